This design comes from an exercise in tuning for small area on the open sky130 flow, not from production work. Only simulation tests tie the RTL to the original design; equivalence was not proved. The runs stand in the order in which they began. Some may have run side by side, so a run need not build on the results above it, and the first need not be the original design. The series may have gaps, and a smaller design here may also do less where the tests do not look. Power figures rest on the tool's default switching activity, not on a simulated workload.

`config.mk`:
```
export PLATFORM = sky130hd
export DESIGN_NAME = retire_trace_buffer
export DESIGN_NICKNAME = retire_trace_buffer
export VERILOG_FILES = /design/flow/design.v
export SDC_FILE = /design/flow/constraint.sdc
export NUM_CORES = 4
export LEC_CHECK = 0
export CAP_MARGIN = 20
export CORE_MARGIN = 2
export CORE_UTILIZATION = 40
export SLEW_MARGIN = 20
```
`constraint.sdc`:
```
create_clock -name core_clock -period 8.0 [get_ports {clk_i}]
set_input_delay 1.6000 -clock core_clock [delete_from_list [all_inputs] [get_ports {clk_i}]]
set_output_delay 1.6000 -clock core_clock [all_outputs]
set_load 0.01 [all_outputs]
```
`design.v`:
```
package riscv_pkg;
  localparam int XLEN        = 32;
  localparam int TRACE_SEQ_W = 16;
  typedef struct packed {
    logic [XLEN-1:0] pc;
    logic [XLEN-1:0] instr;
    logic [4:0]      reg_addr;
    logic [XLEN-1:0] reg_data;
    logic [XLEN-1:0] mem_addr;
    logic [XLEN-1:0] mem_data;
    logic            mem_wrt;
    logic            mem_read;
  } retire_rec_t;
  typedef struct packed {
    retire_rec_t            rec;
    logic [TRACE_SEQ_W-1:0] seq;
  } trace_entry_t;
  localparam int ENTRY_W = 5 * XLEN + 5 + 2 + TRACE_SEQ_W;
endpackage
module trace_fifo_mem #(
  parameter int DEPTH = 16
) (
  input  logic               clk,
  input  logic [DEPTH-1:0]   wr_sel,      
  input  logic [DEPTH-1:0]   hold_sel,    
  input  logic [riscv_pkg::ENTRY_W-1:0] wr_data,
  input  logic [DEPTH-1:0]   rd_sel,      
  output logic [riscv_pkg::ENTRY_W-1:0] rd_data
);
  localparam int W = riscv_pkg::ENTRY_W;
  logic [W-1:0] mem [DEPTH];
  always_ff @(posedge clk) begin
    for (int i = 0; i < DEPTH; i++)
      mem[i] <= ({W{wr_sel[i]}} & wr_data) | ({W{hold_sel[i]}} & mem[i]);
  end
  always_comb begin
    rd_data = '0;
    for (int i = 0; i < DEPTH; i++)
      rd_data = rd_data | ({W{rd_sel[i]}} & mem[i]);
  end
endmodule
module retire_trace_buffer #(
  parameter int DEPTH  = 16,
  parameter int DROP_W = 16
) (
  input  logic                     clk_i,
  input  logic                     rstn_i,
  input  logic                     clear_i,
  input  logic                     update_i,
  input  logic [riscv_pkg::XLEN-1:0]          pc_i,
  input  logic [riscv_pkg::XLEN-1:0]          instr_i,
  input  logic [4:0]               reg_addr_i,
  input  logic [riscv_pkg::XLEN-1:0]          reg_data_i,
  input  logic [riscv_pkg::XLEN-1:0]          mem_addr_i,
  input  logic [riscv_pkg::XLEN-1:0]          mem_data_i,
  input  logic                     mem_wrt_i,
  input  logic                     mem_read_i,
  output logic                     trace_valid_o,
  input  logic                     trace_ready_i,
  output logic [riscv_pkg::XLEN-1:0]          trace_pc_o,
  output logic [riscv_pkg::XLEN-1:0]          trace_instr_o,
  output logic [4:0]               trace_reg_addr_o,
  output logic [riscv_pkg::XLEN-1:0]          trace_reg_data_o,
  output logic [riscv_pkg::XLEN-1:0]          trace_mem_addr_o,
  output logic [riscv_pkg::XLEN-1:0]          trace_mem_data_o,
  output logic                     trace_mem_wrt_o,
  output logic                     trace_mem_read_o,
  output logic [riscv_pkg::TRACE_SEQ_W-1:0]   trace_seq_o,
  output logic [$clog2(DEPTH):0]   count_o,
  output logic                     overflow_o,
  output logic [DROP_W-1:0]        drop_cnt_o
);
  localparam int AW = $clog2(DEPTH);
  localparam int CW = AW + 1;
  localparam logic [CW-1:0] FULL_CNT = CW'(DEPTH);
  logic [AW-1:0]          wr_ptr;
  logic [DEPTH-1:0]       wr_oh;
  logic [DEPTH-1:0]       rd_oh;    
  logic [CW-1:0]          count;
  logic [riscv_pkg::TRACE_SEQ_W-1:0] seq;
  logic                   overflow;
  logic [DROP_W-1:0]      drop_cnt;
  logic                   full, pop, push, drop;
  logic [DEPTH-1:0]       wr_sel, hold_sel;
  logic [riscv_pkg::ENTRY_W-1:0]     wr_bits, head_bits;
  riscv_pkg::trace_entry_t           head;
  assign full = (count == FULL_CNT);
  assign pop  = (count != '0) && trace_ready_i;
  assign push = update_i && !clear_i && (!full || pop);
  assign drop = update_i && full && !pop && !clear_i;
  assign wr_bits = {pc_i, instr_i, reg_addr_i, reg_data_i, mem_addr_i, mem_data_i,
                    mem_wrt_i, mem_read_i, seq};
  always_comb begin
    for (int i = 0; i < DEPTH; i++) begin
      wr_sel[i]   = push && wr_oh[i];
      hold_sel[i] = !push || (wr_ptr != AW'(i));
    end
  end
  trace_fifo_mem #(.DEPTH(DEPTH)) u_mem (
    .clk      (clk_i),
    .wr_sel   (wr_sel),
    .hold_sel (hold_sel),
    .wr_data  (wr_bits),
    .rd_sel   (rd_oh),
    .rd_data  (head_bits)
  );
  always_ff @(posedge clk_i or negedge rstn_i) begin
    if (!rstn_i) begin
      wr_ptr   <= '0;
      wr_oh    <= DEPTH'(1);
      rd_oh    <= DEPTH'(1);
      count    <= '0;
      seq      <= '0;
      overflow <= 1'b0;
      drop_cnt <= '0;
    end else if (clear_i) begin
      wr_ptr   <= '0;
      wr_oh    <= DEPTH'(1);
      rd_oh    <= DEPTH'(1);
      count    <= '0;
      seq      <= '0;
      overflow <= 1'b0;
      drop_cnt <= '0;
    end else begin
      if (push) begin
        wr_ptr <= wr_ptr + 1'b1;
        wr_oh  <= {wr_oh[DEPTH-2:0], wr_oh[DEPTH-1]};
      end
      if (pop)  rd_oh <= {rd_oh[DEPTH-2:0], rd_oh[DEPTH-1]};
      if (push && !pop)      count <= count + 1'b1;
      else if (!push && pop) count <= count - 1'b1;
      if (update_i) seq <= seq + 1'b1;
      if (drop) begin
        overflow <= 1'b1;
        if (drop_cnt != '1) drop_cnt <= drop_cnt + 1'b1;
      end
    end
  end
  assign head             = head_bits;
  assign trace_valid_o    = (count != '0);
  assign trace_pc_o       = head.rec.pc;
  assign trace_instr_o    = head.rec.instr;
  assign trace_reg_addr_o = head.rec.reg_addr;
  assign trace_reg_data_o = head.rec.reg_data;
  assign trace_mem_addr_o = head.rec.mem_addr;
  assign trace_mem_data_o = head.rec.mem_data;
  assign trace_mem_wrt_o  = head.rec.mem_wrt;
  assign trace_mem_read_o = head.rec.mem_read;
  assign trace_seq_o      = head.seq;
  assign count_o          = count;
  assign overflow_o       = overflow;
  assign drop_cnt_o       = drop_cnt;
endmodule
```
`run.sh`:
```
#!/bin/bash
# synth_recipe.tcl (not shown) runs the flow's synth.tcl, then flattens the netlist and writes it again
# the make line also repeats each setting of config.mk as NAME=value (left out here)
make -C /OpenROAD-flow-scripts/flow DESIGN_CONFIG=/design/flow/config.mk WORK_HOME=/design/flow/orfs CLKGATE_MAP_FILE= SYNTH_SCRIPT=/design/flow/synth_recipe.tcl finish
```
==> impl_metrics.env, run 1 <==
export IMPL_synth_edff_count=0
export IMPL_place_gp_congestion=0.781
export IMPL_num_rows=191
export IMPL_dr_pass1_iters=6
export IMPL_io_pins=378
export IMPL_max_freq_ghz=0.165
export IMPL_die_h_um=525
export IMPL_overflow=0
export IMPL_routed_wl_um=449000
export IMPL_critPathArrivalTime_ns=4.45
export IMPL_initialDrtViolationCount=13400
export IMPL_core_area_um2=271000
export IMPL_root_buffer="clkbuf_16"
export IMPL_drive_gt1_share_pct=7.99
export IMPL_layout_commonest_cell="a22o_1"
export IMPL_required_ns=6.40
export IMPL_grt_max_degree=118
export IMPL_crit_type="reg -> out"
export IMPL_fin_skew_ns=0.104
export IMPL_port_buffers=377
export IMPL_fin_tns_setup_ns=0
export IMPL_cts_tree="done"
export IMPL_initial_core_util_pct=40.2
export IMPL_path_cells="buf_4 -> a22o_1 -> a221oi_1 -> nand4_1 -> clkdlybuf4s50_1"
export IMPL_report_final_slew_viol_count=0
export IMPL_clk_latency_ns=1.00
export IMPL_ys_warn_count=3
export IMPL_drc=0
export IMPL_drv_cap=0
export IMPL_num_vias=90100
export IMPL_vias_per_cell=7.15
export IMPL_layout_common_cells="3660 x a22o_1, 2928 x dfxtp_1, 732 x a221oi_1"
export IMPL_stdcell_count=12600
export IMPL_crit_family="buffers and inverters"
export IMPL_synthDistinctLibCells=58
export IMPL_crit_path_top_delay_cell="dfrtp_4"
export IMPL_multi_input_area_um2=41800
export IMPL_synth_nets=9454
export IMPL_synth_seq_area_share_pct=55.6
export IMPL_ant_nets=0
export IMPL_die_x_um=525
export IMPL_power_density_nw_per_um2=295
export IMPL_ys_async_sr_fraction_pct=2.47
export IMPL_cts_buffers_inserted=326
export IMPL_critPathCaptureType="output port"
export IMPL_hold_class="reg -> reg"
export IMPL_post_drt_wl_per_cell_um=35.6
export IMPL_h_tree_depth=5
export IMPL_path_max_fanout=41
export IMPL_register_area_um2=60500
export IMPL_postCtsHoldBufs=0
export IMPL_fin_crit_sh_pct=75.6
export IMPL_setup_viol_count_final=0
export IMPL_grtUsageTotal_pct=30.8
export IMPL_synthFlopType="dfxtp_1"
export IMPL_cts_resized=0
export IMPL_synthCells=9272
export IMPL_place_inst=12000
export IMPL_fillers=24200
export IMPL_antenna_found_initial=65
export IMPL_post_cts_buffers=0
export IMPL_vdd_ir_drop_worst_mv=0.169
export IMPL_hpwl_um=212000
export IMPL_clk_pin_slew_ns=0.06
export IMPL_clock_sinks=3002
export IMPL_grt_pass1_vias=86900
export IMPL_slew_headroom_pct=18.2
export IMPL_start_kind="register"
export IMPL_clockBufferDepth=4
export IMPL_rsz0062_at_grt="false"
export IMPL_cpPeakStageDelay_ns=1.14
export IMPL_synthToLayoutAreaGrowth_pct=13.6
export IMPL_grt_pass1_wl_um=637000
export IMPL_final_hold_viol_count=0
export IMPL_layout_nets=8950
export IMPL_period_needed_ns=6.05
export IMPL_leakage_nw=46.6
export IMPL_dieArea_um2=276000
export IMPL_synth_area_um2=109000
export IMPL_synth_seq_cells=3002
export IMPL_critical_path_buf_inv_count=2
export IMPL_worstMarginPinSlew_ns=1.23
export IMPL_status="timing/DRC/antenna clean"
export IMPL_synth_area_per_cell_um2=11.7
==> state kept, by name, indices dropped and copies added (netlist names) <==
signal and cells:
u_mem.mem 2928, drop_cnt 16, rd_oh 16, seq 16, wr_oh 16, count 5
wr_ptr 4, overflow 1
==> path summary, 6_finish.rpt <==
path	startpoint	endpoint	slack (ns)	cells after the start
setup reg to reg	count[4]	u_mem.mem[9][92]	4.34	5
setup / recovery	rd_oh[6]	trace_seq_o[7]	1.95	5
hold / removal	wr_oh[7]	wr_oh[7]	0.47	1
max in group asynchronous	rstn_i	rd_oh[11]	6.17	2
hold reg to reg	wr_oh[7]	wr_oh[7]	0.47	1
min in group asynchronous	rstn_i	rd_oh[7]	0.60	1
==> worst register-to-register path: cells and delay by family (launching register included) <==
| kind | cells | cell delay [ns] |
|---|---|---|
| AO/OA/AOI/OAI | 2 | 1.26 |
| buffers and inverters | 1 | 0.66 |
| flip-flops | 1 | 0.51 |
| AND/OR/NAND/NOR | 2 | 1.16 |
==> logic make-up after synthesis <==
logic type	after synthesis	synth area share, %
flip-flops	3002	55.6
multiplexers	14	0.139
adder cells (fa/ha/maj)	10	0.122
XOR/XNOR	14	0.113
buffers and inverters	1385	6.10
AO/OA/AOI/OAI	4476	35.9
AND/OR/NAND/NOR	371	1.97
==> per-stage QoR <==
stage                     cell area (µm²)  util, %  setup slack, ns  power (mW)  hold WS (ns)
after floorplan                    109000        -             4.43        19.5         0.441
after global placement             113000     41.7             2.32        21.3         0.459
after detailed placement           113000     41.7             2.23        21.4         0.464
after CTS                          123000     45.6             2.02        36.4         0.479
after global routing               123000     45.6             1.98        37.4         0.488
final                              123000     45.6             1.95        36.4         0.474
==> area by class of cell <==
| type | instances | area share [%] |
|---|---|---|
| flip-flops and latches | 3002 | 49.0 |
| multi-input cells | 4885 | 33.9 |
| clock buffers | 475 | 7.67 |
| repair buffers | 545 | 4.79 |
| well taps | 3570 | 3.62 |
| clock inverters | 87 | 0.927 |
| diodes | 28 | 0.0568 |
| inverters | 8 | 0.0243 |
==> cell usage after synthesis, types with 2 or more instances <==
cell type / n / area share (%)
mux2i_1: 5 / 0.046
a221oi_1: 732 / 5.9
nor3_1: 3 / 0.014
nand2_1: 51 / 0.18
inv_1: 8 / 0.028
buf_4: 81 / 0.56
ha_1: 9 / 0.10
a22o_1: 3660 / 29
xor2_1: 7 / 0.056
a211oi_1: 4 / 0.028
a21o_1: 17 / 0.12
o211ai_1: 3 / 0.021
dfstp_2: 2 / 0.048
mux2_2: 9 / 0.093
buf_6: 92 / 0.95
nand3_1: 23 / 0.11
clkbuf_1: 646 / 2.2
or3_1: 5 / 0.029
buf_2: 343 / 1.6
or4_1: 8 / 0.055
nand4_1: 193 / 1.1
nand3b_1: 3 / 0.021
a2111oi_0: 2 / 0.016
nor2_1: 28 / 0.097
buf_1: 214 / 0.74
and2_1: 21 / 0.12
nand2b_1: 7 / 0.040
dfrtp_1: 72 / 1.7
and3_1: 4 / 0.023
a21oi_1: 35 / 0.16
nor2b_1: 9 / 0.052
xnor2_1: 7 / 0.056
dfxtp_1: 2928 / 54
o31ai_1: 5 / 0.035
nor4_1: 5 / 0.029
and4_1: 3 / 0.024
o21ai_0: 6 / 0.028
o41ai_1: 2 / 0.016
==> power breakdown <==
part           total, mW  internal [mW]  leakage [nW]  switching, mW
registers           17.0           16.2          24.8          0.796
logic               4.22           2.10          16.7           2.12
clock network       15.2           8.99          5.21           6.24
==> metal layers <==
metal,share of wire (%),vias up,GRT usage [%],routed length (µm)
li1,-,36100,-,-
met1,40,46200,41.4,181000
met2,44,6545,47.0,199000
met3,11,1253,7.27,50600
met4,4.1,56,13.3,18500
met5,0.075,-,0,337
==> inputs of run 2 (changes only) <==
--- a/config.mk
+++ b/config.mk
@@ -8,4 +8,6 @@
 export CAP_MARGIN = 20
 export CORE_MARGIN = 2
-export CORE_UTILIZATION = 40
+export CORE_UTILIZATION = 60
+export CTS_BUF_LIST = sky130_fd_sc_hd__clkbuf_8
+export CTS_CLUSTER_SIZE = 20
 export SLEW_MARGIN = 20
==> run 2 against run 1 <==
- still clean on timing, DRC and antenna
- combinational power is 3% lower
- synthesized cell count stayed put
- cell area is 2.1% lower
- die area is 33% lower
- via count is 1.3% higher
- critical path depth stayed put
- clock skew is 0.063 ns lower
- global-route usage is 13 points higher
- sequential share of layout area is 1.1 points higher
- area after synthesis stayed put
==> impl_metrics.env, run 2 <==
export IMPL_root_buffer="clkbuf_8"
export IMPL_synth_top_area_cell="dfxtp_1"
export IMPL_r2r_end="u_mem.mem[0][100]"
export IMPL_grt_pass1_vias=88200
export IMPL_synth_area_um2=109000
export IMPL_status="timing/DRC/antenna clean"
export IMPL_crit_type="reg -> out"
export IMPL_grt_max_degree=120
export IMPL_start_kind="register"
export IMPL_drc=0
export IMPL_grt_pass1_wl_um=610000
export IMPL_ant_nets=0
export IMPL_power_density_nw_per_um2=282
export IMPL_routed_wl_um=422000
export IMPL_post_drt_wl_per_cell_um=36.2
export IMPL_initial_core_util_pct=60.3
export IMPL_ff2ff_path_depth=6
export IMPL_port_buffers=377
export IMPL_io_pins=378
export IMPL_die_h_um=430
export IMPL_num_rows=156
export IMPL_r2r_slack_ns=4.09
export IMPL_overflow=0
export IMPL_worstMarginPinSlew_ns=1.30
export IMPL_synth_seq_area_share_pct=55.6
export IMPL_cts_buffers_inserted=471
export IMPL_layout_common_cells="3660 x a22o_1, 2928 x dfxtp_1, 732 x a221oi_1"
export IMPL_hold_class="in -> async"
export IMPL_ys_async_sr_fraction_pct=2.47
export IMPL_final_hold_viol_count=0
export IMPL_leakage_nw=46.9
export IMPL_h_tree_depth=5
export IMPL_fin_crit_sh_pct=78.3
export IMPL_clk_latency_ns=1.17
export IMPL_die_x_um=430
export IMPL_synth_edff_count=0
export IMPL_core_area_um2=180000
export IMPL_path_cells="buf_4 -> a22o_1 -> a221oi_1 -> nand4_1 -> clkdlybuf4s50_1"
export IMPL_clockBufferDepth=4
export IMPL_largest_reg_flops=2928
export IMPL_synth_nets=9454
export IMPL_critPathCaptureType="output port"
export IMPL_crit_family="buffers and inverters"
export IMPL_final_area_um2=121000
export IMPL_place_gp_congestion=0.821
export IMPL_synth_seq_cells=3002
export IMPL_layout_nets=9102
export IMPL_hpwl_um=199000
export IMPL_slew_headroom_pct=13.5
export IMPL_p_total_mw=34.1
export IMPL_synth_area_per_cell_um2=11.7
export IMPL_path_max_fanout=55
export IMPL_pre_cts_ws_ns=1.99
export IMPL_synthToLayoutAreaGrowth_pct=11.2
export IMPL_setup_viol_count_final=0
export IMPL_drv_cap=0
export IMPL_dpl_instance_area_um2=111000
export IMPL_antenna_found_initial=46
export IMPL_largest_register="u_mem.mem"
export IMPL_grtUsageTotal_pct=43.7
export IMPL_synthDistinctLibCells=58
export IMPL_cpPeakStageDelay_ns=1.21
export IMPL_period_needed_ns=6.26
export IMPL_drive_gt1_share_pct=9.73
export IMPL_postCtsHoldBufs=0
export IMPL_fin_skew_ns=0.0409
export IMPL_critical_path_buf_inv_count=2
export IMPL_clock_sinks=3002
export IMPL_crit_path_top_delay_cell="dfrtp_4"
export IMPL_cts_tree="done"
export IMPL_num_vias=91300
export IMPL_fin_ws_ns=1.74
export IMPL_dieArea_um2=185000
export IMPL_layout_commonest_cell="a22o_1"
export IMPL_vias_per_cell=7.82
export IMPL_yosys_top_cells_area="dfxtp_1 54%, a22o_1 29%, a221oi_1 5.9%, clkbuf_1 2.2%, dfrtp_1 1.7%"
export IMPL_vdd_ir_drop_worst_mv=0.192
export IMPL_fin_tns_setup_ns=0
export IMPL_ys_warn_count=3
export IMPL_yosysMostFrequentCell="a22o_1"
export IMPL_critPathArrivalTime_ns=4.66
export IMPL_dr_pass1_iters=8
export IMPL_synthCells=9272
export IMPL_synth_commonest_cells="3660 x a22o_1, 2928 x dfxtp_1, 732 x a221oi_1"
export IMPL_required_ns=6.40
export IMPL_rr_startpoint="count[2]"
export IMPL_synth_top_area_share_pct=53.9
export IMPL_report_final_slew_viol_count=0
export IMPL_cts_resized=0
export IMPL_synthFlopType="dfxtp_1"
export IMPL_max_freq_ghz=0.160
export IMPL_rsz0062_at_grt="false"
export IMPL_initialDrtViolationCount=14000
export IMPL_clk_pin_slew_ns=0.07
export IMPL_post_cts_buffers=0
## run 2: cell counts after synthesis
Identical to the previous run, type by type.
## run 2: area by class of cell
cell class / count / area [µm²]
antenna: 39 / 97.6
clock buffer: 607 / 8350
clock inverter: 212 / 1010
fill: 13800 / 59500
inverter: 8 / 30.0
multi-input combinational: 4885 / 41800
sequential: 3002 / 60500
tap: 2370 / 2970
timing repair buffer: 552 / 6040
## run 2: where the power goes
group | switching, mW | internal [mW] | leakage [nW]
Clock | 6.08 | 6.92 | 5.48
Combinational | 2.00 | 2.10 | 16.7
Sequential | 0.781 | 16.2 | 24.8
Total | 8.86 | 25.2 | 46.9
## run 2: metrics by stage
step | hold slack (ns) | utilization (%) | cells
after floorplan | 0.441 | - | 9272
after global placement | 0.459 | 61.7 | 10800
after detailed placement | 0.464 | 61.7 | 10800
after CTS | 0.279 | 66.9 | 11600
after global routing | 0.326 | 67.0 | 11700
final | 0.324 | 67.0 | 11700
## run 2: how the worst max path moves through the flow
stage               startpoint             endpoint  slack (ns)  cells past startpoint
finish               rd_oh[15]      trace_seq_o[14]        1.74                      5
global route         rd_oh[15]  trace_reg_data_o[3]        1.81                      5
CTS                  rd_oh[15]  trace_reg_data_o[3]        1.82                      5
detailed placement    update_i    u_mem.mem[2][145]        1.99                      6
global placement      update_i    u_mem.mem[2][125]        2.14                      6
floorplan             update_i             count[4]        4.43                      8
## run 2: worst register-to-register path, delay by kind of cell, from the launching register on
kind	cells	cell delay (ns)
flops	1	0.47
simple gates	2	1.55
buf+inv	2	1.19
compound gates	2	0.66
## run 2: logic make-up after synthesis
group	count (synthesis)	synth area share (%)
compound gates	4476	35.9
xor+xnor	14	0.113
fa+ha+maj	10	0.122
buf+inv	1385	6.10
flops	3002	55.6
mux	14	0.139
simple gates	371	1.97
## run 2: layer usage
metal	routed length [µm]	global-route usage, %	vias up
li1	-	-	36400
met1	163000	58.9	46400
met2	188000	66.6	7184
met3	49800	8.88	1295
met4	21200	22.3	24
met5	161	0	-
==> inputs of run 3 (changes only) <==
--- a/config.mk
+++ b/config.mk
@@ -9,5 +9,5 @@
 export CORE_MARGIN = 2
 export CORE_UTILIZATION = 60
-export CTS_BUF_LIST = sky130_fd_sc_hd__clkbuf_8
+export CTS_CLUSTER_DIAMETER = 80
 export CTS_CLUSTER_SIZE = 20
 export SLEW_MARGIN = 20
==> run 3 against run 2 <==
- still clean on timing, DRC and antenna
- die area stayed put
- combinational power hardly changed
- clock power shrank 32%
- hold slack better by 0.16 ns
- critical path depth stayed put
- fmax rose by 4.5%
- cell area down 4.1%
- final cell count is 5.4% lower
- via count is 2.8% lower
- synthesized cell count did not move
- sequential share of layout area rose by 2.1 points
- worst setup slack better by 0.27 ns
==> impl_metrics.env, run 3 <==
export IMPL_status="timing/DRC/antenna clean"
export IMPL_synth_commonest_cells="3660 x a22o_1, 2928 x dfxtp_1, 732 x a221oi_1"
export IMPL_grtUsageTotal_pct=43.1
export IMPL_overflow=0
export IMPL_synth_area_per_cell_um2=11.7
export IMPL_dieArea_um2=185000
export IMPL_cts_resized=0
export IMPL_synth_edff_count=0
export IMPL_slew_headroom_pct=18.6
export IMPL_synth_top_area_share_pct=53.9
export IMPL_io_pins=378
export IMPL_fin_skew_ns=0.0277
export IMPL_routed_wl_um=416000
export IMPL_stdcell_count=11000
export IMPL_ys_warn_count=3
export IMPL_fin_crit_sh_pct=74.9
export IMPL_crit_type="reg -> out"
export IMPL_yosys_top_cells_area="dfxtp_1 54%, a22o_1 29%, a221oi_1 5.9%, clkbuf_1 2.2%, dfrtp_1 1.7%"
export IMPL_crit_family="buffers and inverters"
export IMPL_post_drt_wl_per_cell_um=37.7
export IMPL_dr_pass1_iters=5
export IMPL_cpPeakStageDelay_ns=1.22
export IMPL_post_cts_buffers=0
export IMPL_critPathArrivalTime_ns=4.39
export IMPL_yosysMostFrequentCell="a22o_1"
export IMPL_place_gp_congestion=0.821
export IMPL_place_inst=10800
export IMPL_port_buffers=377
export IMPL_die_h_um=430
export IMPL_vdd_ir_drop_worst_mv=0.189
export IMPL_layout_nets=8800
export IMPL_synth_seq_cells=3002
export IMPL_report_final_slew_viol_count=0
export IMPL_h_tree_depth=4
export IMPL_drv_cap=0
export IMPL_drive_gt1_share_pct=4.91
export IMPL_vias_per_cell=8.04
export IMPL_setup_viol_count_final=0
export IMPL_clk_pin_slew_ns=0.09
export IMPL_final_hold_viol_count=0
export IMPL_die_x_um=430
export IMPL_period_needed_ns=5.99
export IMPL_path_cells="buf_4 -> a22o_1 -> a221oi_1 -> nand4_1 -> clkdlybuf4s50_1"
export IMPL_largest_register="u_mem.mem"
export IMPL_clk_latency_ns=0.87
export IMPL_ant_nets=0
export IMPL_leakage_nw=43.7
export IMPL_clockBufferDepth=3
export IMPL_synthDistinctLibCells=58
export IMPL_required_ns=6.40
export IMPL_postCtsHoldBufs=0
export IMPL_cts_buffers_inserted=168
export IMPL_critical_path_buf_inv_count=2
export IMPL_worstSetupStartpoint="rd_oh[15]"
export IMPL_grt_pass1_wl_um=600000
export IMPL_num_rows=156
export IMPL_core_area_um2=180000
export IMPL_clock_sinks=3002
export IMPL_layout_commonest_cell="a22o_1"
export IMPL_rsz0062_at_grt="false"
export IMPL_initial_core_util_pct=60.3
export IMPL_fin_tns_setup_ns=0
export IMPL_synth_top_area_cell="dfxtp_1"
export IMPL_cts_tree="done"
export IMPL_critPathCaptureType="output port"
export IMPL_hold_class="reg -> reg"
export IMPL_rr_startpoint="count[2]"
export IMPL_ys_async_sr_fraction_pct=2.47
export IMPL_path_max_fanout=55
export IMPL_hpwl_um=199000
export IMPL_crit_path_top_delay_cell="dfrtp_4"
export IMPL_synthFlopType="dfxtp_1"
export IMPL_synth_area_um2=109000
export IMPL_start_kind="register"
export IMPL_initialDrtViolationCount=14000
export IMPL_synth_seq_area_share_pct=55.6
export IMPL_layout_common_cells="3660 x a22o_1, 2928 x dfxtp_1, 732 x a221oi_1"
export IMPL_root_buffer="clkbuf_16"
export IMPL_synth_nets=9454
export IMPL_antenna_found_initial=47
export IMPL_grt_pass1_vias=85600
export IMPL_grt_max_degree=120
export IMPL_synthToLayoutAreaGrowth_pct=6.68
export IMPL_largest_reg_flops=2928
export IMPL_drc=0
export IMPL_num_vias=88800
export IMPL_hold_path_startpoint="u_mem.mem[0][141]"
export IMPL_p_total_mw=29.9
export IMPL_max_freq_ghz=0.167
export IMPL_worstMarginPinSlew_ns=1.22
export IMPL_synthCells=9272
export IMPL_power_density_nw_per_um2=258
[run 3: cell types whose count changed in the layout (fill, tap and decap cells not counted), sizes merged]
cell	delta
buf	+1
bufinv	-6
clkbuf	-420
clkinv	-41
clkinvlp	-1
diode	-6
inv	-160
[run 3: area by class of cell]
class,count,area (µm²)
diodes,33,82.6
clock buffers,187,4420
clock inverters,4,28.8
fillers,14100,64400
inverters,8,30.0
multi-input cells,4885,41800
flip-flops and latches,3002,60500
well taps,2370,2970
repair buffers,553,6050
[run 3: metrics by stage]
stage	cell area, µm²	util (%)	hold slack [ns]	worst slack [ns]
after floorplan	109000	-	0.441	4.43
after global placement	111000	61.7	0.459	2.14
after detailed placement	111000	61.7	0.464	1.99
after CTS	116000	64.2	0.485	2.12
after global routing	116000	64.3	0.492	2.10
final	116000	64.3	0.484	2.01
[run 3: cells by family (layout without fill, tap and decap cells)]
family	count (synthesis)	count (layout)	synth area share, %
AO/OA/AOI/OAI	4476	4476	35.9
flip-flops	3002	3002	55.6
buffers and inverters	1385	752	6.10
AND/OR/NAND/NOR	371	371	1.97
XOR/XNOR	14	14	0.113
multiplexers	14	14	0.139
adder cells (fa/ha/maj)	10	10	0.122
other	0	33	0
[run 3: worst paths after layout]
check / endpoint / slack [ns] / depth (start not counted)
max reg2reg: u_mem.mem[0][97] / 4.10 / 6
max in group asynchronous: rd_oh[11] / 6.23 / 2
max: trace_seq_o[14] / 2.01 / 5
min reg2reg: u_mem.mem[0][141] / 0.48 / 1
min in group asynchronous: drop_cnt[0] / 0.60 / 1
min: u_mem.mem[0][141] / 0.48 / 1
[run 3: power breakdown]
group / total [mW] / internal, mW / switching (mW)
logic: 4.09 / 2.10 / 1.99
registers: 16.9 / 16.2 / 0.779
clock network: 8.85 / 3.91 / 4.94
total: 29.9 / 22.2 / 7.71
[run 3: per-layer routing]
| metal | part of all wire, % | routed length [µm] | GRT usage (%) |
|---|---|---|---|
| met3 | 12 | 48300 | 8.69 |
| met2 | 44 | 184000 | 65.9 |
| met5 | 0.046 | 191 | 0 |
| met4 | 5.1 | 21200 | 20.8 |
| met1 | 39 | 162000 | 58.4 |
==> inputs of run 4 (changes only) <==
==> flow/run.sh (new file) <==
#!/bin/bash
# Standard ORFS layout (standard.sh, unchanged synthesis) with three placement/CTS choices:
#  - ports are buffered with buf_1 instead of the tool's default pick
#  - CTS clusters more sinks per leaf buffer and inserts no dummy loads
# All of make's output goes to flow_make.log in the work folder; ORFS keeps each step's
# own log under orfs/logs/.
set -euo pipefail
bash standard.sh \
  "BUFFER_PORTS_ARGS=-buffer_cell sky130_fd_sc_hd__buf_1" \
  "CTS_ARGS=-sink_clustering_enable -repair_clock_nets -dont_use_dummy_load -sink_clustering_size 25 -sink_clustering_max_diameter 90" \
  finish > flow_make.log 2>&1
==> standard.sh (new file) <==
#!/bin/bash
# synth_recipe.tcl (not shown) runs the flow's synth.tcl, then flattens the netlist and writes it again
# the make line also repeats each setting of config.mk as NAME=value (left out here)
make -C /OpenROAD-flow-scripts/flow DESIGN_CONFIG=/design/flow/config.mk WORK_HOME=/design/flow/orfs CLKGATE_MAP_FILE= SYNTH_SCRIPT=/design/flow/synth_recipe.tcl "${@:-finish}"
--- a/config.mk
+++ b/config.mk
@@ -9,5 +9,3 @@
 export CORE_MARGIN = 2
 export CORE_UTILIZATION = 60
-export CTS_CLUSTER_DIAMETER = 80
-export CTS_CLUSTER_SIZE = 20
 export SLEW_MARGIN = 20
removed: run.sh
==> run 4 against run 3 <==
- sequential power about the same
- clock skew up 0.030 ns
- hold slack worse by 0.0042 ns
- wire length up 0.30%
- clock-buffer cell count down 48
- combinational power down 11%
- critical endpoint is now trace_reg_data_o[13]
- fmax up 8.1%
- via count about the same
- clock power down 11%
- global-route usage down 0.14 points
- critical path type unchanged
- synthesized cell count unchanged
==> impl_metrics.env, run 4 <==
export IMPL_start_kind="register"
export IMPL_p_seq_share_pct=59.6
export IMPL_critPathCaptureType="output port"
export IMPL_synth_top_area_cell="dfxtp_1"
export IMPL_layout_nets=8741
export IMPL_drive_gt1_share_pct=4.14
export IMPL_synth_commonest_cells="3660 x a22o_1, 2928 x dfxtp_1, 732 x a221oi_1"
export IMPL_dieArea_um2=185000
export IMPL_power_density_nw_per_um2=254
export IMPL_synth_fa_ha_area_share_pct=0.122
export IMPL_worstSetupStartpoint="rd_oh[0]"
export IMPL_num_vias=88800
export IMPL_hold_class="reg -> reg"
export IMPL_crit_path_top_delay_cell="dfstp_4"
export IMPL_setup_viol_count_final=0
export IMPL_p_total_mw=28.5
export IMPL_cpPeakStageDelay_ns=1.24
export IMPL_muxShareOfSynthArea_pct=0.139
export IMPL_synthDistinctLibCells=58
export IMPL_yosysMostFrequentCell="a22o_1"
export IMPL_leakage_nw=42.0
export IMPL_worst_hold_slack_ns=0.480
export IMPL_hpwl_um=194000
export IMPL_port_buffers=377
export IMPL_h_tree_depth=4
export IMPL_switching_share_pct=26.4
export IMPL_synth_area_um2=109000
export IMPL_synth_comb_area_leader="compound AO/OA/AOI/OAI gates"
export IMPL_cts_tree="done"
export IMPL_layout_commonest_cell="a22o_1"
export IMPL_synthFlopType="dfxtp_1"
export IMPL_synth_top_area_share_pct=53.9
export IMPL_cts_resized=0
export IMPL_status="timing/DRC/antenna clean"
export IMPL_largest_register="u_mem.mem"
export IMPL_rsz0062_at_grt="false"
export IMPL_root_buffer="clkbuf_16"
export IMPL_place_gp_congestion=0.804
export IMPL_final_hold_viol_count=0
export IMPL_path_cells="buf_12 -> a22o_1 -> a221oi_1 -> nand4_1 -> buf_1"
export IMPL_post_cts_buffers=0
export IMPL_synth_compound_area_share_pct=35.9
export IMPL_drv_cap=0
export IMPL_switchingPower_mw=7.52
export IMPL_synth_edff_count=0
export IMPL_largest_reg_flops=2928
export IMPL_power_frac_comb_pct=12.8
export IMPL_synth_seq_cells=3002
export IMPL_yosys_top_cells_area="dfxtp_1 54%, a22o_1 29%, a221oi_1 5.9%, clkbuf_1 2.2%, dfrtp_1 1.7%"
export IMPL_worstMarginPinSlew_ns=1.24
export IMPL_overflow=0
export IMPL_report_final_slew_viol_count=0
export IMPL_clk_latency_ns=0.83
export IMPL_clk_pin_slew_ns=0.10
export IMPL_initialDrtViolationCount=13900
export IMPL_vias_per_cell=8.11
export IMPL_required_ns=6.40
export IMPL_io_pins=378
export IMPL_power_share_clock_pct=27.6
export IMPL_ys_async_sr_fraction_pct=2.47
export IMPL_grtUsageTotal_pct=43.0
export IMPL_max_freq_ghz=0.180
export IMPL_clock_sinks=3002
export IMPL_postCtsHoldBufs=0
export IMPL_period_needed_ns=5.54
export IMPL_die_x_um=430
export IMPL_synth_area_per_cell_um2=11.7
export IMPL_die_h_um=430
export IMPL_vdd_ir_drop_worst_mv=0.182
export IMPL_power_internal_mw=20.9
export IMPL_routed_wl_um=417000
export IMPL_crit_type="reg -> out"
export IMPL_core_area_um2=180000
export IMPL_grt_pass1_wl_um=597000
export IMPL_num_rows=156
export IMPL_synthXorXnorAreaFrac_pct=0.113
export IMPL_initial_core_util_pct=60.3
export IMPL_fin_tns_setup_ns=0
export IMPL_slew_headroom_pct=17.3
export IMPL_yosys_area_share_simple_pct=1.97
export IMPL_layout_common_cells="3660 x a22o_1, 2928 x dfxtp_1, 732 x a221oi_1"
export IMPL_post_drt_wl_per_cell_um=38.1
export IMPL_fin_crit_sh_pct=69.3
export IMPL_dr_pass1_iters=6
export IMPL_grt_max_degree=122
export IMPL_fin_skew_ns=0.0574
export IMPL_path_max_fanout=90
export IMPL_ys_warn_count=3
export IMPL_ant_nets=0
export IMPL_drc=0
export IMPL_grt_pass1_vias=84300
export IMPL_rr_startpoint="count[2]"
export IMPL_synth_seq_area_share_pct=55.6
export IMPL_clockBufferDepth=3
export IMPL_antenna_found_initial=52
export IMPL_hold_path_startpoint="wr_oh[1]"
export IMPL_synthCells=9272
export IMPL_synthToLayoutAreaGrowth_pct=3.22
export IMPL_critPathArrivalTime_ns=3.94
export IMPL_cts_buffers_inserted=139
export IMPL_synth_nets=9454
## run 4: cell counts after synthesis
No cell type changed its count.
## run 4: layout make-up
| type | count | area [µm²] |
|---|---|---|
| repair buffers | 523 | 3260 |
| well taps | 2370 | 2970 |
| multi-input cells | 4885 | 41800 |
| diodes | 31 | 77.6 |
| clock buffers | 139 | 3480 |
| flip-flops and latches | 3002 | 60500 |
| inverters | 8 | 30.0 |
| fillers | 14500 | 68200 |
## run 4: stage by stage
step | area (µm²) | util (%) | cells | worst slack, ns
final | 112000 | 62.2 | 11000 | 2.46
after detailed placement | 109000 | 60.2 | 10800 | 2.61
after global placement | 109000 | 60.2 | 10800 | 2.70
after global routing | 112000 | 62.2 | 11000 | 2.52
after CTS | 112000 | 62.1 | 10900 | 2.61
after floorplan | 109000 | - | 9272 | 4.43
## run 4: power by group through the flow
stage                     combinational [mW]  clock [mW]  sequential (mW)
after floorplan                         2.54           0             17.0
after global placement                  3.50           0             17.2
after detailed placement                3.56           0             17.2
after CTS                               3.58        7.85             16.9
after global routing                    3.83        8.36             17.1
final                                   3.64        7.87             17.0
## run 4: logic make-up after synthesis
kind of cell / count (synthesis)
and+or+nand+nor: 371
muxes: 14
adders and majority gates: 10
buffers and inverters: 1385
xor gates and xnor gates: 14
DFF: 3002
AOI/OAI and AO/OA: 4476
## run 4: layer usage
| layer | part of all wire [%] | vias to the layer above | track usage, % |
|---|---|---|---|
| li1 | - | 35400 | - |
| met1 | 39 | 45300 | 58.6 |
| met2 | 44 | 6900 | 65.3 |
| met3 | 12 | 1236 | 8.67 |
| met4 | 5.2 | 32 | 20.6 |
| met5 | 0.048 | - | 0 |
## run 4: worst paths after layout
path	endpoint	slack (ns)	cells past startpoint
hold / removal	wr_oh[1]	0.48	1
hold reg to reg	wr_oh[1]	0.48	1
setup reg to reg	u_mem.mem[6][113]	3.37	7
max in group asynchronous	rd_oh[0]	6.56	3
min in group asynchronous	wr_oh[12]	0.79	2
setup / recovery	trace_reg_data_o[13]	2.46	5
## run 4: critical path: cells and delay by family (launching register included)
family / cells / cell delay, ns
buffers and inverters: 2 / 1.22
DFF: 1 / 1.24
AOI/OAI and AO/OA: 2 / 0.31
and+or+nand+nor: 1 / 0.16
==> inputs of run 5 (changes only) <==
--- a/design.v
+++ b/design.v
@@ -75,5 +75,5 @@
   localparam logic [CW-1:0] FULL_CNT = CW'(DEPTH);
   logic [AW-1:0]          wr_ptr;
-  logic [DEPTH-1:0]       wr_oh;
+  logic                   full_r;
   logic [DEPTH-1:0]       rd_oh;    
   logic [CW-1:0]          count;
@@ -81,5 +81,5 @@
   logic                   overflow;
   logic [DROP_W-1:0]      drop_cnt;
-  logic                   full, pop, push, drop;
+  logic                   full, pop, push, push_h, drop;
   logic [DEPTH-1:0]       wr_sel, hold_sel;
   logic [riscv_pkg::ENTRY_W-1:0]     wr_bits, head_bits;
@@ -89,10 +89,11 @@
   assign push = update_i && !clear_i && (!full || pop);
   assign drop = update_i && full && !pop && !clear_i;
+  assign push_h = update_i && !clear_i && (!full_r || trace_ready_i);
   assign wr_bits = {pc_i, instr_i, reg_addr_i, reg_data_i, mem_addr_i, mem_data_i,
                     mem_wrt_i, mem_read_i, seq};
   always_comb begin
     for (int i = 0; i < DEPTH; i++) begin
-      wr_sel[i]   = push && wr_oh[i];
-      hold_sel[i] = !push || (wr_ptr != AW'(i));
+      wr_sel[i]   = push && (wr_ptr == AW'(i));
+      hold_sel[i] = !(push_h && (wr_ptr == AW'(i)));
     end
   end
@@ -108,5 +109,5 @@
     if (!rstn_i) begin
       wr_ptr   <= '0;
-      wr_oh    <= DEPTH'(1);
+      full_r   <= 1'b0;
       rd_oh    <= DEPTH'(1);
       count    <= '0;
@@ -116,5 +117,5 @@
     end else if (clear_i) begin
       wr_ptr   <= '0;
-      wr_oh    <= DEPTH'(1);
+      full_r   <= 1'b0;
       rd_oh    <= DEPTH'(1);
       count    <= '0;
@@ -123,11 +124,13 @@
       drop_cnt <= '0;
     end else begin
-      if (push) begin
-        wr_ptr <= wr_ptr + 1'b1;
-        wr_oh  <= {wr_oh[DEPTH-2:0], wr_oh[DEPTH-1]};
+      if (push) wr_ptr <= wr_ptr + 1'b1;
+      if (pop)  rd_oh <= {rd_oh[DEPTH-2:0], rd_oh[DEPTH-1]};
+      if (push && !pop) begin
+        count  <= count + 1'b1;
+        full_r <= (count == FULL_CNT - 1'b1);
+      end else if (!push && pop) begin
+        count  <= count - 1'b1;
+        full_r <= 1'b0;
       end
-      if (pop)  rd_oh <= {rd_oh[DEPTH-2:0], rd_oh[DEPTH-1]};
-      if (push && !pop)      count <= count + 1'b1;
-      else if (!push && pop) count <= count - 1'b1;
       if (update_i) seq <= seq + 1'b1;
       if (drop) begin
==> run 5 against run 4 <==
- sequential share of layout area increased by 0.058 points
- clock skew is 0.0063 ns lower
- clock-buffer cell count down 1
- critical path depth unchanged
- total power up 3.9%
- wire length fell by 1.2%
- sequential power is 3% higher
- synthesized cell count fell by 0.38%
- critical endpoint is now trace_seq_o[15]
==> impl_metrics.env, run 5 <==
export IMPL_status="timing/DRC/antenna clean"
export IMPL_report_final_slew_viol_count=0
export IMPL_synth_fa_ha_area_share_pct=0.124
export IMPL_fin_crit_sh_pct=69.4
export IMPL_clk_pin_slew_ns=0.10
export IMPL_period_needed_ns=5.56
export IMPL_slew_headroom_pct=13.1
export IMPL_ff2ff_path_depth=5
export IMPL_largest_reg_flops=2928
export IMPL_clockBufferDepth=3
export IMPL_cts_resized=0
export IMPL_start_kind="register"
export IMPL_drive_gt1_share_pct=3.91
export IMPL_synthDistinctLibCells=51
export IMPL_grt_pass1_vias=83400
export IMPL_num_vias=88000
export IMPL_register_area_um2=60200
export IMPL_clock_sinks=2987
export IMPL_hold_class="reg -> reg"
export IMPL_grt_max_degree=138
export IMPL_critPathArrivalTime_ns=3.96
export IMPL_die_h_um=426
export IMPL_synth_top_area_share_pct=54.7
export IMPL_core_area_um2=178000
export IMPL_crit_path_top_delay_cell="dfrtp_4"
export IMPL_yosys_area_share_simple_pct=1.99
export IMPL_power_internal_mw=21.6
export IMPL_synthToLayoutAreaGrowth_pct=3.99
export IMPL_initialDrtViolationCount=13500
export IMPL_switching_share_pct=26.8
export IMPL_leakage_nw=41.6
export IMPL_critPathCaptureType="output port"
export IMPL_worstMarginPinSlew_ns=1.30
export IMPL_grtUsageTotal_pct=43.4
export IMPL_ys_async_sr_fraction_pct=1.98
export IMPL_switchingPower_mw=7.93
export IMPL_max_freq_ghz=0.180
export IMPL_synthCells=9237
export IMPL_muxShareOfSynthArea_pct=0.194
export IMPL_yosys_top_cells_area="dfxtp_1 55%, a22o_1 30%, a221oi_1 6.0%, clkbuf_1 3.0%, buf_2 1.4%"
export IMPL_path_cells="buf_4 -> a22o_1 -> a221oi_1 -> nand4_1 -> buf_1"
export IMPL_cts_buffers_inserted=138
export IMPL_num_rows=155
export IMPL_vdd_ir_drop_worst_mv=0.208
export IMPL_p_seq_share_pct=59.1
export IMPL_hpwl_um=179000
export IMPL_final_hold_viol_count=0
export IMPL_h_tree_depth=4
export IMPL_place_gp_congestion=0.803
export IMPL_initial_core_util_pct=60.2
export IMPL_synth_seq_cells=2987
export IMPL_post_drt_wl_per_cell_um=37.8
export IMPL_power_share_clock_pct=26.4
export IMPL_drc=0
export IMPL_cpPeakStageDelay_ns=1.17
export IMPL_clk_latency_ns=0.83
export IMPL_dpl_instance_area_um2=108000
export IMPL_synth_top_area_cell="dfxtp_1"
export IMPL_hold_depth=1
export IMPL_fin_skew_ns=0.0511
export IMPL_power_frac_comb_pct=14.6
export IMPL_port_buffers=377
export IMPL_dieArea_um2=182000
export IMPL_synth_compound_area_share_pct=36.3
export IMPL_die_x_um=426
export IMPL_grt_pass1_wl_um=590000
export IMPL_overflow=0
export IMPL_fin_tns_setup_ns=0
export IMPL_cts_tree="done"
export IMPL_synth_area_per_cell_um2=11.6
export IMPL_multi_input_area_um2=41700
export IMPL_io_pins=378
export IMPL_ant_nets=0
export IMPL_antenna_found_initial=47
export IMPL_root_buffer="clkbuf_16"
export IMPL_yosysMostFrequentCell="a22o_1"
export IMPL_fillers=14100
export IMPL_postCtsHoldBufs=0
export IMPL_synth_area_um2=107000
export IMPL_drv_cap=0
export IMPL_synth_nets=9419
export IMPL_synth_comb_area_leader="compound AO/OA/AOI/OAI gates"
export IMPL_rsz0062_at_grt="false"
export IMPL_synth_edff_count=0
export IMPL_layout_common_cells="3660 x a22o_1, 2928 x dfxtp_1, 732 x a221oi_1"
export IMPL_dr_pass1_iters=8
export IMPL_setup_viol_count_final=0
export IMPL_path_max_fanout=56
export IMPL_routed_wl_um=412000
export IMPL_final_area_um2=111000
export IMPL_required_ns=6.40
export IMPL_crit_type="reg -> out"
export IMPL_largest_register="u_mem.mem"
export IMPL_post_cts_buffers=0
export IMPL_power_density_nw_per_um2=266
export IMPL_ys_warn_count=3
export IMPL_synthFlopType="dfxtp_1"
export IMPL_vias_per_cell=8.07
export IMPL_synthXorXnorAreaFrac_pct=0.115
export IMPL_layout_nets=8694
export IMPL_layout_commonest_cell="a22o_1"
export IMPL_synth_commonest_cells="3660 x a22o_1, 2928 x dfxtp_1, 852 x clkbuf_1"
export IMPL_synth_seq_area_share_pct=56.1
==> run 5: changes by cell type after synthesis, sizes merged, moves of 5 or more <==
| cell | delta |
|---|---|
| a21oi | -7 |
| a21o | -16 |
| buf | -219 |
| dfrtp | -14 |
| nand2 | +15 |
| mux2 | +5 |
| nor2b | +6 |
| and2 | -16 |
| nor2 | +20 |
| clkbuf | +205 |
| nand3 | -7 |
==> run 5: path summary, 6_finish.rpt <==
path / startpoint / endpoint / slack (ns)
max reg2reg: wr_ptr[3] / u_mem.mem[10][179] / 3.98
min in group asynchronous: rstn_i / drop_cnt[12] / 0.91
min: u_mem.mem[0][178] / u_mem.mem[0][178] / 0.47
max: rd_oh[7] / trace_seq_o[15] / 2.44
min reg2reg: u_mem.mem[0][178] / u_mem.mem[0][178] / 0.47
max in group asynchronous: rstn_i / rd_oh[9] / 6.44
==> run 5: per-layer routing <==
| layer | routed length (µm) | share of wire [%] | vias to the layer above | GRT usage [%] |
|---|---|---|---|---|
| met3 | 48300 | 12 | 1237 | 8.33 |
| met5 | 201 | 0.049 | - | 0 |
| met1 | 159000 | 38 | 44900 | 58.4 |
| met4 | 20800 | 5.0 | 32 | 21.2 |
| met2 | 184000 | 45 | 6609 | 66.9 |
| li1 | - | - | 35200 | - |
==> run 5: worst max-delay path: cells and delay by family, from the launching register on <==
family | cells | cell delay (ns)
compound gates | 2 | 0.33
buf+inv | 2 | 1.18
flops | 1 | 1.17
simple gates | 1 | 0.39
==> run 5: power by group through the flow <==
stage / logic (mW) / clock network [mW] / registers (mW)
global placement: 4.13 / 0 / 17.7
finish: 4.30 / 7.79 / 17.5
detailed placement: 4.23 / 0 / 17.7
global route: 4.56 / 8.31 / 17.6
floorplan: 3.03 / 0 / 17.4
CTS: 4.24 / 7.79 / 17.4
==> run 5: layout make-up <==
class	count	share of cell area (%)
Inverter	5	0.0169
Tap cell	2355	2.65
Multi-Input combinational cell	4882	37.5
Timing Repair Buffer	498	2.66
Antenna cell	31	0.0697
Clock buffer	138	3.10
Sequential cell	2987	54.0
==> run 5: logic make-up after synthesis <==
| group | after synthesis |
|---|---|
| compound gates | 4455 |
| fa+ha+maj | 10 |
| mux | 19 |
| buf+inv | 1368 |
| simple gates | 384 |
| xor+xnor | 14 |
| flops | 2987 |
==> run 5: through the flow <==
step	util, %	hold slack [ns]	worst slack (ns)	total power [mW]	cells
2_1_floorplan	-	0.449	4.38	20.5	9237
4_1_cts	62.5	0.478	2.49	29.4	10900
3_5_place_dp	60.6	0.464	2.73	22.0	10700
3_3_place_gp	60.6	0.461	2.82	21.8	10700
6_report	62.6	0.474	2.44	29.6	10900
5_1_grt	62.6	0.496	2.55	30.5	10900
==> inputs of run 6 (changes only) <==
--- a/config.mk
+++ b/config.mk
@@ -6,6 +6,6 @@
 export NUM_CORES = 4
 export LEC_CHECK = 0
-export CAP_MARGIN = 20
+export CAP_MARGIN = 5
 export CORE_MARGIN = 2
 export CORE_UTILIZATION = 60
-export SLEW_MARGIN = 20
+export SLEW_MARGIN = 5
==> run 6 against run 5 <==
- first-iteration DRC count rose by 2.3%
- combinational power hardly changed
- sequential share of layout area about the same
- hold slack better by 0.00097 ns
- total power increased by 0.11%
- sequential cell count stayed put
- critical endpoint unchanged
- worst setup slack worse by 0.0097 ns
- register-to-register slack barely moved
- largest cell class unchanged
- highest routed layer unchanged
==> impl_metrics.env, run 6 <==
export IMPL_status="timing/DRC/antenna clean"
export IMPL_report_final_slew_viol_count=0
export IMPL_crit_type="reg -> out"
export IMPL_num_rows=155
export IMPL_die_h_um=426
export IMPL_grt_max_degree=138
export IMPL_drc=0
export IMPL_cpPeakStageDelay_ns=1.15
export IMPL_synthCells=9237
export IMPL_antenna_found_initial=50
export IMPL_fin_ws_ns=2.43
export IMPL_postCtsHoldBufs=0
export IMPL_r2r_slack_ns=3.99
export IMPL_path_max_fanout=56
export IMPL_layout_commonest_cell="a22o_1"
export IMPL_ys_warn_count=3
export IMPL_port_buffers=377
export IMPL_critical_path_buf_inv_count=2
export IMPL_synth_edff_count=0
export IMPL_clk_latency_ns=0.86
export IMPL_path_cells="buf_4 -> a22o_1 -> a221oi_1 -> nand4_1 -> buf_1"
export IMPL_fin_tns_setup_ns=0
export IMPL_synth_area_per_cell_um2=11.6
export IMPL_ff2ff_path_depth=5
export IMPL_grt_pass1_wl_um=591000
export IMPL_cts_tree="done"
export IMPL_hpwl_um=179000
export IMPL_die_x_um=426
export IMPL_io_pins=378
export IMPL_synthDistinctLibCells=51
export IMPL_synthToLayoutAreaGrowth_pct=3.98
export IMPL_synth_commonest_cells="3660 x a22o_1, 2928 x dfxtp_1, 852 x clkbuf_1"
export IMPL_worstMarginPinSlew_ns=1.33
export IMPL_grt_pass1_vias=83200
export IMPL_largest_register="u_mem.mem"
export IMPL_path_depth=5
export IMPL_grtUsageTotal_pct=43.4
export IMPL_rsz0062_at_grt="false"
export IMPL_layout_common_cells="3660 x a22o_1, 2928 x dfxtp_1, 732 x a221oi_1"
export IMPL_layout_nets=8694
export IMPL_yosysMostFrequentCell="a22o_1"
export IMPL_fin_skew_ns=0.0464
export IMPL_synthFlopType="dfxtp_1"
export IMPL_dieArea_um2=182000
export IMPL_overflow=0
export IMPL_ys_async_sr_fraction_pct=1.98
export IMPL_largest_reg_flops=2928
export IMPL_num_vias=88100
export IMPL_synth_top_area_share_pct=54.7
export IMPL_pre_cts_ws_ns=2.74
export IMPL_hold_class="reg -> reg"
export IMPL_place_gp_congestion=0.803
export IMPL_fin_crit_sh_pct=69.6
export IMPL_required_ns=6.40
export IMPL_initial_core_util_pct=60.2
export IMPL_synth_nets=9419
export IMPL_final_hold_viol_count=0
export IMPL_clock_sinks=2987
export IMPL_synth_area_um2=107000
export IMPL_post_cts_buffers=0
export IMPL_post_drt_wl_per_cell_um=37.9
export IMPL_power_density_nw_per_um2=266
export IMPL_p_total_mw=29.6
export IMPL_cts_buffers_inserted=139
export IMPL_h_tree_depth=4
export IMPL_synth_seq_area_share_pct=56.1
export IMPL_synth_top_area_cell="dfxtp_1"
export IMPL_crit_family="buffers and inverters"
export IMPL_yosys_top_cells_area="dfxtp_1 55%, a22o_1 30%, a221oi_1 6.0%, clkbuf_1 3.0%, buf_2 1.4%"
export IMPL_cts_resized=0
export IMPL_initialDrtViolationCount=13900
export IMPL_r2r_end="u_mem.mem[7][46]"
export IMPL_leakage_nw=41.6
export IMPL_root_buffer="clkbuf_16"
export IMPL_vias_per_cell=8.09
export IMPL_rr_startpoint="wr_ptr[2]"
export IMPL_max_freq_ghz=0.180
export IMPL_critPathArrivalTime_ns=3.97
export IMPL_vdd_ir_drop_worst_mv=0.201
export IMPL_ant_nets=0
export IMPL_critPathCaptureType="output port"
export IMPL_clk_pin_slew_ns=0.10
export IMPL_dr_pass1_iters=6
export IMPL_routed_wl_um=413000
export IMPL_endpoint="trace_seq_o[15]"
export IMPL_crit_path_top_delay_cell="dfrtp_4"
export IMPL_setup_viol_count_final=0
export IMPL_clockBufferDepth=3
export IMPL_start_kind="register"
export IMPL_drv_cap=0
export IMPL_period_needed_ns=5.57
export IMPL_drive_gt1_share_pct=3.90
export IMPL_synth_seq_cells=2987
export IMPL_slew_headroom_pct=11.1
export IMPL_core_area_um2=178000
export IMPL_worstSetupStartpoint="rd_oh[7]"
==> run 6: final cells by class <==
cell class | instances | area (µm²)
Fill cell | 14100 | 66500
Sequential cell | 2987 | 60200
Multi-Input combinational cell | 4882 | 41700
Clock buffer | 139 | 3480
Tap cell | 2355 | 2950
Timing Repair Buffer | 497 | 2930
Antenna cell | 35 | 87.6
Inverter | 5 | 18.8
==> run 6: worst min-delay path by stage <==
| stage | startpoint | endpoint | slack [ns] | cells after the start |
|---|---|---|---|---|
| floorplan | full_r | full_r | 0.45 | 1 |
| global placement | u_mem.mem[2][156] | u_mem.mem[2][156] | 0.46 | 1 |
| detailed placement | u_mem.mem[4][153] | u_mem.mem[4][153] | 0.46 | 1 |
| CTS | u_mem.mem[0][178] | u_mem.mem[0][178] | 0.48 | 1 |
| global route | u_mem.mem[2][33] | u_mem.mem[2][33] | 0.50 | 1 |
| finish | u_mem.mem[0][178] | u_mem.mem[0][178] | 0.47 | 1 |
==> run 6: power by group <==
part           switching, mW  internal (mW)  leakage (nW)
Clock                   4.71           3.13          1.71
Sequential             0.984           16.5          24.6
Combinational           2.25           2.05          15.3
==> run 6: layer usage <==
layer / track usage (%) / routed length [µm] / vias to the layer above
li1: - / - / 35200
met1: 58.2 / 160000 / 45200
met2: 67.2 / 185000 / 6482
met3: 8.30 / 46700 / 1215
met4: 21.2 / 20500 / 30
met5: 0 / 206 / -
==> run 6: cell families after synthesis <==
logic type	share of synthesized area [%]
buffers and inverters	5.14
AO/OA/AOI/OAI	36.3
adder cells (fa/ha/maj)	0.124
multiplexers	0.194
XOR/XNOR	0.115
AND/OR/NAND/NOR	1.99
flip-flops	56.1
==> run 6: per-stage QoR <==
| step | cell area (µm²) | cells | hold slack [ns] | utilization [%] |
|---|---|---|---|---|
| final | 111000 | 10900 | 0.475 | 62.6 |
| after global routing | 111000 | 10900 | 0.497 | 62.6 |
| after floorplan | 107000 | 9237 | 0.449 | - |
| after CTS | 111000 | 10900 | 0.478 | 62.6 |
| after global placement | 108000 | 10700 | 0.461 | 60.6 |
| after detailed placement | 108000 | 10700 | 0.464 | 60.6 |
==> inputs of run 7 (changes only) <==
--- a/design.v
+++ b/design.v
@@ -34,9 +34,40 @@
       mem[i] <= ({W{wr_sel[i]}} & wr_data) | ({W{hold_sel[i]}} & mem[i]);
   end
-  always_comb begin
-    rd_data = '0;
-    for (int i = 0; i < DEPTH; i++)
-      rd_data = rd_data | ({W{rd_sel[i]}} & mem[i]);
+  localparam int NG = (DEPTH + 2) / 3;
+  for (genvar b = 0; b < W; b++) begin : g_rd
+    logic [NG-1:0] grp_n;
+    for (genvar g = 0; g < NG; g++) begin : g_grp
+      if (3 * g + 3 <= DEPTH) begin : g_3
+        trace_rd_aoi3 u_aoi (
+          .s ({rd_sel[3*g+2], rd_sel[3*g+1], rd_sel[3*g]}),
+          .d ({mem[3*g+2][b], mem[3*g+1][b], mem[3*g][b]}),
+          .y (grp_n[g])
+        );
+      end else if (3 * g + 2 == DEPTH) begin : g_2
+        trace_rd_aoi2 u_aoi (
+          .s ({rd_sel[3*g+1], rd_sel[3*g]}),
+          .d ({mem[3*g+1][b], mem[3*g][b]}),
+          .y (grp_n[g])
+        );
+      end else begin : g_1
+        assign grp_n[g] = ~(rd_sel[3*g] & mem[3*g][b]);
+      end
+    end
+    assign rd_data[b] = ~&grp_n;
   end
+endmodule
+module trace_rd_aoi3 (
+  input  logic [2:0] s,
+  input  logic [2:0] d,
+  output logic       y
+);
+  assign y = ~|(s & d);
+endmodule
+module trace_rd_aoi2 (
+  input  logic [1:0] s,
+  input  logic [1:0] d,
+  output logic       y
+);
+  assign y = ~|(s & d);
 endmodule
 module retire_trace_buffer #(
--- a/config.mk
+++ b/config.mk
@@ -6,6 +6,8 @@
 export NUM_CORES = 4
 export LEC_CHECK = 0
-export CAP_MARGIN = 5
+export CAP_MARGIN = 20
 export CORE_MARGIN = 2
 export CORE_UTILIZATION = 60
-export SLEW_MARGIN = 5
+export SLEW_MARGIN = 20
+export SYNTH_HIERARCHICAL = 1
+export SYNTH_MINIMUM_KEEP_SIZE = 0
==> run 7 against run 6 <==
- still clean
- critical path depth unchanged
- global-route usage decreased by 2.7 points
- fmax decreased by 1.4%
- total power decreased by 1.9%
- synthesized cell count decreased by 5.6%
- hold slack improved by 0.0024 ns
- worst setup slack got worse by 0.077 ns
- wire length decreased by 7.2%
- register-to-register slack improved by 0.36 ns
- clock skew increased by 0.0044 ns
- first-iteration DRC count increased by 32%
- clock power decreased by 2%
- largest cell class unchanged
- highest routed layer unchanged
==> impl_metrics.env, run 7 <==
export IMPL_status="timing/DRC/antenna clean"
export IMPL_layout_common_cells="2928 x a22o_1, 2928 x dfxtp_1, 915 x a222oi_1"
export IMPL_synthDistinctLibCells=53
export IMPL_leakage_nw=40.5
export IMPL_num_rows=154
export IMPL_postCtsHoldBufs=0
export IMPL_cts_resized=0
export IMPL_post_cts_buffers=0
export IMPL_cpPeakStageDelay_ns=1.18
export IMPL_largest_reg_flops=2928
export IMPL_synth_edff_count=0
export IMPL_synth_commonest_cells="2928 x a22o_1, 2928 x dfxtp_1, 915 x a222oi_1"
export IMPL_drc=0
export IMPL_max_freq_ghz=0.177
export IMPL_routed_wl_um=383000
export IMPL_hold_depth=1
export IMPL_clockBufferDepth=3
export IMPL_vias_per_cell=8.00
export IMPL_ant_nets=0
export IMPL_crit_type="reg -> out"
export IMPL_grtUsageTotal_pct=40.7
export IMPL_synth_area_per_cell_um2=12.1
export IMPL_h_tree_depth=4
export IMPL_cts_tree="done"
export IMPL_synth_area_um2=106000
export IMPL_die_x_um=424
export IMPL_port_buffers=377
export IMPL_hpwl_um=174000
export IMPL_overflow=0
export IMPL_initialDrtViolationCount=18300
export IMPL_ff2ff_path_depth=4
export IMPL_layout_nets=8484
export IMPL_start_kind="register"
export IMPL_slew_headroom_pct=8.83
export IMPL_root_buffer="clkbuf_16"
export IMPL_path_cells="buf_12 -> a222oi_1 -> and3_1 -> nand4_1 -> buf_1"
export IMPL_clk_latency_ns=0.85
export IMPL_num_vias=85300
export IMPL_grt_max_degree=141
export IMPL_clock_sinks=2987
export IMPL_required_ns=6.40
export IMPL_period_needed_ns=5.64
export IMPL_path_max_fanout=140
export IMPL_power_density_nw_per_um2=266
export IMPL_synthCells=8719
export IMPL_report_final_slew_viol_count=0
export IMPL_synthFlopType="dfxtp_1"
export IMPL_drv_cap=0
export IMPL_place_gp_congestion=0.808
export IMPL_ys_async_sr_fraction_pct=1.98
export IMPL_synth_seq_area_share_pct=56.9
export IMPL_fin_tns_setup_ns=0
export IMPL_vdd_ir_drop_worst_mv=0.255
export IMPL_initial_core_util_pct=60.2
export IMPL_largest_register="u_mem.mem"
export IMPL_die_h_um=424
export IMPL_yosys_top_cells_area="dfxtp_1 55%, a22o_1 24%, a222oi_1 8.7%, buf_2 3.2%, dfrtp_1 1.4%"
export IMPL_dieArea_um2=179000
export IMPL_dr_pass1_iters=11
export IMPL_synth_top_area_cell="dfxtp_1"
export IMPL_worstMarginPinSlew_ns=1.37
export IMPL_clk_pin_slew_ns=0.09
export IMPL_setup_viol_count_final=0
export IMPL_fin_ws_ns=2.36
export IMPL_r2r_end="u_mem.mem[2][26]"
export IMPL_rr_startpoint="wr_ptr[3]"
export IMPL_synth_top_area_share_pct=55.5
export IMPL_synth_seq_cells=2987
export IMPL_r2r_slack_ns=4.35
export IMPL_cts_buffers_inserted=138
export IMPL_hold_class="reg -> reg"
export IMPL_final_hold_viol_count=0
export IMPL_core_area_um2=176000
export IMPL_io_pins=378
export IMPL_pre_cts_ws_ns=2.97
export IMPL_rsz0062_at_grt="false"
export IMPL_critPathCaptureType="output port"
export IMPL_grt_pass1_vias=82200
export IMPL_critPathArrivalTime_ns=4.04
export IMPL_ys_warn_count=9
export IMPL_synth_nets=8902
export IMPL_hold_path_startpoint="u_mem.mem[15][179]"
export IMPL_crit_path_top_delay_cell="dfstp_4"
export IMPL_fin_skew_ns=0.0508
export IMPL_post_drt_wl_per_cell_um=35.9
export IMPL_antenna_found_initial=42
export IMPL_drive_gt1_share_pct=3.71
export IMPL_grt_pass1_wl_um=561000
export IMPL_fin_crit_sh_pct=70.5
export IMPL_hold_path_end="u_mem.mem[15][179]"
export IMPL_synthToLayoutAreaGrowth_pct=3.40
[run 7: cells by family after synthesis]
logic type,count (synthesis),share of synthesized area (%)
AND/OR/NAND/NOR,735,3.73
multiplexers,7,0.0722
adder cells (fa/ha/maj),11,0.137
buffers and inverters,1054,5.71
flip-flops,2987,56.9
XOR/XNOR,17,0.141
AO/OA/AOI/OAI,3908,33.3
[run 7: power by group]
part	total, mW	leakage (nW)	internal, mW	switching, mW
registers	17.4	24.6	16.4	0.980
logic	3.97	14.2	1.83	2.14
clock network	7.72	1.70	3.10	4.61
total	29.1	40.5	21.3	7.73
[run 7: stage by stage]
step | std cells | hold WS (ns) | instance area [µm²] | power, mW | utilization, %
2_1_floorplan | 8719 | 0.438 | 106000 | 20.0 | -
3_3_place_gp | 10500 | 0.451 | 106000 | 21.4 | 60.2
3_5_place_dp | 10500 | 0.452 | 106000 | 21.5 | 60.2
4_1_cts | 10600 | 0.477 | 109000 | 28.9 | 62.2
5_1_grt | 10700 | 0.489 | 109000 | 29.9 | 62.2
6_report | 10700 | 0.477 | 109000 | 29.1 | 62.2
[run 7: per-module statistics from Yosys, one instance, submodules excluded, excerpt]
module,flip-flops and latches,times used,area [µm²]
trace_rd_aoi3,0,915,10.0
retire_trace_buffer,59,1,3330
[run 7: final cells by class]
| type | count | area, µm² |
|---|---|---|
| Timing Repair Buffer | 488 | 2820 |
| Fill cell | 13700 | 66300 |
| Tap cell | 2340 | 2930 |
| Sequential cell | 2987 | 60200 |
| Multi-Input combinational cell | 4678 | 39800 |
| Antenna cell | 23 | 57.6 |
| Inverter | 8 | 30.0 |
| Clock buffer | 138 | 3450 |
[run 7: worst max-delay path by stage]
| stage | from | to | slack, ns | cells after the start |
|---|---|---|---|---|
| finish | rd_oh[0] | trace_seq_o[1] | 2.36 | 5 |
| global route | rd_oh[0] | trace_seq_o[5] | 2.41 | 5 |
| CTS | rd_oh[0] | trace_seq_o[1] | 2.46 | 5 |
| detailed placement | clear_i | u_mem.mem[6][138] | 2.97 | 8 |
| global placement | clear_i | u_mem.mem[15][82] | 2.93 | 8 |
| floorplan | rd_oh[6] | trace_instr_o[0] | 2.53 | 3 |
[run 7: worst max-delay path, delay by kind of cell, from the launching register on]
| family | cells | cell delay (ns) |
|---|---|---|
| AO/OA/AOI/OAI | 1 | 0.27 |
| buffers and inverters | 2 | 1.11 |
| AND/OR/NAND/NOR | 2 | 0.56 |
| flip-flops | 1 | 1.18 |
[run 7: routing by layer]
layer / up-vias / wire length [µm] / track usage, %
met5: - / 218 / 0
li1: 34800 / - / -
met3: 992 / 50200 / 9.43
met4: 34 / 16900 / 19.1
met1: 42600 / 149000 / 56.0
met2: 6929 / 167000 / 60.7
==> inputs of run 8 (changes only) <==
--- a/design.v
+++ b/design.v
@@ -34,40 +34,35 @@
       mem[i] <= ({W{wr_sel[i]}} & wr_data) | ({W{hold_sel[i]}} & mem[i]);
   end
-  localparam int NG = (DEPTH + 2) / 3;
-  for (genvar b = 0; b < W; b++) begin : g_rd
-    logic [NG-1:0] grp_n;
-    for (genvar g = 0; g < NG; g++) begin : g_grp
-      if (3 * g + 3 <= DEPTH) begin : g_3
-        trace_rd_aoi3 u_aoi (
-          .s ({rd_sel[3*g+2], rd_sel[3*g+1], rd_sel[3*g]}),
-          .d ({mem[3*g+2][b], mem[3*g+1][b], mem[3*g][b]}),
-          .y (grp_n[g])
-        );
-      end else if (3 * g + 2 == DEPTH) begin : g_2
-        trace_rd_aoi2 u_aoi (
-          .s ({rd_sel[3*g+1], rd_sel[3*g]}),
-          .d ({mem[3*g+1][b], mem[3*g][b]}),
-          .y (grp_n[g])
-        );
-      end else begin : g_1
-        assign grp_n[g] = ~(rd_sel[3*g] & mem[3*g][b]);
-      end
-    end
-    assign rd_data[b] = ~&grp_n;
+  localparam int NG = DEPTH / 3;
+  localparam int NT = NG + DEPTH % 3;
+  logic [W-1:0] term_n [NT];
+  for (genvar g = 0; g < NG; g++) begin : g_grp
+    trace_rd_aoi3 #(.W(W)) u_aoi (
+      .s  (rd_sel[3*g +: 3]),
+      .d0 (mem[3*g]),
+      .d1 (mem[3*g+1]),
+      .d2 (mem[3*g+2]),
+      .y  (term_n[g])
+    );
+  end
+  for (genvar i = 3 * NG; i < DEPTH; i++) begin : g_rest
+    assign term_n[NG + i - 3 * NG] = ~({W{rd_sel[i]}} & mem[i]);
+  end
+  always_comb begin
+    rd_data = '1;
+    for (int t = 0; t < NT; t++) rd_data = rd_data & term_n[t];
+    rd_data = ~rd_data;
   end
 endmodule
-module trace_rd_aoi3 (
-  input  logic [2:0] s,
-  input  logic [2:0] d,
-  output logic       y
+module trace_rd_aoi3 #(
+  parameter int W = 1
+) (
+  input  logic [2:0]   s,
+  input  logic [W-1:0] d0,
+  input  logic [W-1:0] d1,
+  input  logic [W-1:0] d2,
+  output logic [W-1:0] y
 );
-  assign y = ~|(s & d);
-endmodule
-module trace_rd_aoi2 (
-  input  logic [1:0] s,
-  input  logic [1:0] d,
-  output logic       y
-);
-  assign y = ~|(s & d);
+  assign y = ~(({W{s[0]}} & d0) | ({W{s[1]}} & d1) | ({W{s[2]}} & d2));
 endmodule
 module retire_trace_buffer #(
==> run 8 against run 7 <==
- utilization is 1.6 points lower
- critical path type unchanged
- largest cell class unchanged
- critical path depth did not move
- total power is 0.93% higher
- die area is 3.0% higher
==> impl_metrics.env, run 8 <==
export IMPL_hpwl_um=179000
export IMPL_hold_class="reg -> reg"
export IMPL_layout_nets=8504
export IMPL_vdd_ir_drop_worst_mv=0.208
export IMPL_crit_path_top_delay_cell="dfstp_4"
export IMPL_period_needed_ns=5.60
export IMPL_dieArea_um2=185000
export IMPL_stdcell_count=10700
export IMPL_status="timing/DRC/antenna clean"
export IMPL_fin_ws_ns=2.40
export IMPL_largest_register="u_mem.mem"
export IMPL_synthDistinctLibCells=51
export IMPL_root_buffer="clkbuf_16"
export IMPL_place_gp_congestion=0.816
export IMPL_die_h_um=430
export IMPL_crit_family="flip-flops"
export IMPL_setup_viol_count_final=0
export IMPL_final_hold_viol_count=0
export IMPL_p_total_mw=29.3
export IMPL_largest_reg_flops=2928
export IMPL_grt_pass1_wl_um=571000
export IMPL_path_cells="buf_4 -> a222oi_1 -> and3_1 -> nand4_1 -> buf_1"
export IMPL_fin_tns_setup_ns=0
export IMPL_clk_pin_slew_ns=0.08
export IMPL_routed_wl_um=395000
export IMPL_pre_cts_ws_ns=2.91
export IMPL_cpPeakStageDelay_ns=1.38
export IMPL_antenna_found_initial=43
export IMPL_dr_pass1_iters=9
export IMPL_worstMarginPinSlew_ns=1.21
export IMPL_grtUsageTotal_pct=40.6
export IMPL_fin_skew_ns=0.0624
export IMPL_fillers=14300
export IMPL_synth_seq_cells=2987
export IMPL_clockBufferDepth=3
export IMPL_synth_commonest_cells="2928 x a22o_1, 2928 x dfxtp_1, 915 x a222oi_1"
export IMPL_required_ns=6.40
export IMPL_rr_startpoint="count[4]"
export IMPL_rsz0062_at_grt="false"
export IMPL_synth_top_area_cell="dfxtp_1"
export IMPL_slew_headroom_pct=19.1
export IMPL_num_vias=86000
export IMPL_path_max_fanout=55
export IMPL_cts_resized=0
export IMPL_critPathArrivalTime_ns=4.00
export IMPL_synth_top_area_share_pct=53.8
export IMPL_post_drt_wl_per_cell_um=36.9
export IMPL_drive_gt1_share_pct=3.88
export IMPL_path_depth=5
export IMPL_num_rows=156
export IMPL_leakage_nw=40.5
export IMPL_final_area_um2=109000
export IMPL_grt_max_degree=158
export IMPL_synth_area_per_cell_um2=12.1
export IMPL_r2r_end="u_mem.mem[6][100]"
export IMPL_synthCells=9023
export IMPL_die_x_um=430
export IMPL_synth_area_um2=109000
export IMPL_postCtsHoldBufs=0
export IMPL_fin_crit_sh_pct=70.1
export IMPL_ff2ff_path_depth=6
export IMPL_worstSetupStartpoint="rd_oh[0]"
export IMPL_dpl_instance_area_um2=106000
export IMPL_endpoint="trace_seq_o[9]"
export IMPL_synthFlopType="dfxtp_1"
export IMPL_clk_latency_ns=0.85
export IMPL_report_final_slew_viol_count=0
export IMPL_clock_sinks=2987
export IMPL_critical_path_buf_inv_count=2
export IMPL_initialDrtViolationCount=18300
export IMPL_drv_cap=0
export IMPL_cts_buffers_inserted=139
export IMPL_initial_core_util_pct=60.3
export IMPL_io_pins=378
export IMPL_ant_nets=0
export IMPL_cts_tree="done"
export IMPL_core_area_um2=181000
export IMPL_final_util_pct=60.6
export IMPL_synth_nets=9206
export IMPL_vias_per_cell=8.02
export IMPL_overflow=0
export IMPL_critPathCaptureType="output port"
export IMPL_drc=0
export IMPL_synth_seq_area_share_pct=55.2
export IMPL_ys_async_sr_fraction_pct=1.98
export IMPL_power_density_nw_per_um2=268
export IMPL_post_cts_buffers=0
export IMPL_crit_type="reg -> out"
export IMPL_start_kind="register"
export IMPL_grt_pass1_vias=82000
export IMPL_port_buffers=377
export IMPL_layout_common_cells="2928 x a22o_1, 2928 x dfxtp_1, 915 x a222oi_1"
export IMPL_synthToLayoutAreaGrowth_pct=0.544
export IMPL_max_freq_ghz=0.178
export IMPL_ys_warn_count=12
export IMPL_worst_hold_slack_ns=0.472
export IMPL_yosys_top_cells_area="dfxtp_1 54%, a22o_1 24%, a222oi_1 8.4%, buf_6 4.1%, buf_2 3.1%"
export IMPL_r2r_slack_ns=4.28
export IMPL_place_inst=10500
export IMPL_h_tree_depth=4
export IMPL_synth_edff_count=0
-- run 8: cell types whose count changed after synthesis, sizes merged, moves of 5 or more --
cell | before | now
clkbuf | 226 | 236
xor2 | 13 | 8
buf | 820 | 1108
nand2 | 244 | 249
o31ai | 13 | 8
nor2b | 4 | 9
-- run 8: area by class of cell --
cell class	instances	area, µm²	area share, %
repair buffers	501	3000	2.74
inverters	10	37.5	0.0343
well taps	2370	2970	2.71
diodes	26	65.1	0.0594
flip-flops and latches	2987	60200	55.0
clock buffers	139	3480	3.18
multi-input cells	4682	39700	36.3
-- run 8: worst reg2reg max path: stages (launching register included) --
cell and delay (ns):
dfrtp_1 0.54, nor2b_1 0.24, a21boi_1 0.51, nand2_1 0.36
nor2_4 0.92, buf_12 0.62, a22o_1 0.49
-- run 8: kinds of logic (layout without fill, tap and decap cells) --
| group | Yosys count | after routing | share of synthesized area (%) |
|---|---|---|---|
| DFF | 2987 | 2987 | 55.2 |
| AOI/OAI and AO/OA | 3908 | 3908 | 32.3 |
| and+or+nand+nor | 737 | 737 | 3.58 |
| buffers and inverters | 1354 | 650 | 8.51 |
| other | 0 | 26 | 0 |
| xor gates and xnor gates | 15 | 15 | 0.121 |
| muxes | 11 | 11 | 0.109 |
| adders and majority gates | 11 | 11 | 0.133 |
-- run 8: layer usage --
layer	global-route usage, %	vias up	wire, µm
met5	0	-	141
met4	20.0	22	18300
met3	7.99	1061	50000
met2	61.0	6826	173000
met1	56.0	43200	154000
li1	-	34800	-
-- run 8: worst min-delay path by stage --
| stage | from | endpoint | slack, ns | depth (start not counted) |
|---|---|---|---|---|
| floorplan | u_mem.mem[0][181] | u_mem.mem[0][181] | 0.44 | 1 |
| CTS | u_mem.mem[2][33] | u_mem.mem[2][33] | 0.48 | 1 |
| finish | u_mem.mem[0][34] | u_mem.mem[0][34] | 0.47 | 1 |
| global placement | u_mem.mem[2][181] | u_mem.mem[2][181] | 0.45 | 1 |
| global route | u_mem.mem[13][175] | u_mem.mem[13][175] | 0.49 | 1 |
| detailed placement | u_mem.mem[10][70] | u_mem.mem[10][70] | 0.45 | 1 |
-- run 8: report_power, final --
part	internal, mW	switching (mW)
clock network	3.13	4.68
logic	1.91	2.26
registers	16.4	0.962
total	21.4	7.90
==> inputs of run 9 (changes only) <==
==> flow/run.sh (replaced) <==
#!/bin/bash
# Standard ORFS layout (standard.sh, unchanged synthesis) with two placement/CTS choices:
#  - ports are buffered with buf_1 instead of the tool's default pick
#  - CTS clusters more sinks per leaf buffer and inserts no dummy loads
# All of make's output goes to flow_make.log in the work folder; ORFS keeps each step's
# own log under orfs/logs/.
set -euo pipefail
bash standard.sh \
  "BUFFER_PORTS_ARGS=-buffer_cell sky130_fd_sc_hd__buf_1" \
  "CTS_ARGS=-sink_clustering_enable -repair_clock_nets -dont_use_dummy_load -buf_list sky130_fd_sc_hd__clkbuf_8 -sink_clustering_size 16 -sink_clustering_max_diameter 60" \
  finish > flow_make.log 2>&1
==> run 9 against run 8 <==
- clock skew grew 0.0091 ns
- non-clock buffer count stayed put
- area after synthesis unchanged
- synthesized cell count unchanged
- register-to-register slack improved by 0.03 ns
- sequential cell count unchanged
- still clean on timing, DRC and antenna
- worst setup slack lost 0.14 ns
- die area stayed put
- fmax down 2.5%
- largest cell class unchanged
==> impl_metrics.env, run 9 <==
export IMPL_status="timing/DRC/antenna clean"
export IMPL_hold_path_end="u_mem.mem[12][137]"
export IMPL_hpwl_um=179000
export IMPL_num_rows=156
export IMPL_postCtsHoldBufs=0
export IMPL_vias_per_cell=7.98
export IMPL_drc=0
export IMPL_muxShareOfSynthArea_pct=0.109
export IMPL_clock_sinks=2987
export IMPL_ys_async_sr_fraction_pct=1.98
export IMPL_layout_nets=8577
export IMPL_synth_comb_area_leader="compound AO/OA/AOI/OAI gates"
export IMPL_cts_buffers_inserted=212
export IMPL_largest_reg_flops=2928
export IMPL_hold_depth=1
export IMPL_path_max_fanout=55
export IMPL_crit_type="reg -> out"
export IMPL_synth_seq_cells=2987
export IMPL_yosys_top_cells_area="dfxtp_1 54%, a22o_1 24%, a222oi_1 8.4%, buf_6 4.1%, buf_2 3.1%"
export IMPL_synth_seq_area_share_pct=55.2
export IMPL_met3_usage_pct=8.50
export IMPL_setup_viol_count_final=0
export IMPL_final_util_pct=60.3
export IMPL_rsz0062_at_grt="false"
export IMPL_initialDrtViolationCount=18300
export IMPL_fillers=14400
export IMPL_post_drt_wl_per_cell_um=36.7
export IMPL_grt_pass1_wl_um=573000
export IMPL_fin_crit_sh_pct=71.9
export IMPL_synthXorXnorAreaFrac_pct=0.121
export IMPL_synth_top_area_share_pct=53.8
export IMPL_r2r_end="u_mem.mem[6][73]"
export IMPL_synth_area_um2=109000
export IMPL_ant_nets=0
export IMPL_worstMarginPinSlew_ns=1.21
export IMPL_switchingPower_mw=7.95
export IMPL_critPathCaptureType="output port"
export IMPL_period_needed_ns=5.75
export IMPL_synth_top_area_cell="dfxtp_1"
export IMPL_top_usage_layer="met2"
export IMPL_synthCells=9023
export IMPL_h_tree_depth=4
export IMPL_critPathArrivalTime_ns=4.15
export IMPL_clk_latency_ns=1.05
export IMPL_start_kind="register"
export IMPL_synth_nets=9206
export IMPL_antenna_found_initial=47
export IMPL_required_ns=6.40
export IMPL_dieArea_um2=185000
export IMPL_port_buffers=377
export IMPL_synthFlopType="dfxtp_1"
export IMPL_leakage_nw=40.4
export IMPL_post_cts_buffers=0
export IMPL_power_share_clock_pct=24.8
export IMPL_drv_cap=0
export IMPL_place_gp_congestion=0.816
export IMPL_final_hold_viol_count=0
export IMPL_fin_skew_ns=0.0715
export IMPL_hold_path_startpoint="u_mem.mem[12][137]"
export IMPL_synth_commonest_cells="2928 x a22o_1, 2928 x dfxtp_1, 915 x a222oi_1"
export IMPL_vdd_ir_drop_worst_mv=0.185
export IMPL_synth_compound_area_share_pct=32.3
export IMPL_r2r_slack_ns=4.31
export IMPL_power_density_nw_per_um2=263
export IMPL_synthDistinctLibCells=51
export IMPL_power_internal_mw=20.7
export IMPL_grtUsageTotal_pct=40.7
export IMPL_clk_pin_slew_ns=0.08
export IMPL_switching_share_pct=27.8
export IMPL_ys_warn_count=12
export IMPL_p_seq_share_pct=60.7
export IMPL_max_freq_ghz=0.174
export IMPL_hold_class="reg -> reg"
export IMPL_root_buffer="clkbuf_8"
export IMPL_core_area_um2=181000
export IMPL_initial_core_util_pct=60.3
export IMPL_slew_headroom_pct=19.0
export IMPL_largest_register="u_mem.mem"
export IMPL_cts_resized=0
export IMPL_synthToLayoutAreaGrowth_pct=0.0495
export IMPL_grt_pass1_vias=82600
export IMPL_ff2ff_path_depth=6
export IMPL_clockBufferDepth=3
export IMPL_die_h_um=430
export IMPL_fin_tns_setup_ns=0
export IMPL_yosys_area_share_simple_pct=3.58
export IMPL_use_met2_pct=60.9
export IMPL_p_total_mw=28.6
export IMPL_die_x_um=430
export IMPL_synth_edff_count=0
export IMPL_grt_max_degree=158
export IMPL_overflow=0
export IMPL_synth_area_per_cell_um2=12.1
export IMPL_routed_wl_um=396000
export IMPL_power_frac_comb_pct=14.6
export IMPL_rr_startpoint="count[4]"
export IMPL_dr_pass1_iters=13
export IMPL_num_vias=86200
export IMPL_report_final_slew_viol_count=0
export IMPL_layout_common_cells="2928 x a22o_1, 2928 x dfxtp_1, 915 x a222oi_1"
export IMPL_io_pins=378
export IMPL_drive_gt1_share_pct=4.72
export IMPL_grt_met1_usage_pct=56.0
export IMPL_worst_hold_slack_ns=0.475
export IMPL_cts_tree="done"
export IMPL_synth_fa_ha_area_share_pct=0.133
run 9: worst max-delay path: stages (launching register included):
cell and delay, ns:
dfstp_4 1.37, buf_4 0.79, a222oi_1 0.23, and3_1 0.21
nand4_1 0.32, buf_1 0.21
run 9: layout make-up:
type	instances	area, µm²	area share, %
antenna	35	87.6	0.0804
sequential	2987	60200	55.2
multi-input combinational	4682	39700	36.5
timing repair buffer	501	3000	2.75
tap	2370	2970	2.72
inverter	10	37.5	0.0345
clock buffer	212	2920	2.68
run 9: worst max path at each step:
stage                   from               end  cells past startpoint
floorplan           update_i          count[3]                      9
global placement     clear_i  u_mem.mem[6][90]                      8
detailed placement   clear_i  u_mem.mem[6][84]                      8
CTS                 rd_oh[0]    trace_seq_o[9]                      5
global route        rd_oh[0]    trace_seq_o[9]                      5
finish              rd_oh[0]    trace_seq_o[9]                      5
run 9: power by group through the flow:
stage	Sequential, mW	Clock [mW]	Combinational (mW)
2_1_floorplan	17.3	0	2.95
3_3_place_gp	17.6	0	4.00
3_5_place_dp	17.6	0	4.08
4_1_cts	17.3	7.12	4.10
5_1_grt	17.5	7.62	4.40
6_report	17.4	7.09	4.17
run 9: logic make-up (layout without fill, tap and decap cells):
| group | after synthesis | count (layout) |
|---|---|---|
| other | 0 | 35 |
| AO/OA/AOI/OAI | 3908 | 3908 |
| XOR/XNOR | 15 | 15 |
| flip-flops | 2987 | 2987 |
| multiplexers | 11 | 11 |
| adder cells (fa/ha/maj) | 11 | 11 |
| buffers and inverters | 1354 | 723 |
| AND/OR/NAND/NOR | 737 | 737 |
run 9: metal layers:
layer,wire length [µm],vias up
li1,-,34900
met5,109,-
met3,50900,1070
met2,173000,6967
met4,18100,16
met1,154000,43200
run 9: through the flow:
stage               worst slack, ns  std cells  area (µm²)
finish                         2.25      10800      109000
global route                   2.27      10800      109000
CTS                            2.32      10800      109000
detailed placement             2.91      10500      106000
global placement               2.91      10500      106000
floorplan                      4.21       9023      109000
==> inputs of run 10 (changes only) <==
--- a/config.mk
+++ b/config.mk
@@ -8,5 +8,6 @@
 export CAP_MARGIN = 20
 export CORE_MARGIN = 2
-export CORE_UTILIZATION = 60
+export CORE_UTILIZATION = 70
+export PLACE_DENSITY = 0.76
 export SLEW_MARGIN = 20
 export SYNTH_HIERARCHICAL = 1
==> run 10 against run 9 <==
- the layout now fails its checks (slew limit)
- sequential share of layout area up 0.26 points
- utilization up 10 points
- critical path type unchanged
- global-route usage up 4.9 points
- synthesized cell count unchanged
- sequential power about the same
==> impl_metrics.env, run 10 <==
export IMPL_status="finished with violations"
export IMPL_so_faults="slew limit"
export IMPL_fin_crit_sh_pct=72.5
export IMPL_num_vias=87700
export IMPL_clk_latency_ns=1.00
export IMPL_dr_pass1_iters=17
export IMPL_ys_async_sr_fraction_pct=1.98
export IMPL_drive_gt1_share_pct=4.59
export IMPL_overflow=0
export IMPL_synth_seq_area_share_pct=55.2
export IMPL_clk_pin_slew_ns=0.10
export IMPL_post_cts_buffers=0
export IMPL_layout_nets=8566
export IMPL_r2r_end="u_mem.mem[14][126]"
export IMPL_r2r_slack_ns=4.25
export IMPL_drv_cap=0
export IMPL_clockBufferDepth=3
export IMPL_worstSetupStartpoint="rd_oh[10]"
export IMPL_worst_hold_slack_ns=0.473
export IMPL_rsz0062_at_grt="false"
export IMPL_synthCells=9023
export IMPL_fin_skew_ns=0.0894
export IMPL_yosys_top_cells_area="dfxtp_1 54%, a22o_1 24%, a222oi_1 8.4%, buf_6 4.1%, buf_2 3.1%"
export IMPL_synth_top_area_cell="dfxtp_1"
export IMPL_drc=0
export IMPL_port_buffers=377
export IMPL_routed_wl_um=380000
export IMPL_postCtsHoldBufs=0
export IMPL_initialDrtViolationCount=19800
export IMPL_setup_viol_count_final=0
export IMPL_fillers=11100
export IMPL_synthFlopType="dfxtp_1"
export IMPL_rr_startpoint="count[4]"
export IMPL_synth_nets=9206
export IMPL_switching_share_pct=27.7
export IMPL_cts_resized=0
export IMPL_hold_class="reg -> reg"
export IMPL_synthDistinctLibCells=51
export IMPL_p_total_mw=28.5
export IMPL_die_h_um=398
export IMPL_synth_area_um2=109000
export IMPL_synth_commonest_cells="2928 x a22o_1, 2928 x dfxtp_1, 915 x a222oi_1"
export IMPL_crit_type="reg -> out"
export IMPL_final_hold_viol_count=0
export IMPL_fin_tns_setup_ns=0
export IMPL_critPathArrivalTime_ns=4.20
export IMPL_num_rows=144
export IMPL_grt_pass1_wl_um=556000
export IMPL_vias_per_cell=8.38
export IMPL_core_area_um2=154000
export IMPL_power_internal_mw=20.6
export IMPL_switchingPower_mw=7.89
export IMPL_start_kind="register"
export IMPL_grtUsageTotal_pct=45.7
export IMPL_synth_top_area_share_pct=53.8
export IMPL_slew_headroom_pct=-0.296
export IMPL_p_seq_share_pct=60.9
export IMPL_largest_register="u_mem.mem"
export IMPL_grt_pass1_vias=84000
export IMPL_root_buffer="clkbuf_8"
export IMPL_period_needed_ns=5.80
export IMPL_cts_buffers_inserted=207
export IMPL_fin_ws_ns=2.20
export IMPL_place_gp_congestion=0.820
export IMPL_path_max_fanout=129
export IMPL_antenna_found_initial=54
export IMPL_synth_area_per_cell_um2=12.1
export IMPL_power_density_nw_per_um2=263
export IMPL_vdd_ir_drop_worst_mv=0.232
export IMPL_largest_reg_flops=2928
export IMPL_ant_nets=0
export IMPL_ff2ff_path_depth=6
export IMPL_grt_max_degree=156
export IMPL_pre_cts_ws_ns=2.90
export IMPL_worstMarginPinSlew_ns=1.50
export IMPL_layout_common_cells="2928 x a22o_1, 2928 x dfxtp_1, 915 x a222oi_1"
export IMPL_synthToLayoutAreaGrowth_pct=-0.418
export IMPL_cts_tree="done"
export IMPL_io_pins=378
export IMPL_synth_edff_count=0
export IMPL_required_ns=6.40
export IMPL_endpoint="trace_reg_addr_o[3]"
export IMPL_synth_seq_cells=2987
export IMPL_hpwl_um=173000
export IMPL_leakage_nw=40.3
export IMPL_power_frac_comb_pct=14.8
export IMPL_report_final_slew_viol_count=12
export IMPL_post_drt_wl_per_cell_um=36.4
export IMPL_ys_warn_count=12
export IMPL_max_freq_ghz=0.172
export IMPL_die_x_um=398
export IMPL_initial_core_util_pct=70.6
export IMPL_clock_sinks=2987
export IMPL_dieArea_um2=159000
export IMPL_power_share_clock_pct=24.3
export IMPL_critPathCaptureType="output port"
export IMPL_h_tree_depth=4
[run 10: cell counts after synthesis]
No cell type changed its count.
[run 10: worst min path at each step]
stage,from,end,slack [ns],depth (start not counted)
floorplan,u_mem.mem[0][181],u_mem.mem[0][181],0.44,1
global placement,u_mem.mem[6][181],u_mem.mem[6][181],0.45,1
detailed placement,u_mem.mem[4][16],u_mem.mem[4][16],0.45,1
CTS,u_mem.mem[7][126],u_mem.mem[7][126],0.48,1
global route,u_mem.mem[6][40],u_mem.mem[6][40],0.49,1
finish,u_mem.mem[0][123],u_mem.mem[0][123],0.47,1
[run 10: critical path, stage by stage (launching register included)]
cell      delay (ns)
dfrtp_4         1.15
buf_12          0.77
a222oi_1        0.24
and3_1          0.34
nand4_1         0.31
buf_1           0.20
[run 10: through the flow]
stage	std cells	cell area (µm²)	utilization, %
2_1_floorplan	9023	109000	-
3_3_place_gp	10200	105000	68.3
3_5_place_dp	10200	105000	68.3
4_1_cts	10400	108000	70.2
5_1_grt	10500	108000	70.3
6_report	10500	108000	70.3
[run 10: kinds of logic (layout without fill, tap and decap cells)]
group	Yosys count	count (layout)	synth area share (%)
AO/OA/AOI/OAI	3908	3908	32.3
flip-flops	2987	2987	55.2
buffers and inverters	1354	712	8.51
AND/OR/NAND/NOR	737	737	3.58
XOR/XNOR	15	15	0.121
adder cells (fa/ha/maj)	11	11	0.133
multiplexers	11	11	0.109
other	0	40	0
[run 10: cell type report]
cell class                      count  area (µm²)  share of cell area [%]
Multi-Input combinational cell   4682       39800                    36.7
Timing Repair Buffer              495        2940                    2.71
Inverter                           10        37.5                  0.0346
Antenna cell                       40         100                  0.0923
Clock buffer                      207        2850                    2.63
Sequential cell                  2987       60200                    55.5
Tap cell                         2044        2560                    2.36
[run 10: power by group through the flow]
| stage | sequential [mW] | clock, mW | combinational, mW |
|---|---|---|---|
| after floorplan | 17.3 | 0 | 2.95 |
| after global placement | 17.5 | 0 | 3.97 |
| after detailed placement | 17.6 | 0 | 4.07 |
| after CTS | 17.3 | 6.87 | 4.10 |
| after global routing | 17.5 | 7.40 | 4.42 |
| final | 17.3 | 6.93 | 4.22 |
[run 10: layer usage]
metal	GRT usage [%]	vias up	part of all wire, %
li1	-	34900	-
met2	67.3	8235	43
met3	12.6	1489	15
met1	60.6	43000	36
met4	25.9	33	5.8
met5	0.182	-	0.056

[separate check: timing with driven ports]
The results above use ideal ports. As a check the final layouts listed here were re-extracted and re-timed, cells and wires unchanged. Step 1 assumes that a clkbuf_16 drives the clock port and a buf_2 every other input. Step 2 adds t to the input delays and takes it off the output delays; t is the mean of the earliest and latest rising clock arrival at the registers after step 1. Input paths then give back, and output paths get back, about the clock's delay inside the block. a / b / c = ideal / step 1 / step 2; a / b = the first two.
run | t, ns | slack for setup (ns) | clock arrival spread, ns | slew at the worst register clock pin (ns)
run 1 | 1.050 | 1.950 / 1.843 / 2.111 | 0.105 / 0.106 | 0.07 / 0.07
run 2 | 1.245 | 1.737 / 1.634 / 1.879 | 0.047 / 0.047 | 0.07 / 0.07
run 3 | 0.953 | 2.006 / 1.910 / 1.841 | 0.028 / 0.028 | 0.09 / 0.09
run 4 | 0.910 | 2.457 / 2.360 / 2.494 | 0.090 / 0.090 | 0.11 / 0.11
run 5 | 0.920 | 2.444 / 2.341 / 2.751 | 0.072 / 0.072 | 0.10 / 0.10
run 6 | 0.926 | 2.435 / 2.335 / 2.571 | 0.063 / 0.064 | 0.10 / 0.10
run 7 | 0.920 | 2.358 / 2.261 / 2.828 | 0.052 / 0.053 | 0.10 / 0.10
run 8 | 0.914 | 2.396 / 2.297 / 2.734 | 0.062 / 0.062 | 0.11 / 0.11
run 9 | 1.110 | 2.251 / 2.150 / 2.779 | 0.071 / 0.072 | 0.11 / 0.11
run 10 | 1.033 | 2.202 / 2.112 / 2.691 | 0.108 / 0.108 | 0.11 / 0.11
For run 3, which loses most, drivers alone change the setup slack by -0.096 ns; drivers and shift together by -0.165 ns.
